This design comes from an exercise in tuning for small area and a short achievable clock period on the open sky130 flow, not from production work.
RTL that was checked went through simulation tests only; none was proved equivalent to the original.
The runs stand in the order in which they began. Some may have run side by side, so a run need not build on the results above it, and the first need not be the original design.
Some runs may be left out. An edit can pass the tests and still lose a function that they never use.
The RTL of runs 1 and 2 was laid out without a check of its function.
Power is estimated from default activity; no workload was simulated.

[config.mk]
export PLATFORM = sky130hd
export DESIGN_NAME = ultrasonic_ctrl_mc
export DESIGN_NICKNAME = ultrasonic_ctrl_mc
export VERILOG_FILES = /design/flow/design.v
export SDC_FILE = /design/flow/constraint.sdc
export NUM_CORES = 4
export LEC_CHECK = 0
export CAP_MARGIN = 20
export CORE_MARGIN = 2
export CORE_UTILIZATION = 55
export CTS_CLUSTER_DIAMETER = 80
export CTS_CLUSTER_SIZE = 30
export PLACE_DENSITY = 0.65
export SETUP_SLACK_MARGIN = 2.3
export SLEW_MARGIN = 20
[constraint.sdc]
create_clock -name core_clock -period 5.0 [get_ports {clk}]
set_input_delay 1.0000 -clock core_clock [delete_from_list [all_inputs] [get_ports {clk}]]
set_output_delay 1.0000 -clock core_clock [all_outputs]
set_load 0.01 [all_outputs]
[design.v]
module ultrasonic_ctrl_mc #(
  parameter int NCH       = 4,
  parameter int CH_W      = 2,
  parameter int DAC_W     = 12,
  parameter int DATA_W    = 25,
  parameter int DEPTH     = 128,
  parameter int ADDR_W    = 7,
  parameter int RING_MODE = 1
) (
  input  logic                   clk,
  input  logic                   rst_n,
  input  logic                   cmd_valid,
  output logic                   cmd_ready,
  input  logic [2:0]             cmd_op,
  input  logic [CH_W-1:0]        cmd_ch,
  input  logic [7:0]             cmd_amount,
  input  logic                   cmd_capture,
  output logic [NCH*DAC_W-1:0]   dac_out,
  output logic [NCH-1:0]         dac_on,
  input  logic                   rec_en,
  input  logic [DATA_W-1:0]      buf_in,
  output logic                   capturing,
  output logic                   cap_done,
  output logic [CH_W-1:0]        cap_ch,
  output logic [ADDR_W:0]        cap_count,
  output logic [ADDR_W-1:0]      cap_start,
  output logic                   overflow,
  input  logic                   rd_en,
  input  logic [ADDR_W-1:0]      rd_add,
  output logic [DATA_W-1:0]      rd_data,
  output logic                   rd_valid
);
  localparam logic [2:0] OP_ON   = 3'd1;
  localparam logic [2:0] OP_OFF  = 3'd2;
  localparam logic [2:0] OP_INC  = 3'd3;
  localparam logic [2:0] OP_DEC  = 3'd4;
  localparam logic [2:0] OP_SET  = 3'd5;
  localparam logic [2:0] OP_STOP = 3'd6;
  logic                start, stop, wr;
  logic [DAC_W-1:0]    amt_ext;
  assign cmd_ready = 1'b1;
  assign start     = cmd_valid & cmd_capture;
  assign stop      = cmd_valid & (cmd_op == OP_STOP);
  assign wr        = capturing & rec_en & ~start;
  assign amt_ext   = DAC_W'(cmd_amount);
  logic [DAC_W-1:0] level [NCH];
  for (genvar i = 0; i < NCH; i++) begin : g_ch
    logic [DAC_W:0]   sum, diff;
    logic [DAC_W-1:0] lvl_d;
    logic             on_d, hit;
    assign hit  = cmd_valid & (cmd_ch == CH_W'(i));
    assign sum  = {1'b0, level[i]} + {1'b0, amt_ext};
    assign diff = {1'b0, level[i]} - {1'b0, amt_ext};
    always_comb begin
      lvl_d = level[i];
      on_d  = dac_on[i];
      if (hit) begin
        case (cmd_op)
          OP_ON:  on_d  = 1'b1;
          OP_OFF: on_d  = 1'b0;
          OP_INC: lvl_d = sum[DAC_W]  ? '1 : sum[DAC_W-1:0];
          OP_DEC: lvl_d = diff[DAC_W] ? '0 : diff[DAC_W-1:0];
          OP_SET: lvl_d = amt_ext;
          default: ;
        endcase
      end
    end
    always_ff @(posedge clk or negedge rst_n) begin
      if (!rst_n) begin
        level[i]                   <= '0;
        dac_on[i]                  <= 1'b0;
        dac_out[i*DAC_W +: DAC_W]  <= '0;
      end else begin
        level[i]                   <= lvl_d;
        dac_on[i]                  <= on_d;
        dac_out[i*DAC_W +: DAC_W]  <= on_d ? lvl_d : '0;
      end
    end
  end
  logic [ADDR_W-1:0] wr_ptr, wr_ptr_inc;
  assign wr_ptr     = cap_count[ADDR_W-1:0] | cap_start;
  assign wr_ptr_inc = wr_ptr + 1'b1;
  always_ff @(posedge clk or negedge rst_n) begin
    if (!rst_n) begin
      capturing <= 1'b0;
      cap_done  <= 1'b0;
      cap_ch    <= '0;
      cap_count <= '0;
      cap_start <= '0;
      overflow  <= 1'b0;
    end else begin
      if (start) begin
        capturing <= 1'b1;
        cap_done  <= 1'b0;
      end else if (capturing && stop) begin
        capturing <= 1'b0;
        cap_done  <= 1'b1;
      end
      if (start) begin
        cap_ch    <= cmd_ch;
        cap_count <= '0;
        cap_start <= '0;
        overflow  <= 1'b0;
      end else if (wr) begin
        if (!cap_count[ADDR_W]) begin
          cap_count <= cap_count + 1'b1;
        end else begin
          overflow  <= 1'b1;
          cap_start <= wr_ptr_inc;
        end
      end
    end
  end
  logic [ADDR_W-1:0] hold_ptr;
  always_ff @(posedge clk or negedge rst_n) begin
    if (!rst_n)     hold_ptr <= '0;
    else if (start) hold_ptr <= '0;
    else if (wr)    hold_ptr <= hold_ptr + 1'b1;
  end
  logic [DATA_W-1:0] mem [DEPTH];
  logic [DEPTH-1:0]  row_we, row_hold, row_rd;
  for (genvar r = 0; r < DEPTH; r++) begin : g_row
    logic [DATA_W-1:0] q;
    assign row_we[r]   = wr & (wr_ptr == ADDR_W'(r));
    assign row_hold[r] = ~(wr & (hold_ptr == ADDR_W'(r)));
    assign row_rd[r]   = (rd_add == ADDR_W'(r));
    always_ff @(posedge clk)
      q <= ({DATA_W{row_we[r]}} & buf_in) | ({DATA_W{row_hold[r]}} & q);
    assign mem[r] = q;
  end
  logic [DATA_W-1:0] rd_mux;
  always_comb begin
    rd_mux = '0;
    for (int r = 0; r < DEPTH; r++)
      rd_mux = rd_mux | ({DATA_W{row_rd[r]}} & mem[r]);
  end
  always_ff @(posedge clk or negedge rst_n) begin
    if (!rst_n) begin
      rd_data  <= '0;
      rd_valid <= 1'b0;
    end else begin
      rd_valid <= rd_en;
      if (rd_en) rd_data <= rd_mux;
    end
  end
endmodule
[run.sh]
#!/bin/bash
# synth_recipe.tcl (not shown) runs the flow's synth.tcl, then flattens the netlist and writes it again
# the make line also repeats each setting of config.mk as NAME=value (left out here)
make -C /OpenROAD-flow-scripts/flow DESIGN_CONFIG=/design/flow/config.mk WORK_HOME=/design/flow/orfs CLKGATE_MAP_FILE= SYNTH_SCRIPT=/design/flow/synth_recipe.tcl finish
==> flow_metrics.py, run 1 <==
metrics = {
    "placement": {
        "port_buffers": 148,
        "gp_congestion": 1.394,
        "post-dp-hpwl_um": 632700,
        "dpl-instance-area_um2": 140800,
    },
    "clocking": {
        "cts_root_buf": "clkbuf_16",
        "clock-sinks": 3353,
        "cts_buffer_depth": 3,
        "cts_max_level": 4,
        "ctsHoldBuffers": 0,
        "cts_buffers": 150,
    },
    "floorplan": {
        "rows": 176,
        "io_pins": 150,
        "die_h_um": 484.3,
        "die-width_um": 484.3,
        "start_util": 0.5525,
    },
    "logic_synthesis": {
        "ys_ff_latch": 3353,
        "synth_area_um2": 126900,
        "async_reset_ff_frac": 0.04563,
        "yosys_warnings": 3,
        "synth_area_per_cell_um2": 10.74,
        "synth_nets": 11950,
        "synth_top_cell_by_area": "dfxtp_1",
        "synth_common_cells": "a22o_1 (3353), dfxtp_1 (3200), a22oi_1 (1141)",
        "postSynthCellCount": 11820,
        "seq_area_frac_synth": 0.5350,
        "synthTopCellsByArea": "dfxtp_1 (50%), a22o_1 (23%), a22oi_1 (6.8%)",
        "ys.flop_type": "dfxtp_1",
        "netlist-cell-type-count": 91,
        "yosysMostFrequentCell": "a22o_1",
        "synth_edf_count": 0,
        "synth_top_area_share": 0.5049,
    },
    "run_status": {
        "outcome": "aborted with a tool error",
        "stop_stage": "global routing (5_1_grt)",
        "firstError": "[ERROR GRT-0116] Global routing finished with congestion. Check the congestion regions in the DRC Viewer.",
    },
    "global_routing": {
        "grt_pass1_wl_um": 1556000,
        "grt_start_max_net_pins": 80,
        "gr-total-overflow": 4707,
        "grt_pass1_vias": 153400,
        "track_usage": 0.9511,
    },
}
[logic make-up after synthesis]
family / count (synthesis) / synth area share
AOI/OAI and AO/OA: 5394 / 0.3502
DFF: 3353 / 0.5350
and+or+nand+nor: 1522 / 0.05817
buffers and inverters: 1402 / 0.04334
adders and majority gates: 81 / 0.008460
xor gates and xnor gates: 43 / 0.002968
muxes: 22 / 0.001844
other: 1 / 0.00002955
[per-stage QoR]
step           setup slack (ns)  std cells
2_1_floorplan             1.732      11820
3_3_place_gp            -0.6174      14730
3_5_place_dp            -0.3718      14740
4_1_cts                   1.731      15430
[per-layer routing]
| metal | overflow | GRT usage |
|---|---|---|
| met1 | 707 | 0.9504 |
| met2 | 1889 | 1.002 |
| met3 | 734 | 0.9122 |
| met4 | 1262 | 0.9350 |
| met5 | 115 | 0.8247 |
[what timing repair did]
item,4_1_cts
setup endpoints to repair,3415
gates resized for setup,949
endpoints found under the hold margin,0
pin swaps,255
cloned,40
setup buffers,406
[worst max-delay path by stage]
stage	start	to	slack [ns]
2_1_floorplan	cmd_amount[1]	dac_out[16]	1.73
3_3_place_gp	rd_add[0]	rd_data[0]	-0.62
3_5_place_dp	rd_add[6]	rd_data[17]	-0.37
4_1_cts	rd_add[2]	rd_data[9]	1.73
[power groups by stage]
stage / logic [µW] / registers [µW] / clock network (µW)
global placement: 5050 / 29000 / 0
floorplan: 3020 / 28700 / 0
detailed placement: 5140 / 29000 / 0
CTS: 5660 / 28500 / 15900
==> inputs of run 2 (changes only) <==
--- a/design.v
+++ b/design.v
@@ -119,10 +119,9 @@
   end
   logic [DATA_W-1:0] mem [DEPTH];
-  logic [DEPTH-1:0]  row_we, row_hold, row_rd;
+  logic [DEPTH-1:0]  row_we, row_hold;
   for (genvar r = 0; r < DEPTH; r++) begin : g_row
     logic [DATA_W-1:0] q;
     assign row_we[r]   = wr & (wr_ptr == ADDR_W'(r));
     assign row_hold[r] = ~(wr & (hold_ptr == ADDR_W'(r)));
-    assign row_rd[r]   = (rd_add == ADDR_W'(r));
     always_ff @(posedge clk)
       q <= ({DATA_W{row_we[r]}} & buf_in) | ({DATA_W{row_hold[r]}} & q);
@@ -130,9 +129,15 @@
   end
   logic [DATA_W-1:0] rd_mux;
-  always_comb begin
-    rd_mux = '0;
-    for (int r = 0; r < DEPTH; r++)
-      rd_mux = rd_mux | ({DATA_W{row_rd[r]}} & mem[r]);
+  for (genvar l = 0; l <= ADDR_W; l++) begin : g_lvl
+    logic [DATA_W-1:0] n [DEPTH >> l];
+    for (genvar k = 0; k < (DEPTH >> l); k++) begin : g_n
+      if (l == 0) begin : g_leaf
+        assign n[k] = mem[k];
+      end else begin : g_mux
+        assign n[k] = rd_add[l-1] ? g_lvl[l-1].n[2*k+1] : g_lvl[l-1].n[2*k];
+      end
+    end
   end
+  assign rd_mux = g_lvl[ADDR_W].n[0];
   always_ff @(posedge clk or negedge rst_n) begin
     if (!rst_n) begin
==> flow/run.sh (new file) <==
#!/bin/bash
# Standard ORFS layout (standard.sh, unchanged synthesis), except that
# the port buffers placed in global placement are plain buf_4 cells instead of
# the resizer's default pick.
set -euo pipefail
export BUFFER_PORTS_ARGS="-buffer_cell sky130_fd_sc_hd__buf_4"
bash standard.sh "BUFFER_PORTS_ARGS=-buffer_cell sky130_fd_sc_hd__buf_4" finish > orfs_make.log 2>&1
==> standard.sh (new file) <==
#!/bin/bash
# synth_recipe.tcl (not shown) runs the flow's synth.tcl, then flattens the netlist and writes it again
# the make line also repeats each setting of config.mk as NAME=value (left out here)
make -C /OpenROAD-flow-scripts/flow DESIGN_CONFIG=/design/flow/config.mk WORK_HOME=/design/flow/orfs CLKGATE_MAP_FILE= SYNTH_SCRIPT=/design/flow/synth_recipe.tcl "${@:-finish}"
--- a/config.mk
+++ b/config.mk
@@ -8,8 +8,5 @@
 export CAP_MARGIN = 20
 export CORE_MARGIN = 2
-export CORE_UTILIZATION = 55
-export CTS_CLUSTER_DIAMETER = 80
-export CTS_CLUSTER_SIZE = 30
-export PLACE_DENSITY = 0.65
-export SETUP_SLACK_MARGIN = 2.3
+export CORE_UTILIZATION = 45
+export SETUP_SLACK_MARGIN = 1.5
 export SLEW_MARGIN = 20
removed: run.sh
==> run 2 against run 1 <==
  * Now clean on timing, DRC and antenna
  * Area after synthesis increased by 4.6%
  * Synthesized cell count decreased by 9.5%
==> flow_metrics.py, run 2 <==
metrics = {
    "run_status": {
        "outcome": "no timing/DRC/antenna violations",
    },
    "detailed_routing": {
        "drt-pass1-iter-count": 6,
        "drcViolationCount": 0,
        "wl_per_cell_um": 34.37,
        "final_antenna_net_count": 0,
        "vias": 101600,
        "wirelength_um": 507100,
        "drtIter0Drc": 12710,
        "vias_per_cell": 6.883,
    },
    "timing": {
        "report.final.slew_viol_count": 0,
        "tightest_slew_ns": 1.283,
        "post-route-period-util": 0.7131,
        "max_freq_ghz": 0.2805,
        "final-setup-viol-count": 0,
        "final_hold_viol_count": 0,
        "slew_headroom": 0.1395,
        "fin_skew_ns": 0.06931,
        "rsz0062_at_grt": "true",
        "period_needed_ns": 3.565,
        "final.setup.tns_ns": 0,
    },
    "global_routing": {
        "gr-total-overflow": 0,
        "grt_pass1_vias": 99490,
        "antenna_found_initial": 23,
        "grt_pass1_wl_um": 730200,
        "track_usage": 0.3282,
        "grt_start_max_net_pins": 96,
    },
    "placement": {
        "gp_congestion": 0.9641,
        "port_buffers": 148,
        "post-dp-hpwl_um": 311300,
    },
    "floorplan": {
        "die_h_um": 547.1,
        "fp.dieArea_um2": 299300,
        "start_util": 0.4521,
        "die-width_um": 547.1,
        "io_pins": 150,
        "rows": 199,
        "core_um2": 293600,
    },
    "clocking": {
        "cts_tree": "done",
        "cts_max_level": 5,
        "cts_buffer_depth": 4,
        "clock-sinks": 3353,
        "post_cts_buffers": 0,
        "clk_latency_ns": 0.97,
        "cts.clk_slew.worst_paths_ns": 0.06,
        "cts_root_buf": "clkbuf_16",
        "cts_buffers": 353,
    },
    "pwr": {
        "comb_power_share": 0.096,
        "cellLeakagePower_uw": 0.05781,
        "power_frac_seq": 0.461,
        "p_switching_uw": 15680,
        "p_sw_frac": 0.2540,
        "power_uw": 61730,
        "clkPwrFrac": 0.443,
        "irDropWorstVdd_uv": 462.0,
        "power_density_nw_per_um2": 410.0,
        "internal_power_uw": 46050,
    },
    "layout": {
        "final.fill_count": 24950,
        "reg.largest.list": "g_row.q x3200, dac_out x48, level x48",
        "nets": 10670,
        "largest_register_ffs": 3200,
        "syn_to_final_growth_pct": 13.46,
        "mostFrequentLayoutCells": "a22o_1 (3206), dfxtp_1 (3200), mux4_2 (785), buf_4 (640), clkbuf_16 (359)",
        "seqCellArea_um2": 67890,
        "drive_above_1_share": 0.2096,
        "multi_input_area_um2": 59520,
        "largest_register": "g_row.q",
        "final_common_cell": "a22o_1",
    },
    "setup_path": {
        "end_kind": "flip-flop",
        "critPathKind": "reg2reg",
        "startpoint_type": "flip-flop",
        "crit_fanout": 25,
        "required_ns": 5.85,
        "crit_arrival_ns": 4.41,
    },
    "logic_synthesis": {
        "seq_area_frac_synth": 0.5116,
        "synth_edf_count": 0,
        "synth_top_area_share": 0.4827,
        "synth_nets": 10830,
        "ys.flop_type": "dfxtp_1",
        "yosysMostFrequentCell": "a22o_1",
        "synth_top_cell_by_area": "dfxtp_1",
        "synthTopCellsByArea": "dfxtp_1 (48%), a22o_1 (21%), mux4_2 (13%)",
        "yosys_warnings": 11,
        "postSynthCellCount": 10700,
        "synth_common_cells": "a22o_1 (3206), dfxtp_1 (3200), mux4_2 (785)",
        "async_reset_ff_frac": 0.04563,
        "synth_area_per_cell_um2": 12.40,
        "netlist-cell-type-count": 86,
        "synth_area_um2": 132700,
        "ys_ff_latch": 3353,
    },
    "job": {
        "maxCapViolCount": 0,
    },
    "worst_hold_path": {
        "min_path_type": "in2async",
    },
}
-- run 2: cell count changes after synthesis, moves of 147 or more --
cell and delta:
a22oi_1 -1056, mux4_2 +785, clkbuf_1 -364, mux2i_1 +208, buf_2 +170, a22o_1 -147
-- run 2: per-stage QoR --
stage / cells / hold slack [ns] / instance area, µm² / utilization / setup WS, ns
after floorplan: 10700 / 0.4436 / 132700 / - / 1.683
after global placement: 14100 / 0.4553 / 138400 / 0.4714 / 0.3966
after detailed placement: 14100 / 0.4579 / 138400 / 0.4715 / 0.4286
after CTS: 14750 / 0.1355 / 150500 / 0.5127 / 1.554
after global routing: 14750 / 0.1841 / 150500 / 0.5128 / 1.494
final: 14760 / 0.1454 / 150600 / 0.5129 / 1.435
-- run 2: cell families after synthesis --
kind of cell    after synthesis  share of synthesized area
xor+xnor                     29                   0.001914
fa+ha+maj                    81                   0.008090
other cells                   1                 0.00002826
compound gates             3969                     0.2508
buf+inv                    1288                    0.04318
mux                        1019                     0.1510
simple gates                958                    0.03341
flops                      3353                     0.5116
-- run 2: power groups by stage --
| stage | Combinational, µW | Sequential (µW) | Clock, µW |
|---|---|---|---|
| 2_1_floorplan | 3740 | 28800 | 0 |
| 3_3_place_gp | 5680 | 29000 | 0 |
| 3_5_place_dp | 5760 | 29000 | 0 |
| 4_1_cts | 5780 | 28400 | 27500 |
| 5_1_grt | 6230 | 28600 | 28600 |
| 6_report | 5900 | 28500 | 27400 |
-- run 2: layer usage --
metal  global-route usage  share of wire  vias to the layer above
met5                    0        0.00013                        -
li1                     -              -                    41810
met4               0.2047          0.072                       10
met1               0.4316           0.39                    52340
met3              0.08771           0.11                     1327
met2               0.4797           0.43                     6078
-- run 2: worst max-delay path, cell delays in order, from the launching register on --
cell and delay (ns):
dfrtp_1 0.56, nor2_1 0.18, nor3_2 0.63, nand3_1 0.81
buf_4 0.45, nor2_2 0.11, buf_4 0.45, a22o_1 0.20
-- run 2: area by class of cell --
| cell class | count | share of cell area |
|---|---|---|
| Clock inverter | 129 | 0.01060 |
| Timing Repair Buffer | 706 | 0.03917 |
| Sequential cell | 3353 | 0.4509 |
| Inverter | 64 | 0.001612 |
| Clock buffer | 518 | 0.06961 |
| Multi-Input combinational cell | 6057 | 0.3953 |
| Tap cell | 3919 | 0.03257 |
| Antenna cell | 11 | 0.0001828 |
-- run 2: repair_timing --
item	4_1_cts	5_1_grt
cloned	0	0
gates resized for setup	1	5
pin swaps	0	0
endpoints found under the setup margin	1	61
hold buffers	0	0
-- run 2: path summary, 6_finish.rpt --
kind	slack, ns	start	cells past startpoint	endpoint
worst max-delay path	1.43	cap_count[2]	7	g_row[101].q[11]
worst min-delay path	0.15	rst_n	1	dac_out[44]
worst max register to register	1.43	cap_count[2]	7	g_row[101].q[11]
worst min register to register	0.47	g_row[78].q[0]	1	g_row[78].q[0]
max in group asynchronous	3.79	rst_n	2	rd_valid
min in group core_clock	0.31	cmd_ch[1]	3	cap_ch[1]
==> inputs of run 3 (changes only) <==
--- a/design.v
+++ b/design.v
@@ -38,32 +38,36 @@
   localparam logic [2:0] OP_STOP = 3'd6;
   logic                start, stop, wr;
+  logic                cap_on;      
   logic [DAC_W-1:0]    amt_ext;
   assign cmd_ready = 1'b1;
   assign start     = cmd_valid & cmd_capture;
   assign stop      = cmd_valid & (cmd_op == OP_STOP);
-  assign wr        = capturing & rec_en & ~start;
+  assign wr        = cap_on & rec_en & ~start;
   assign amt_ext   = DAC_W'(cmd_amount);
   logic [DAC_W-1:0] level [NCH];
   for (genvar i = 0; i < NCH; i++) begin : g_ch
-    logic [DAC_W:0]   sum, diff;
-    logic [DAC_W-1:0] lvl_d;
-    logic             on_d, hit;
-    assign hit  = cmd_valid & (cmd_ch == CH_W'(i));
-    assign sum  = {1'b0, level[i]} + {1'b0, amt_ext};
-    assign diff = {1'b0, level[i]} - {1'b0, amt_ext};
-    always_comb begin
-      lvl_d = level[i];
-      on_d  = dac_on[i];
-      if (hit) begin
-        case (cmd_op)
-          OP_ON:  on_d  = 1'b1;
-          OP_OFF: on_d  = 1'b0;
-          OP_INC: lvl_d = sum[DAC_W]  ? '1 : sum[DAC_W-1:0];
-          OP_DEC: lvl_d = diff[DAC_W] ? '0 : diff[DAC_W-1:0];
-          OP_SET: lvl_d = amt_ext;
-          default: ;
-        endcase
-      end
-    end
+    logic [7:0]       lo, s_lo, d_lo;
+    logic [3:0]       hi, hi_inc, hi_dec;
+    logic             c8, b8, inc_sat, dec_sat;
+    logic [DAC_W-1:0] inc_res, dec_res, lvl_d;
+    logic             on_d, hit, ld_inc, ld_dec, ld_set, keep;
+    assign lo      = level[i][7:0];
+    assign hi      = level[i][DAC_W-1:8];
+    assign hi_inc  = hi + 1'b1;
+    assign hi_dec  = hi - 1'b1;
+    assign {c8, s_lo} = {1'b0, lo} + {1'b0, cmd_amount};
+    assign {b8, d_lo} = {1'b0, lo} - {1'b0, cmd_amount};
+    assign inc_sat = (&hi) & c8;
+    assign dec_sat = ~(|hi) & b8;
+    assign inc_res = inc_sat ? '1 : {c8 ? hi_inc : hi, s_lo};
+    assign dec_res = dec_sat ? '0 : {b8 ? hi_dec : hi, d_lo};
+    assign hit     = cmd_valid & (cmd_ch == CH_W'(i));
+    assign ld_inc  = hit & (cmd_op == OP_INC);
+    assign ld_dec  = hit & (cmd_op == OP_DEC);
+    assign ld_set  = hit & (cmd_op == OP_SET);
+    assign keep    = ~(ld_inc | ld_dec | ld_set);
+    assign lvl_d   = ({DAC_W{ld_inc}} & inc_res) | ({DAC_W{ld_dec}} & dec_res)
+                   | ({DAC_W{ld_set}} & amt_ext) | ({DAC_W{keep}} & level[i]);
+    assign on_d    = hit ? ((cmd_op == OP_ON) | (dac_on[i] & (cmd_op != OP_OFF))) : dac_on[i];
     always_ff @(posedge clk or negedge rst_n) begin
       if (!rst_n) begin
@@ -81,7 +85,10 @@
   assign wr_ptr     = cap_count[ADDR_W-1:0] | cap_start;
   assign wr_ptr_inc = wr_ptr + 1'b1;
+  logic [7:0]  wp_lo;
+  logic [15:0] wp_hi;
   always_ff @(posedge clk or negedge rst_n) begin
     if (!rst_n) begin
       capturing <= 1'b0;
+      cap_on    <= 1'b0;
       cap_done  <= 1'b0;
       cap_ch    <= '0;
@@ -89,10 +96,14 @@
       cap_start <= '0;
       overflow  <= 1'b0;
+      wp_lo     <= 8'd1;
+      wp_hi     <= 16'd1;
     end else begin
       if (start) begin
         capturing <= 1'b1;
+        cap_on    <= 1'b1;
         cap_done  <= 1'b0;
-      end else if (capturing && stop) begin
+      end else if (cap_on && stop) begin
         capturing <= 1'b0;
+        cap_on    <= 1'b0;
         cap_done  <= 1'b1;
       end
@@ -102,5 +113,9 @@
         cap_start <= '0;
         overflow  <= 1'b0;
+        wp_lo     <= 8'd1;
+        wp_hi     <= 16'd1;
       end else if (wr) begin
+        wp_lo <= {wp_lo[6:0], wp_lo[7]};
+        if (wp_lo[7]) wp_hi <= {wp_hi[14:0], wp_hi[15]};
         if (!cap_count[ADDR_W]) begin
           cap_count <= cap_count + 1'b1;
@@ -112,18 +127,11 @@
     end
   end
-  logic [ADDR_W-1:0] hold_ptr;
-  always_ff @(posedge clk or negedge rst_n) begin
-    if (!rst_n)     hold_ptr <= '0;
-    else if (start) hold_ptr <= '0;
-    else if (wr)    hold_ptr <= hold_ptr + 1'b1;
-  end
   logic [DATA_W-1:0] mem [DEPTH];
-  logic [DEPTH-1:0]  row_we, row_hold;
   for (genvar r = 0; r < DEPTH; r++) begin : g_row
     logic [DATA_W-1:0] q;
-    assign row_we[r]   = wr & (wr_ptr == ADDR_W'(r));
-    assign row_hold[r] = ~(wr & (hold_ptr == ADDR_W'(r)));
+    logic              we;
+    assign we = wr & wp_lo[r % 8] & wp_hi[r / 8];
     always_ff @(posedge clk)
-      q <= ({DATA_W{row_we[r]}} & buf_in) | ({DATA_W{row_hold[r]}} & q);
+      if (we) q <= buf_in;
     assign mem[r] = q;
   end
==> flow/run.sh (replaced) <==
#!/bin/bash
# Standard ORFS layout (standard.sh, unchanged synthesis) with two
# changes: the port buffers placed in global placement are plain buf_4 cells,
# and clock tree synthesis builds the tree from clkbuf_8 cells without dummy
# loads. The make output goes to orfs_make.log; each ORFS step keeps its own
# log under orfs/logs.
set -euo pipefail
BP="-buffer_cell sky130_fd_sc_hd__buf_4"
CA="-sink_clustering_enable -repair_clock_nets -dont_use_dummy_load -buf_list sky130_fd_sc_hd__clkbuf_8"
export BUFFER_PORTS_ARGS="$BP"
export CTS_ARGS="$CA"
bash standard.sh "BUFFER_PORTS_ARGS=$BP" "CTS_ARGS=$CA" finish > orfs_make.log 2>&1
--- a/config.mk
+++ b/config.mk
@@ -9,4 +9,4 @@
 export CORE_MARGIN = 2
 export CORE_UTILIZATION = 45
-export SETUP_SLACK_MARGIN = 1.5
+export SETUP_SLACK_MARGIN = 2.3
 export SLEW_MARGIN = 20
==> run 3 against run 2 <==
  * Total power is 7.1% lower
  * Critical path depth shrank 6
  * Largest power group unchanged
  * Final cell count down 25%
==> flow_metrics.py, run 3 <==
metrics = {
    "placement": {
        "port_buffers": 148,
        "post-dp-hpwl_um": 224800,
        "place_inst": 10370,
        "gp_congestion": 0.8843,
        "dpl-instance-area_um2": 139900,
    },
    "clocking": {
        "cts_buffers": 562,
        "clock-sinks": 3370,
        "clk_latency_ns": 1.18,
        "cts_root_buf": "clkbuf_8",
        "cts_max_level": 6,
        "cts.clk_slew.worst_paths_ns": 0.06,
        "cts_buffer_depth": 4,
        "cts_tree": "done",
    },
    "global_routing": {
        "met1_usage": 0.3507,
        "use_met3": 0.05594,
        "grt_start_max_net_pins": 137,
        "use_met2": 0.3860,
        "antenna_found_initial": 24,
        "gr-total-overflow": 0,
        "grt_pass1_vias": 69630,
        "track_usage": 0.2488,
        "grt_pass1_wl_um": 527800,
        "grt_most_used_layer": "met2",
    },
    "logic_synthesis": {
        "synth_common_cells": "edfxtp_1 (3200), mux4_2 (802), nand2_1 (224)",
        "synth_comb_area_leader": "multiplexers",
        "yosys_warnings": 11,
        "synth_nets": 6512,
        "synth_area_um2": 132700,
        "synth_fa_ha_area_frac": 0.008564,
        "synth_top_cell_by_area": "edfxtp_1",
        "synth_edf_count": 3200,
        "async_reset_ff_frac": 0.05045,
        "yosysMostFrequentCell": "edfxtp_1",
        "ys_ff_latch": 3370,
        "synth_top_area_share": 0.7244,
        "synthTopCellsByArea": "edfxtp_1 (72%), mux4_2 (14%), dfrtp_1 (3.2%)",
        "netlist-cell-type-count": 82,
        "synthMuxAreaShare": 0.1496,
        "synth-simple-area-share": 0.02965,
        "postSynthCellCount": 6375,
        "synth_area_per_cell_um2": 20.81,
        "ys.flop_type": "edfxtp_1",
        "seq_area_frac_synth": 0.7565,
        "synth_compound_area_frac": 0.03723,
        "synth-xor-area-share": 0.002377,
    },
    "timing": {
        "period_needed_ns": 2.919,
        "rsz0062_at_grt": "true",
        "final_hold_viol_count": 0,
        "post-route-period-util": 0.5839,
        "slew_headroom": 0.1977,
        "final.setup.tns_ns": 0,
        "tightest_slew_ns": 1.203,
        "report.final.slew_viol_count": 0,
        "final-setup-viol-count": 0,
        "fin_skew_ns": 0.1310,
        "max_freq_ghz": 0.3426,
    },
    "setup_path": {
        "crit_fanout": 2,
        "path_depth": 1,
        "slowest_stage": "dfrtp_2",
        "rrSetupSlack_ns": 2.28,
        "crit_arrival_ns": 1.92,
        "cpPeakStageDelay_ns": 0.57,
        "cp.buffers_inverters": 1,
        "required_ns": 4.00,
        "startpoint_type": "flip-flop",
        "worstPathCellList": "buf_6",
        "end_kind": "primary output",
        "critPathKind": "reg2out",
        "crit_family": "flip-flops",
        "r2r_cells": 5,
    },
    "detailed_routing": {
        "wl_per_cell_um": 34.51,
        "final_antenna_net_count": 0,
        "wirelength_um": 380200,
        "drcViolationCount": 0,
        "drtIter0Drc": 9709,
        "vias_per_cell": 6.291,
        "drt-pass1-iter-count": 6,
        "vias": 69300,
    },
    "layout": {
        "fin_area_um2": 149500,
        "reg.largest.list": "g_row.q x3200, dac_out x48, level x48",
        "syn_to_final_growth_pct": 12.73,
        "largest_register": "g_row.q",
        "final_common_cell": "edfxtp_1",
        "drive_above_1_share": 0.3007,
        "mostFrequentLayoutCells": "edfxtp_1 (3200), mux4_2 (802), clkbuf_8 (563), buf_4 (311), nand2_1 (224)",
        "largest_register_ffs": 3200,
        "nets": 7228,
        "fin_cells": 11020,
    },
    "floorplan": {
        "io_pins": 150,
        "start_util": 0.4519,
        "die_h_um": 546.9,
        "rows": 199,
        "core_um2": 293600,
        "die-width_um": 546.9,
        "fp.dieArea_um2": 299100,
    },
    "pwr": {
        "irDropWorstVdd_uv": 249.6,
        "cellLeakagePower_uw": 0.04827,
        "power_density_nw_per_um2": 383.6,
    },
    "worst_hold_path": {
        "hold_depth": 1,
        "min_path_type": "in2reg",
    },
    "job": {
        "maxCapViolCount": 0,
    },
    "run_status": {
        "outcome": "no timing/DRC/antenna violations",
    },
}
run 3: changes by cell type after synthesis, sizes merged, moves of 60 or more:
| cell | previous run | this run |
|---|---|---|
| dfxtp | 3200 | 0 |
| edfxtp | 0 | 3200 |
| a22o | 3206 | 18 |
| clkbuf | 766 | 119 |
| buf | 458 | 203 |
| nor2 | 301 | 130 |
| and3 | 17 | 153 |
| nand2 | 299 | 224 |
| mux2i | 219 | 159 |
run 3: path summary, 6_finish.rpt:
path	startpoint	end
max	rd_data[3]	rd_data[3]
min	buf_in[21]	g_row[14].q[21]
max reg2reg	cap_on	g_row[61].q[5]
min reg2reg	wp_hi[0]	wp_hi[0]
max in group asynchronous	rst_n	cap_count[2]
min in group asynchronous	rst_n	dac_on[1]
run 3: layer usage:
layer  wire length, µm  up-vias
met5                23        -
met4             13010        4
met3             38370      643
met2            177200     3637
met1            151600    37230
li1                  -    27790
run 3: per-stage QoR:
step	utilization	total power [µW]	setup slack, ns	hold slack (ns)
finish	0.5094	57370	2.081	0.1946
global route	0.5094	59240	2.016	0.1245
CTS	0.5063	57570	2.020	0.08641
detailed placement	0.4766	37860	0.4446	0.5016
global placement	0.4766	37750	0.3662	0.4887
floorplan	-	35500	1.842	0.4738
run 3: timing repair:
item | 4_1_cts | 5_1_grt
gates resized for setup | 171 | 116
endpoints found under the setup margin | 429 | 1230
hold buffers | 1 | 0
endpoints found under the hold margin | 90 | 0
setup buffers | 40 | 25
pin swaps | 9 | 22
gates cloned | 2 | 6
run 3: final cells by class:
class                   instances  area, µm²
repair buffers                474       4815
multi-input cells            2611      31360
fillers                     23160     144000
inverters                      72      322.8
well taps                    3919       4903
flip-flops and latches       3370     100400
clock buffers                 562       7735
diodes                          8      20.02
run 3: kinds of logic after synthesis:
kind of cell	count (synthesis)
DFF	3370
muxes	978
AOI/OAI and AO/OA	727
adders and majority gates	86
buffers and inverters	394
other	1
xor gates and xnor gates	36
and+or+nand+nor	783
run 3: where the power goes:
part	switching [µW]	internal [µW]	total [µW]	leakage (µW)
Sequential	423	31300	31700	0.0309
Combinational	3540	2480	6020	0.0133
Clock	9740	9870	19600	0.00404
Total	13700	43700	57400	0.0483
==> inputs of run 4 (changes only) <==
==> flow/run.sh (replaced) <==
#!/bin/bash
# Standard ORFS layout (standard.sh, unchanged synthesis), except that
# the port buffers placed in global placement are plain buf_4 cells instead of
# the resizer's default pick.
set -euo pipefail
export BUFFER_PORTS_ARGS="-buffer_cell sky130_fd_sc_hd__buf_4"
bash standard.sh "BUFFER_PORTS_ARGS=-buffer_cell sky130_fd_sc_hd__buf_4" finish > orfs_make.log 2>&1
--- a/config.mk
+++ b/config.mk
@@ -9,4 +9,4 @@
 export CORE_MARGIN = 2
 export CORE_UTILIZATION = 45
-export SETUP_SLACK_MARGIN = 2.3
+export SETUP_SLACK_MARGIN = 2.2
 export SLEW_MARGIN = 20
==> run 4 against run 3 <==
  * Flip-flop and latch count is the same
  * Combinational power shrank 4.2%
  * Sequential share of layout area shrank 1.2 points
  * Clock skew shrank 0.061 ns
==> flow_metrics.py, run 4 <==
metrics = {
    "floorplan": {
        "fp.dieArea_um2": 299100,
        "die_h_um": 546.9,
        "start_util": 0.4519,
        "io_pins": 150,
        "die-width_um": 546.9,
        "core_um2": 293600,
        "rows": 199,
    },
    "logic_synthesis": {
        "seq_area_frac_synth": 0.7565,
        "yosys_warnings": 11,
        "synth_common_cells": "edfxtp_1 (3200), mux4_2 (802), nand2_1 (224)",
        "synth_top_cell_by_area": "edfxtp_1",
        "synth_top_area_share": 0.7244,
        "synth_area_um2": 132700,
        "yosysMostFrequentCell": "edfxtp_1",
        "synth_nets": 6512,
        "postSynthCellCount": 6375,
        "ys.flop_type": "edfxtp_1",
        "synthTopCellsByArea": "edfxtp_1 (72%), mux4_2 (14%), dfrtp_1 (3.2%)",
        "synth_edf_count": 3200,
        "async_reset_ff_frac": 0.05045,
        "netlist-cell-type-count": 82,
        "synth_area_per_cell_um2": 20.81,
        "ys_ff_latch": 3370,
    },
    "setup_path": {
        "rrSetupSlack_ns": 2.27,
        "crit_arrival_ns": 3.73,
        "r2r_start": "g_row[106].q[3]",
        "worstReg2RegEnd": "rd_data[3]",
        "r2r_cells": 4,
        "crit_fanout": 19,
        "cp-startpoint": "rd_add[1]",
        "crit_end": "rd_data[3]",
        "required_ns": 5.74,
        "end_kind": "flip-flop",
        "startpoint_type": "input port",
        "critPathKind": "in2reg",
    },
    "layout": {
        "reg.largest.list": "g_row.q x3200, dac_out x48, level x48",
        "fin_cells": 11080,
        "syn_to_final_growth_pct": 14.74,
        "nets": 7001,
        "multi_input_area_um2": 31090,
        "largest_register_ffs": 3200,
        "mostFrequentLayoutCells": "edfxtp_1 (3200), mux4_2 (802), buf_4 (381), clkbuf_16 (361), nand2_1 (220)",
        "largest_register": "g_row.q",
        "final.fill_count": 22850,
        "seqCellArea_um2": 100400,
        "drive_above_1_share": 0.2827,
        "final_common_cell": "edfxtp_1",
    },
    "placement": {
        "place_ws_ns": 0.4429,
        "post-dp-hpwl_um": 228000,
        "place_inst": 10400,
        "gp_congestion": 0.8926,
        "port_buffers": 148,
    },
    "detailed_routing": {
        "wirelength_um": 380900,
        "final_antenna_net_count": 0,
        "vias_per_cell": 6.229,
        "drt-pass1-iter-count": 5,
        "vias": 69010,
        "wl_per_cell_um": 34.38,
        "drtIter0Drc": 9130,
        "drcViolationCount": 0,
    },
    "clocking": {
        "cts.clk_slew.worst_paths_ns": 0.06,
        "cts_tree": "done",
        "clk_latency_ns": 0.95,
        "cts_buffers": 352,
        "ctsHoldBuffers": 0,
        "cts_max_level": 5,
        "cts_buffer_depth": 4,
        "clock-sinks": 3370,
        "cts_root_buf": "clkbuf_16",
    },
    "run_status": {
        "outcome": "no timing/DRC/antenna violations",
    },
    "global_routing": {
        "grt_pass1_vias": 68000,
        "grt_pass1_wl_um": 530800,
        "antenna_found_initial": 20,
        "grt_start_max_net_pins": 129,
        "gr-total-overflow": 0,
        "track_usage": 0.2510,
    },
    "timing": {
        "fin_skew_ns": 0.06978,
        "max_freq_ghz": 0.3345,
        "rsz0062_at_grt": "true",
        "final_hold_viol_count": 0,
        "final-setup-viol-count": 0,
        "tightest_slew_ns": 1.197,
        "final.setup.tns_ns": 0,
        "slew_headroom": 0.2019,
        "post-route-period-util": 0.5980,
        "period_needed_ns": 2.990,
        "report.final.slew_viol_count": 0,
        "setup_ws_ns": 2.010,
    },
    "pwr": {
        "power_density_nw_per_um2": 413.8,
        "internal_power_uw": 48130,
        "p_switching_uw": 14850,
        "p_sw_frac": 0.2358,
        "comb_power_share": 0.092,
        "power_uw": 62980,
        "power_frac_seq": 0.503,
        "irDropWorstVdd_uv": 333.0,
        "cellLeakagePower_uw": 0.04962,
        "clkPwrFrac": 0.406,
    },
    "worst_hold_path": {
        "min_path_type": "in2async",
    },
    "job": {
        "maxCapViolCount": 0,
    },
}
-- run 4: cell types whose count changed in the layout (fill, tap and decap cells not counted), sizes merged --
cell	change
bufinv	+21
buf	-17
bufbuf	+1
clkinvlp	+16
clkbuf	-102
inv	+13
clkinv	+132
nor2	+1
diode	-1
dlygate4sd3	-1
-- run 4: final cells by class --
type                       count  area share
inverter                      72    0.001998
clock inverter               182     0.01176
tap                         3919     0.03222
sequential                  3370      0.6593
antenna                        7   0.0001151
timing repair buffer         456     0.02803
multi-input combinational   2612      0.2043
clock buffer                 461     0.06231
-- run 4: how the worst min path moves through the flow --
stage                    from           to  cells past startpoint
detailed placement  cap_ch[0]    cap_ch[0]                      1
floorplan            wp_hi[0]     wp_hi[0]                      2
global route            rst_n  dac_out[18]                      1
global placement     overflow     overflow                      2
finish                  rst_n  dac_out[19]                      1
CTS                     rst_n  dac_out[19]                      1
-- run 4: cells by family after synthesis --
| group | after synthesis | share of synthesized area |
|---|---|---|
| AND/OR/NAND/NOR | 783 | 0.02965 |
| flip-flops | 3370 | 0.7565 |
| buffers and inverters | 394 | 0.01606 |
| XOR/XNOR | 36 | 0.002377 |
| multiplexers | 978 | 0.1496 |
| AO/OA/AOI/OAI | 727 | 0.03723 |
| other | 1 | 0.00002827 |
| adder cells (fa/ha/maj) | 86 | 0.008564 |
-- run 4: power by group through the flow --
stage	clock network, µW	logic (µW)	registers (µW)
floorplan	0	3270	32200
global placement	0	5500	32200
detailed placement	0	5580	32200
CTS	25900	5670	31700
global route	27000	6160	31700
finish	25500	5770	31700
-- run 4: critical path, cell delays in order --
cell and delay [ns]:
buf_16 0.20, buf_12 0.24, buf_8 0.20, mux4_2 0.32
mux4_2 0.52, o211ai_1 0.94, o221ai_1 0.21
-- run 4: repair_timing --
| action | in CTS | in global routing |
|---|---|---|
| endpoints found under the hold margin | 0 | 0 |
| resized for setup | 66 | 63 |
| gates cloned | 4 | 5 |
| setup endpoints to repair | 1124 | 51 |
| pin swaps | 4 | 14 |
| setup buffers | 4 | 15 |
-- run 4: routing by layer --
metal,global-route usage,vias to the layer above,part of all wire
met1,0.3552,37190,0.39
met2,0.3982,3496,0.48
li1,-,27770,-
met3,0.04308,552,0.094
met5,0,-,0.000034
met4,0.08308,2,0.035
-- run 4: metrics by stage --
stage	cell area [µm²]	hold slack, ns	utilization
after floorplan	133700	0.4738	-
after global placement	139900	0.4837	0.4766
after detailed placement	139900	0.5076	0.4767
after CTS	151600	0.02830	0.5165
after global routing	152200	0.05000	0.5184
final	152200	0.03965	0.5185
==> inputs of run 5 (changes only) <==
--- a/design.v
+++ b/design.v
@@ -82,9 +82,7 @@
     end
   end
-  logic [ADDR_W-1:0] wr_ptr, wr_ptr_inc;
-  assign wr_ptr     = cap_count[ADDR_W-1:0] | cap_start;
-  assign wr_ptr_inc = wr_ptr + 1'b1;
-  logic [7:0]  wp_lo;
-  logic [15:0] wp_hi;
+  localparam int HI_N = DEPTH / 8;
+  logic [7:0]      wp_lo;
+  logic [HI_N-1:0] wp_hi;
   always_ff @(posedge clk or negedge rst_n) begin
     if (!rst_n) begin
@@ -97,5 +95,5 @@
       overflow  <= 1'b0;
       wp_lo     <= 8'd1;
-      wp_hi     <= 16'd1;
+      wp_hi     <= HI_N'(1);
     end else begin
       if (start) begin
@@ -103,5 +101,6 @@
         cap_on    <= 1'b1;
         cap_done  <= 1'b0;
-      end else if (cap_on && stop) begin
+      end else if (cap_on && (stop || (RING_MODE == 0 && wr &&
+                                        cap_count == (ADDR_W+1)'(DEPTH - 1)))) begin
         capturing <= 1'b0;
         cap_on    <= 1'b0;
@@ -114,13 +113,13 @@
         overflow  <= 1'b0;
         wp_lo     <= 8'd1;
-        wp_hi     <= 16'd1;
+        wp_hi     <= HI_N'(1);
       end else if (wr) begin
         wp_lo <= {wp_lo[6:0], wp_lo[7]};
-        if (wp_lo[7]) wp_hi <= {wp_hi[14:0], wp_hi[15]};
+        if (wp_lo[7]) wp_hi <= {wp_hi[HI_N-2:0], wp_hi[HI_N-1]};
         if (!cap_count[ADDR_W]) begin
           cap_count <= cap_count + 1'b1;
         end else begin
           overflow  <= 1'b1;
-          cap_start <= wr_ptr_inc;
+          cap_start <= cap_start + 1'b1;
         end
       end
--- a/config.mk
+++ b/config.mk
@@ -8,5 +8,6 @@
 export CAP_MARGIN = 20
 export CORE_MARGIN = 2
-export CORE_UTILIZATION = 45
-export SETUP_SLACK_MARGIN = 2.2
+export CORE_UTILIZATION = 55
+export PLACE_DENSITY = 0.65
+export SETUP_SLACK_MARGIN = 2.5
 export SLEW_MARGIN = 20
==> run 5 against run 4 <==
  * Now fails the layout checks on capacitance limit, slew limit
  * Cell area up 3.2%
  * Maximum frequency up 2.1%
  * First-iteration DRC count up 28%
  * Critical path depth up 4
  * Die area down 18%
  * Worst setup slack better by 0.061 ns
  * Sequential share of layout area down 2.0 points
  * Combinational power up 16%
  * Final cell count down 3.6%
  * Critical endpoint is now rd_data[9]
  * Highest routed layer unchanged
==> flow_metrics.py, run 5 <==
metrics = {
    "run_status": {
        "outcome": "complete, but fails checks",
        "failed_checks": "capacitance limit, slew limit",
    },
    "setup_path": {
        "startpoint_type": "input port",
        "worstPathCellList": "buf_16, buf_6, buf_16, buf_6, buf_12, bufbuf_16, mux4_2, mux2i_2, a22oi_2, nand4_1, nand2_1",
        "crit_fanout": 5,
        "critPathKind": "in2reg",
        "end_kind": "flip-flop",
        "cp.buffers_inverters": 6,
        "required_ns": 5.86,
        "cpPeakStageDelay_ns": 0.60,
        "crit_family": "buffers and inverters",
        "crit_arrival_ns": 3.78,
        "slowest_stage": "a22oi_2",
    },
    "global_routing": {
        "grt_pass1_wl_um": 552300,
        "gr-total-overflow": 0,
        "grt_pass1_vias": 69590,
        "track_usage": 0.3274,
        "grt_start_max_net_pins": 107,
        "antenna_found_initial": 25,
    },
    "logic_synthesis": {
        "synth_common_cells": "edfxtp_1 (3200), mux4_2 (764), mux2i_1 (250)",
        "synth_fa_ha_area_frac": 0.008561,
        "synth-simple-area-share": 0.03040,
        "synth-xor-area-share": 0.003300,
        "yosys_warnings": 11,
        "synth_nets": 6565,
        "synthMuxAreaShare": 0.1497,
        "synth_area_um2": 132700,
        "async_reset_ff_frac": 0.05045,
        "synth_top_area_share": 0.7241,
        "synth_comb_area_leader": "multiplexers",
        "ys_ff_latch": 3370,
        "synth_edf_count": 3200,
        "postSynthCellCount": 6428,
        "ys.flop_type": "edfxtp_1",
        "netlist-cell-type-count": 84,
        "synth_area_per_cell_um2": 20.64,
        "seq_area_frac_synth": 0.7562,
        "yosysMostFrequentCell": "edfxtp_1",
        "synth_top_cell_by_area": "edfxtp_1",
        "synthTopCellsByArea": "edfxtp_1 (72%), mux4_2 (13%), dfrtp_1 (3.2%)",
        "synth_compound_area_frac": 0.03619,
    },
    "detailed_routing": {
        "drtIter0Drc": 11730,
        "drt-pass1-iter-count": 6,
        "final_antenna_net_count": 0,
        "vias": 74400,
        "vias_per_cell": 6.968,
        "wl_per_cell_um": 39.27,
        "drcViolationCount": 0,
        "wirelength_um": 419300,
    },
    "timing": {
        "final_hold_viol_count": 0,
        "post-route-period-util": 0.5857,
        "report.final.slew_viol_count": 67,
        "period_needed_ns": 2.928,
        "final.setup.tns_ns": 0,
        "max_freq_ghz": 0.3415,
        "rsz0062_at_grt": "true",
        "slew_headroom": -0.1160,
        "fin_skew_ns": 0.08279,
        "final-setup-viol-count": 0,
        "tightest_slew_ns": 1.674,
        "setup_ws_ns": 2.072,
    },
    "pwr": {
        "comb_power_share": 0.105,
        "cellLeakagePower_uw": 0.05178,
        "power_frac_seq": 0.496,
        "clkPwrFrac": 0.400,
        "irDropWorstVdd_uv": 385.6,
        "internal_power_uw": 49170,
        "power_density_nw_per_um2": 409.1,
        "p_switching_uw": 15100,
        "p_sw_frac": 0.2349,
    },
    "layout": {
        "nets": 7344,
        "final_common_cell": "edfxtp_1",
        "final.fill_count": 15650,
        "seqCellArea_um2": 100400,
        "syn_to_final_growth_pct": 18.37,
        "fin_cells": 10680,
        "mostFrequentLayoutCells": "edfxtp_1 (3200), mux4_2 (764), buf_4 (373), clkbuf_16 (370), mux2i_1 (222)",
        "largest_register": "g_row.q",
        "largest_register_ffs": 3200,
        "reg.largest.list": "g_row.q x3200, dac_out x48, level x48",
        "drive_above_1_share": 0.3306,
        "multi_input_area_um2": 34060,
    },
    "floorplan": {
        "core_um2": 240300,
        "start_util": 0.5522,
        "rows": 180,
        "fp.dieArea_um2": 245200,
        "io_pins": 150,
        "die-width_um": 495.2,
        "die_h_um": 495.2,
    },
    "clocking": {
        "cts_buffers": 354,
        "cts.clk_slew.worst_paths_ns": 0.06,
        "clk_latency_ns": 1.02,
        "cts_tree": "done",
        "cts_max_level": 5,
        "cts_root_buf": "clkbuf_16",
        "clock-sinks": 3370,
        "cts_buffer_depth": 4,
    },
    "placement": {
        "gp_congestion": 0.9081,
        "place_ws_ns": 0.3459,
        "post-dp-hpwl_um": 226400,
        "place_inst": 9685,
        "port_buffers": 148,
    },
    "worst_hold_path": {
        "min_path_type": "in2async",
    },
    "job": {
        "maxCapViolCount": 2,
    },
}
==> run 5: cell count changes after synthesis, sizes merged, moves of 9 or more <==
cell	change
mux2i	+91
o221ai	-14
o2111ai	+9
o21ai	-10
nand4	+15
and2	+10
inv	-12
o22ai	+12
xor2	+11
a21oi	-27
a22oi	+29
and3	-9
mux4	-38
==> run 5: cells by family after synthesis <==
family / Yosys count
AND/OR/NAND/NOR: 801
buffers and inverters: 391
adder cells (fa/ha/maj): 86
flip-flops: 3370
other: 1
XOR/XNOR: 50
AO/OA/AOI/OAI: 701
multiplexers: 1028
==> run 5: layer usage <==
layer  vias to the layer above  GRT usage  routed length [µm]
met4                        14     0.1349               21710
met2                      5551     0.4842              189000
li1                      28690          -                   -
met1                     39170     0.4630              150100
met3                       979    0.09439               58410
met5                         -          0                  81
==> run 5: final cells by class <==
| class | count | share of cell area |
|---|---|---|
| antenna | 15 | 0.0002390 |
| sequential | 3370 | 0.6391 |
| timing repair buffer | 633 | 0.04563 |
| clock inverter | 167 | 0.01022 |
| multi-input combinational | 2789 | 0.2169 |
| inverter | 59 | 0.001808 |
| tap | 3185 | 0.02537 |
| clock buffer | 459 | 0.06076 |
==> run 5: worst paths after layout <==
kind                            cells past startpoint              to  slack [ns]         from
worst max-delay path                               11      rd_data[9]        2.07    rd_add[0]
max in group asynchronous                           2     level[0][9]        3.73        rst_n
min in group core_clock                             2       cap_ch[1]        0.39    cmd_ch[1]
worst min register to register                      2     level[2][3]        0.56  level[2][3]
worst max register to register                      1  g_row[3].q[21]        2.27     wp_lo[3]
worst min-delay path                                1    level[2][10]        0.05        rst_n
==> run 5: repair_timing <==
action	CTS	global route
endpoints found under the setup margin	3355	1903
cloned	78	72
setup buffers	106	92
pin swaps	87	90
resized for setup	400	192
hold buffers	0	0
==> run 5: power groups by stage <==
stage               Combinational [µW]  Sequential, µW  Clock (µW)
floorplan                         3570           32200           0
global placement                  5690           32300           0
detailed placement                5780           32400           0
CTS                               6280           31800       25800
global route                      7070           31900       26900
finish                            6720           31900       25700
==> run 5: stage by stage <==
step	total power [µW]	area [µm²]	hold WS (ns)	utilization
after CTS	63930	154600	0.02527	0.6434
after global routing	65870	157100	0.04781	0.6536
final	64270	157100	0.04667	0.6537
after floorplan	35800	134700	0.4851	-
after detailed placement	38140	139800	0.5034	0.5817
after global placement	38030	139800	0.4955	0.5816
==> inputs of run 6 (changes only) <==
==> flow/run.sh (replaced) <==
#!/bin/bash
# Standard ORFS layout (standard.sh, unchanged synthesis) with two
# changes: the port buffers placed in global placement are plain buf_4 cells,
# and clock tree synthesis builds the tree from clkbuf_8 cells without dummy
# loads. The make output goes to orfs_make.log; each ORFS step keeps its own
# log under orfs/logs.
set -euo pipefail
BP="-buffer_cell sky130_fd_sc_hd__buf_4"
CA="-sink_clustering_enable -repair_clock_nets -dont_use_dummy_load -buf_list sky130_fd_sc_hd__clkbuf_8"
export BUFFER_PORTS_ARGS="$BP"
export CTS_ARGS="$CA"
bash standard.sh "BUFFER_PORTS_ARGS=$BP" "CTS_ARGS=$CA" finish > orfs_make.log 2>&1
--- a/config.mk
+++ b/config.mk
@@ -8,6 +8,5 @@
 export CAP_MARGIN = 20
 export CORE_MARGIN = 2
-export CORE_UTILIZATION = 55
-export PLACE_DENSITY = 0.65
-export SETUP_SLACK_MARGIN = 2.5
+export CORE_UTILIZATION = 45
+export SETUP_SLACK_MARGIN = 2.3
 export SLEW_MARGIN = 20
==> run 6 against run 5 <==
  * The run now finishes clean
  * Worst setup slack got worse by 0.016 ns
  * Register-to-register slack is essentially flat
  * Clock skew rose by 0.051 ns
  * Sequential power about the same
==> flow_metrics.py, run 6 <==
metrics = {
    "run_status": {
        "outcome": "no timing/DRC/antenna violations",
    },
    "setup_path": {
        "slowest_stage": "o221ai_2",
        "rrSetupSlack_ns": 2.28,
        "cp.buffers_inverters": 4,
        "crit_family": "compound AO/OA/AOI/OAI gates",
        "crit_arrival_ns": 3.88,
        "r2r_start": "wp_lo[6]",
        "worstReg2RegEnd": "g_row[22].q[1]",
        "cpPeakStageDelay_ns": 0.64,
        "critPathKind": "in2reg",
        "end_kind": "flip-flop",
        "crit_fanout": 24,
        "r2r_cells": 2,
        "startpoint_type": "input port",
        "required_ns": 5.93,
        "worstPathCellList": "buf_16, inv_4, buf_12, buf_4, nand2_1, o22ai_1, a31oi_1, o221ai_2, o221ai_1",
    },
    "pwr": {
        "power_uw": 57620,
        "power_density_nw_per_um2": 382.9,
        "cellLeakagePower_uw": 0.04874,
        "irDropWorstVdd_uv": 264.7,
    },
    "worst_hold_path": {
        "min_from": "rd_en",
        "hold_path_end": "rd_valid",
        "min_path_type": "in2reg",
        "hold_depth": 1,
    },
    "global_routing": {
        "grt_pass1_vias": 69440,
        "grt_pass1_wl_um": 543200,
        "gr-total-overflow": 0,
        "grt_start_max_net_pins": 129,
        "track_usage": 0.2573,
        "antenna_found_initial": 34,
    },
    "job": {
        "maxCapViolCount": 0,
    },
    "timing": {
        "final.setup.tns_ns": 0,
        "setup_ws_ns": 2.056,
        "slew_headroom": 0.2204,
        "period_needed_ns": 2.944,
        "post-route-period-util": 0.5889,
        "fin_skew_ns": 0.1335,
        "max_freq_ghz": 0.3396,
        "final-setup-viol-count": 0,
        "report.final.slew_viol_count": 0,
        "tightest_slew_ns": 1.160,
        "rsz0062_at_grt": "true",
        "final_hold_viol_count": 0,
    },
    "layout": {
        "largest_register_ffs": 3200,
        "nets": 7287,
        "fin_cells": 11080,
        "final_common_cell": "edfxtp_1",
        "reg.largest.list": "g_row.q x3200, dac_out x48, level x48",
        "largest_register": "g_row.q",
        "mostFrequentLayoutCells": "edfxtp_1 (3200), mux4_2 (764), clkbuf_8 (559), buf_4 (304), mux2i_1 (243)",
        "drive_above_1_share": 0.3005,
        "syn_to_final_growth_pct": 13.39,
    },
    "detailed_routing": {
        "drtIter0Drc": 9964,
        "wl_per_cell_um": 35.46,
        "drcViolationCount": 0,
        "vias": 70060,
        "drt-pass1-iter-count": 6,
        "final_antenna_net_count": 0,
        "wirelength_um": 392800,
        "vias_per_cell": 6.325,
    },
    "logic_synthesis": {
        "ys.flop_type": "edfxtp_1",
        "netlist-cell-type-count": 84,
        "synth_area_um2": 132700,
        "ys_ff_latch": 3370,
        "synth_nets": 6565,
        "synth_edf_count": 3200,
        "async_reset_ff_frac": 0.05045,
        "synthTopCellsByArea": "edfxtp_1 (72%), mux4_2 (13%), dfrtp_1 (3.2%)",
        "yosys_warnings": 11,
        "synth_top_cell_by_area": "edfxtp_1",
        "synth_area_per_cell_um2": 20.64,
        "yosysMostFrequentCell": "edfxtp_1",
        "synth_top_area_share": 0.7241,
        "synth_common_cells": "edfxtp_1 (3200), mux4_2 (764), mux2i_1 (250)",
        "seq_area_frac_synth": 0.7562,
        "postSynthCellCount": 6428,
    },
    "clocking": {
        "clock-sinks": 3370,
        "cts.clk_slew.worst_paths_ns": 0.06,
        "cts_buffer_depth": 4,
        "cts_root_buf": "clkbuf_8",
        "cts_buffers": 559,
        "cts_tree": "done",
        "clk_latency_ns": 1.17,
        "cts_max_level": 6,
    },
    "placement": {
        "place_ws_ns": 0.3916,
        "port_buffers": 148,
        "gp_congestion": 0.9652,
        "place_inst": 10420,
        "post-dp-hpwl_um": 233100,
    },
    "floorplan": {
        "rows": 199,
        "core_um2": 293600,
        "start_util": 0.4521,
        "die_h_um": 547.0,
        "die-width_um": 547.0,
        "fp.dieArea_um2": 299300,
        "io_pins": 150,
    },
}
-- run 6: final cells by class --
cell class	instances	area (µm²)
Fill cell	23020	143100
Sequential cell	3370	100400
Multi-Input combinational cell	2668	31860
Clock buffer	559	7694
Timing Repair Buffer	492	5321
Tap cell	3919	4903
Inverter	59	277.8
Antenna cell	9	22.52
-- run 6: metal layers --
metal	wire length, µm	GRT usage
met5	90	0
met4	17560	0.1061
met3	39350	0.05650
met2	182000	0.3958
met1	153800	0.3580
-- run 6: worst max path at each step --
| stage | start | endpoint | slack, ns | cells after the start |
|---|---|---|---|---|
| floorplan | cmd_amount[2] | dac_out[21] | 2.09 | 10 |
| global placement | rd_add[0] | rd_data[18] | 0.40 | 8 |
| detailed placement | rd_add[0] | rd_data[18] | 0.39 | 8 |
| CTS | rd_data[19] | rd_data[19] | 1.99 | 1 |
| global route | rd_data[19] | rd_data[19] | 2.06 | 1 |
| finish | rd_add[2] | rd_data[18] | 2.06 | 9 |
-- run 6: kinds of logic after synthesis --
| family | count (synthesis) | share of synthesized area |
|---|---|---|
| other | 1 | 0.00002826 |
| adder cells (fa/ha/maj) | 86 | 0.008561 |
| flip-flops | 3370 | 0.7562 |
| AND/OR/NAND/NOR | 801 | 0.03040 |
| multiplexers | 1028 | 0.1497 |
| XOR/XNOR | 50 | 0.003300 |
| AO/OA/AOI/OAI | 701 | 0.03619 |
| buffers and inverters | 391 | 0.01560 |
-- run 6: through the flow --
stage                     hold slack, ns  area [µm²]    util
final                             0.2235      150500  0.5126
after CTS                         0.1194      149500  0.5091
after global routing              0.1670      150400  0.5125
after detailed placement          0.4908      140300  0.4778
after floorplan                   0.4738      134300       -
after global placement            0.4813      140300  0.4778
-- run 6: repair_timing --
| item | 4_1_cts | 5_1_grt |
|---|---|---|
| endpoints found under the setup margin | 2578 | 193 |
| gates cloned | 8 | 12 |
| setup buffers | 38 | 31 |
| resized for setup | 246 | 81 |
| hold buffers | 1 | 0 |
| pin swaps | 8 | 13 |
| hold endpoints to repair | 86 | 0 |
-- run 6: report_power, final --
group | leakage (µW) | internal [µW] | total [µW] | switching [µW]
Combinational | 0.0138 | 2610 | 6220 | 3610
Sequential | 0.0309 | 31300 | 31800 | 517
Clock | 0.00402 | 9820 | 19600 | 9730
Total | 0.0487 | 43800 | 57600 | 13900
==> inputs of run 7 (changes only) <==
--- a/design.v
+++ b/design.v
@@ -72,13 +72,12 @@
     always_ff @(posedge clk or negedge rst_n) begin
       if (!rst_n) begin
-        level[i]                   <= '0;
-        dac_on[i]                  <= 1'b0;
-        dac_out[i*DAC_W +: DAC_W]  <= '0;
+        level[i]  <= '0;
+        dac_on[i] <= 1'b0;
       end else begin
-        level[i]                   <= lvl_d;
-        dac_on[i]                  <= on_d;
-        dac_out[i*DAC_W +: DAC_W]  <= on_d ? lvl_d : '0;
+        level[i]  <= lvl_d;
+        dac_on[i] <= on_d;
       end
     end
+    assign dac_out[i*DAC_W +: DAC_W] = dac_on[i] ? level[i] : '0;
   end
   localparam int HI_N = DEPTH / 8;
==> run 7 against run 6 <==
  * Global-route usage fell by 0.95 points
  * Synthesized cell count fell by 3.6%
  * Core utilization fell by 0.13 points
  * Critical path type is now reg2out
  * Sequential share of layout area rose by 0.51 points
  * Die area fell by 1.4%
  * First-iteration DRC count fell by 7.8%
  * Worst setup slack got worse by 0.040 ns
  * Combinational power fell by 3%
  * Final cell count fell by 2.6%
  * Maximum frequency fell by 1.3%
  * Count of clock-buffer cells in the layout fell by 5
==> flow_metrics.py, run 7 <==
metrics = {
    "run_status": {
        "outcome": "no timing/DRC/antenna violations",
    },
    "layout": {
        "largest_register_ffs": 3200,
        "drive_above_1_share": 0.3093,
        "nets": 7032,
        "largest_register": "g_row.q",
        "final_common_cell": "edfxtp_1",
        "syn_to_final_growth_pct": 12.81,
        "reg.largest.list": "g_row.q x3200, level x48, rd_data x25",
        "mostFrequentLayoutCells": "edfxtp_1 (3200), mux4_2 (778), clkbuf_8 (555), buf_4 (289), mux2i_1 (202)",
        "final.fill_count": 22490,
    },
    "global_routing": {
        "gr-total-overflow": 0,
        "grt_most_used_layer": "met2",
        "use_met3": 0.04913,
        "grt_start_max_net_pins": 129,
        "antenna_found_initial": 27,
        "grt_pass1_wl_um": 514900,
        "grt_pass1_vias": 67560,
        "use_met2": 0.3904,
        "track_usage": 0.2479,
        "met1_usage": 0.3456,
    },
    "floorplan": {
        "die-width_um": 543.1,
        "core_um2": 288600,
        "fp.dieArea_um2": 295000,
        "start_util": 0.4532,
        "rows": 197,
        "die_h_um": 543.1,
        "io_pins": 150,
    },
    "logic_synthesis": {
        "seq_area_frac_synth": 0.7580,
        "synth_top_cell_by_area": "edfxtp_1",
        "yosys_warnings": 11,
        "synth_nets": 6336,
        "async_reset_ff_frac": 0.03672,
        "yosysMostFrequentCell": "edfxtp_1",
        "netlist-cell-type-count": 67,
        "ys_ff_latch": 3322,
        "synth_area_per_cell_um2": 21.10,
        "synth_edf_count": 3200,
        "synth_area_um2": 130800,
        "synthTopCellsByArea": "edfxtp_1 (73%), mux4_2 (13%), dfrtp_1 (2.3%)",
        "synth_common_cells": "edfxtp_1 (3200), mux4_2 (778), mux2i_1 (205)",
        "postSynthCellCount": 6199,
        "synth_top_area_share": 0.7346,
        "ys.flop_type": "edfxtp_1",
    },
    "detailed_routing": {
        "final_antenna_net_count": 0,
        "drtIter0Drc": 9184,
        "wl_per_cell_um": 34.44,
        "vias_per_cell": 6.302,
        "wirelength_um": 371600,
        "drcViolationCount": 0,
        "drt-pass1-iter-count": 6,
        "vias": 67980,
    },
    "timing": {
        "fin_skew_ns": 0.1528,
        "rsz0062_at_grt": "true",
        "tightest_slew_ns": 1.212,
        "report.final.slew_viol_count": 0,
        "final-setup-viol-count": 0,
        "final_hold_viol_count": 0,
        "setup_ws_ns": 2.016,
        "slew_headroom": 0.1918,
        "period_needed_ns": 2.984,
        "final.setup.tns_ns": 0,
        "post-route-period-util": 0.5969,
        "max_freq_ghz": 0.3351,
    },
    "setup_path": {
        "crit_arrival_ns": 1.98,
        "rrSetupSlack_ns": 2.32,
        "crit_fanout": 5,
        "startpoint_type": "flip-flop",
        "critPathKind": "reg2out",
        "required_ns": 4.00,
        "end_kind": "primary output",
    },
    "placement": {
        "port_buffers": 148,
        "gp_congestion": 0.8426,
        "place_ws_ns": 0.4198,
        "post-dp-hpwl_um": 214700,
    },
    "clocking": {
        "cts_root_buf": "clkbuf_8",
        "cts.clk_slew.worst_paths_ns": 0.06,
        "clk_latency_ns": 1.20,
        "clock-sinks": 3322,
        "cts_max_level": 6,
        "cts_buffer_depth": 4,
        "cts_buffers": 554,
        "cts_tree": "done",
    },
    "pwr": {
        "cellLeakagePower_uw": 0.04750,
        "power_density_nw_per_um2": 384.0,
        "irDropWorstVdd_uv": 244.8,
    },
    "job": {
        "maxCapViolCount": 0,
    },
    "worst_hold_path": {
        "min_path_type": "in2reg",
    },
}
[run 7: cell types whose count changed after synthesis, sizes merged, moves of 37 or more]
| cell | before | now |
|---|---|---|
| buf | 210 | 173 |
| a22oi | 96 | 151 |
| clkbuf | 122 | 163 |
| mux2i | 250 | 205 |
| nand2 | 224 | 119 |
| dfrtp | 168 | 120 |
[run 7: per-stage QoR]
| step | power [µW] | util | cell area [µm²] | hold WS [ns] | instances |
|---|---|---|---|---|---|
| 2_1_floorplan | 35020 | - | 131600 | 0.4738 | 6199 |
| 3_3_place_gp | 37260 | 0.4785 | 138100 | 0.4893 | 10150 |
| 3_5_place_dp | 37360 | 0.4785 | 138100 | 0.4967 | 10150 |
| 4_1_cts | 56890 | 0.5094 | 147000 | 0.08218 | 10760 |
| 5_1_grt | 58540 | 0.5111 | 147500 | 0.1736 | 10770 |
| 6_report | 56660 | 0.5112 | 147600 | 0.2152 | 10790 |
[run 7: routing by layer]
metal | part of all wire | wire (µm) | vias to the layer above
li1 | - | - | 27170
met1 | 0.40 | 147900 | 36710
met2 | 0.47 | 176000 | 3477
met3 | 0.092 | 34340 | 615
met4 | 0.036 | 13280 | 4
met5 | 0.000054 | 20 | -
[run 7: worst max-delay path, stage by stage (launching register included)]
cell and delay, ns:
dfrtp_2 0.44, buf_12 0.15, and2_4 0.17, buf_6 0.12
[run 7: cell type report]
type | count | area [µm²] | area share
multi-input combinational | 2489 | 30640 | 0.2077
timing repair buffer | 474 | 4982 | 0.03377
tap | 3880 | 4855 | 0.03290
inverter | 54 | 210.2 | 0.001425
antenna | 14 | 35.03 | 0.0002374
sequential | 3322 | 99200 | 0.6723
clock buffer | 554 | 7625 | 0.05167
[run 7: logic make-up after synthesis]
kind of cell             synth area share
multiplexers                       0.1515
flip-flops                         0.7580
other                          0.00002867
XOR/XNOR                         0.004352
buffers and inverters             0.01487
adder cells (fa/ha/maj)          0.008686
AO/OA/AOI/OAI                     0.03658
AND/OR/NAND/NOR                   0.02593
[run 7: what timing repair did]
action | CTS | global route
cloned | 5 | 5
setup buffers | 44 | 10
hold buffers | 1 | 0
gates resized for setup | 221 | 58
endpoints found under the setup margin | 3190 | 122
pin swaps | 4 | 2
hold endpoints to repair | 25 | 0
[run 7: worst paths after layout]
path / endpoint / startpoint / cells past startpoint
worst max-delay path: dac_out[1] / dac_on[0] / 3
max in group asynchronous: rd_data[6] / rst_n / 3
worst max register to register: g_row[62].q[15] / wp_lo[6] / 2
worst min register to register: wp_hi[0] / wp_hi[0] / 2
worst min-delay path: dac_on[0] / cmd_op[0] / 3
min in group asynchronous: level[3][6] / rst_n / 2
[run 7: where the power goes]
part | total [µW] | switching (µW) | internal, µW
Combinational | 6030 | 3370 | 2660
Sequential | 31300 | 496 | 30800
Clock | 19300 | 9590 | 9730
Total | 56700 | 13500 | 43200
==> inputs of run 8 (changes only) <==
==> flow/run.sh (replaced) <==
#!/bin/bash
# Standard ORFS layout (standard.sh, unchanged synthesis) with two
# changes: the port buffers placed in global placement are plain buf_4 cells,
# and clock tree synthesis builds the tree from clkbuf_8 cells, in sink
# clusters of up to 16 flip-flops within 60 um, without dummy
# loads. The make output goes to orfs_make.log; each ORFS step keeps its own
# log under orfs/logs.
set -euo pipefail
BP="-buffer_cell sky130_fd_sc_hd__buf_4"
CA="-sink_clustering_enable -sink_clustering_size 16 -sink_clustering_max_diameter 60 -repair_clock_nets -dont_use_dummy_load -buf_list sky130_fd_sc_hd__clkbuf_8"
export BUFFER_PORTS_ARGS="$BP"
export CTS_ARGS="$CA"
bash standard.sh "BUFFER_PORTS_ARGS=$BP" "CTS_ARGS=$CA" finish > orfs_make.log 2>&1
==> run 8 against run 7 <==
  * Cell area shrank 2.7%
  * Hold slack gained 0.099 ns
  * Largest cell class unchanged
  * Critical path type is now in2reg
  * Area after synthesis unchanged
==> flow_metrics.py, run 8 <==
metrics = {
    "global_routing": {
        "grt_start_max_net_pins": 129,
        "track_usage": 0.2465,
        "grt_most_used_layer": "met2",
        "gr-total-overflow": 0,
        "grt_pass1_vias": 65020,
        "met1_usage": 0.3489,
        "antenna_found_initial": 25,
        "use_met2": 0.3900,
        "use_met3": 0.04523,
        "grt_pass1_wl_um": 510400,
    },
    "layout": {
        "mostFrequentLayoutCells": "edfxtp_1 (3200), mux4_2 (778), buf_4 (295), clkbuf_8 (268), mux2i_1 (202)",
        "reg.largest.list": "g_row.q x3200, level x48, rd_data x25",
        "fin_cells": 10480,
        "drive_above_1_share": 0.2798,
        "nets": 6733,
        "final_common_cell": "edfxtp_1",
        "fin_area_um2": 143500,
        "seqCellArea_um2": 99200,
        "largest_register": "g_row.q",
        "multi_input_area_um2": 30750,
        "final.fill_count": 22760,
        "largest_register_ffs": 3200,
        "syn_to_final_growth_pct": 9.742,
    },
    "setup_path": {
        "required_ns": 5.92,
        "critPathKind": "in2reg",
        "worstPathCellList": "buf_4, nand2_1, buf_4, nor2_1, a221oi_1, nand3_1, a211oi_1, buf_4, o22ai_1",
        "slowest_stage": "nor2_1",
        "startpoint_type": "input port",
        "crit_arrival_ns": 3.79,
        "end_kind": "flip-flop",
        "cpPeakStageDelay_ns": 0.92,
        "path_common_cell": "buf_4",
        "crit_fanout": 16,
    },
    "pwr": {
        "power_density_nw_per_um2": 352.1,
        "comb_power_share": 0.119,
        "cellLeakagePower_uw": 0.04539,
        "p_switching_uw": 12330,
        "internal_power_uw": 38210,
        "irDropWorstVdd_uv": 253.9,
        "power_frac_seq": 0.618,
        "clkPwrFrac": 0.263,
        "p_sw_frac": 0.2440,
    },
    "placement": {
        "post-dp-hpwl_um": 214700,
        "place_inst": 10150,
        "port_buffers": 148,
        "place_ws_ns": 0.4198,
        "dpl-instance-area_um2": 138100,
        "gp_congestion": 0.8426,
    },
    "floorplan": {
        "die_h_um": 543.1,
        "start_util": 0.4532,
        "rows": 197,
        "fp.dieArea_um2": 295000,
        "core_um2": 288600,
        "die-width_um": 543.1,
        "io_pins": 150,
    },
    "detailed_routing": {
        "drt-pass1-iter-count": 6,
        "drcViolationCount": 0,
        "vias_per_cell": 6.346,
        "drtIter0Drc": 9145,
        "wirelength_um": 368300,
        "wl_per_cell_um": 35.14,
        "vias": 66520,
        "final_antenna_net_count": 0,
    },
    "timing": {
        "report.final.slew_viol_count": 0,
        "final_hold_viol_count": 0,
        "setup_ws_ns": 2.125,
        "holdWs_ns": 0.3141,
        "final-setup-viol-count": 0,
        "fin_skew_ns": 0.1303,
        "tightest_slew_ns": 1.205,
        "final.setup.tns_ns": 0,
        "slew_headroom": 0.1936,
        "rsz0062_at_grt": "true",
        "max_freq_ghz": 0.3478,
        "period_needed_ns": 2.875,
        "post-route-period-util": 0.5750,
    },
    "logic_synthesis": {
        "ys.flop_type": "edfxtp_1",
        "synth_top_cell_by_area": "edfxtp_1",
        "synth_common_cells": "edfxtp_1 (3200), mux4_2 (778), mux2i_1 (205)",
        "yosysMostFrequentCell": "edfxtp_1",
        "synth_edf_count": 3200,
        "seq_area_frac_synth": 0.7580,
        "synthMuxAreaShare": 0.1515,
        "synth-simple-area-share": 0.02593,
        "async_reset_ff_frac": 0.03672,
        "synth-xor-area-share": 0.004352,
        "synth_compound_area_frac": 0.03658,
        "yosys_warnings": 11,
        "synth_area_per_cell_um2": 21.10,
        "netlist-cell-type-count": 67,
        "synth_fa_ha_area_frac": 0.008686,
        "synth_top_area_share": 0.7346,
        "synth_nets": 6336,
        "synth_area_um2": 130800,
        "postSynthCellCount": 6199,
        "ys_ff_latch": 3322,
        "synth_comb_area_leader": "multiplexers",
        "synthTopCellsByArea": "edfxtp_1 (73%), mux4_2 (13%), dfrtp_1 (2.3%)",
    },
    "clocking": {
        "cts_buffers": 268,
        "clk_latency_ns": 1.11,
        "cts_tree": "done",
        "cts.clk_slew.worst_paths_ns": 0.09,
        "cts_max_level": 5,
        "clock-sinks": 3322,
        "cts_buffer_depth": 4,
        "cts_root_buf": "clkbuf_8",
    },
    "worst_hold_path": {
        "min_path_type": "in2reg",
    },
    "run_status": {
        "outcome": "no timing/DRC/antenna violations",
    },
    "job": {
        "maxCapViolCount": 0,
    },
}
## run 8: cell counts after synthesis
Identical to the previous run, type by type.
## run 8: what timing repair did
item                        CTS  global route
pin swaps                     7             3
setup buffers                35             5
cloned                        9             3
hold buffers                  1             0
setup endpoints to repair  3191           111
gates resized for setup     220            63
hold endpoints to repair     25             0
## run 8: metal layers
metal | share of wire | vias up
met4 | 0.033 | 6
met1 | 0.40 | 36160
met2 | 0.47 | 3320
li1 | - | 26520
met5 | 0.00011 | -
met3 | 0.093 | 509
## run 8: cells by family after synthesis
| group | after synthesis |
|---|---|
| AOI/OAI and AO/OA | 691 |
| xor gates and xnor gates | 65 |
| adders and majority gates | 86 |
| buffers and inverters | 390 |
| DFF | 3322 |
| muxes | 1005 |
| other | 1 |
| and+or+nand+nor | 639 |
## run 8: final timing paths
path                                         to  depth (start not counted)       from  slack [ns]
worst min-delay path                  dac_on[1]                          3  cmd_op[0]        0.31
min in group asynchronous           level[1][1]                          2      rst_n        0.44
worst min register to register        cap_ch[0]                          1  cap_ch[0]        0.52
worst max register to register  g_row[62].q[24]                          2   wp_lo[6]        2.29
worst max-delay path                rd_data[11]                          9  rd_add[5]        2.12
max in group asynchronous           rd_data[19]                          3      rst_n        3.19
## run 8: area by class of cell
cell class | count | share of cell area
sequential | 3322 | 0.6911
timing repair buffer | 461 | 0.03356
clock buffer | 268 | 0.02570
antenna | 7 | 0.0001220
tap | 3880 | 0.03382
multi-input combinational | 2489 | 0.2142
inverter | 54 | 0.001464
## run 8: through the flow
step / total power [µW] / util
6_report: 50540 / 0.4973
5_1_grt: 52220 / 0.4973
4_1_cts: 50710 / 0.4958
3_5_place_dp: 37360 / 0.4785
3_3_place_gp: 37260 / 0.4785
2_1_floorplan: 35020 / -
## run 8: worst max-delay path, delay by kind of cell
family	cells	cell delay [ns]
AO/OA/AOI/OAI	3	0.56
AND/OR/NAND/NOR	3	1.44
buffers and inverters	3	0.73
## run 8: power groups by stage
stage          Combinational (µW)  Clock [µW]  Sequential [µW]
2_1_floorplan                3440           0            31600
3_3_place_gp                 5450           0            31800
3_5_place_dp                 5530           0            31800
4_1_cts                      5920       13600            31200
5_1_grt                      6470       14500            31300
6_report                     6030       13300            31200
==> inputs of run 9 (changes only) <==
--- a/config.mk
+++ b/config.mk
@@ -9,4 +9,4 @@
 export CORE_MARGIN = 2
 export CORE_UTILIZATION = 45
-export SETUP_SLACK_MARGIN = 2.3
-export SLEW_MARGIN = 20
+export SETUP_SLACK_MARGIN = 2.4
+export SLEW_MARGIN = 40
==> run 9 against run 8 <==
  * Sequential power barely moved
  * Worst setup slack worse by 0.030 ns
  * Synthesized cell count did not move
  * Largest cell class unchanged
  * Via count is 1.4% higher
  * Sequential share of layout area fell by 0.73 points
  * Clock power hardly changed
  * Combinational power grew 0.8%
  * Area after synthesis did not move
==> flow_metrics.py, run 9 <==
metrics = {
    "run_status": {
        "outcome": "no timing/DRC/antenna violations",
    },
    "logic_synthesis": {
        "async_reset_ff_frac": 0.03672,
        "synth_top_cell_by_area": "edfxtp_1",
        "postSynthCellCount": 6199,
        "seq_area_frac_synth": 0.7580,
        "synth_area_per_cell_um2": 21.10,
        "ys_ff_latch": 3322,
        "synth_common_cells": "edfxtp_1 (3200), mux4_2 (778), mux2i_1 (205)",
        "synth_top_area_share": 0.7346,
        "yosysMostFrequentCell": "edfxtp_1",
        "ys.flop_type": "edfxtp_1",
        "synth_nets": 6336,
        "synth_area_um2": 130800,
        "synthTopCellsByArea": "edfxtp_1 (73%), mux4_2 (13%), dfrtp_1 (2.3%)",
        "yosys_warnings": 11,
        "synth_edf_count": 3200,
        "netlist-cell-type-count": 67,
    },
    "floorplan": {
        "die_h_um": 543.1,
        "start_util": 0.4532,
        "fp.dieArea_um2": 295000,
        "rows": 197,
        "core_um2": 288600,
        "die-width_um": 543.1,
        "io_pins": 150,
    },
    "setup_path": {
        "crit_fanout": 6,
        "crit_arrival_ns": 1.90,
        "path_common_cell": "buf_6",
        "critPathKind": "reg2out",
        "required_ns": 4.00,
        "slowest_stage": "dfrtp_2",
        "end_kind": "primary output",
        "startpoint_type": "flip-flop",
        "worstPathCellList": "buf_6, and2_4, buf_6",
        "cpPeakStageDelay_ns": 0.44,
    },
    "placement": {
        "post-dp-hpwl_um": 210400,
        "dpl-instance-area_um2": 138500,
        "place_ws_ns": 0.4588,
        "port_buffers": 148,
        "gp_congestion": 0.8343,
    },
    "detailed_routing": {
        "wl_per_cell_um": 35.67,
        "drcViolationCount": 0,
        "drt-pass1-iter-count": 7,
        "maxUsedRoutingLayer": "met5",
        "vias": 67420,
        "wirelength_um": 377100,
        "met1_length_um": 151100,
        "dr_wl_met2_um": 179000,
        "dr_wl_met3_um": 35050,
        "final_antenna_net_count": 0,
        "vias_per_cell": 6.378,
        "drtIter0Drc": 9014,
    },
    "layout": {
        "syn_to_final_growth_pct": 10.90,
        "fin_area_um2": 145100,
        "reg.largest.list": "g_row.q x3200, level x48, rd_data x25",
        "drive_above_1_share": 0.2898,
        "final_util": 0.5026,
        "nets": 6817,
        "largest_register": "g_row.q",
        "mostFrequentLayoutCells": "edfxtp_1 (3200), mux4_2 (778), buf_4 (288), clkbuf_8 (273), mux2i_1 (201)",
        "largest_register_ffs": 3200,
        "final_common_cell": "edfxtp_1",
    },
    "worst_hold_path": {
        "min_path_type": "in2reg",
    },
    "global_routing": {
        "grt_pass1_wl_um": 518000,
        "antenna_found_initial": 24,
        "track_usage": 0.2495,
        "grt_pass1_vias": 66570,
        "grt_start_max_net_pins": 129,
        "gr-total-overflow": 0,
    },
    "clocking": {
        "cts_buffers": 273,
        "clock-sinks": 3322,
        "cts_root_buf": "clkbuf_8",
        "clk_latency_ns": 1.07,
        "cts_tree": "done",
        "cts_buffer_depth": 4,
        "cts_max_level": 5,
        "cts.clk_slew.worst_paths_ns": 0.07,
    },
    "pwr": {
        "cellLeakagePower_uw": 0.04574,
        "irDropWorstVdd_uv": 249.1,
        "power_density_nw_per_um2": 349.2,
    },
    "timing": {
        "fin_skew_ns": 0.1452,
        "final.setup.tns_ns": 0,
        "post-route-period-util": 0.5810,
        "period_needed_ns": 2.905,
        "tightest_slew_ns": 1.034,
        "max_freq_ghz": 0.3443,
        "slew_headroom": 0.3107,
        "final_hold_viol_count": 0,
        "setup_ws_ns": 2.095,
        "final-setup-viol-count": 0,
        "holdWs_ns": 0.2878,
        "rsz0062_at_grt": "true",
        "report.final.slew_viol_count": 0,
    },
    "job": {
        "maxCapViolCount": 0,
    },
}
## run 9: cell types whose count changed in the layout (fill, tap and decap cells not counted), sizes merged
cell      delta
diode        +6
nor2         -1
inv          +1
clkinvlp     -1
clkbuf       +4
nor2b        -1
and3        +52
bufbuf       +1
buf         +29
## run 9: logic make-up after synthesis
group,share of synthesized area
xor+xnor,0.004352
mux,0.1515
simple gates,0.02593
buf+inv,0.01487
compound gates,0.03658
fa+ha+maj,0.008686
other cells,0.00002867
flops,0.7580
## run 9: per-layer routing
metal,global-route usage,vias up
met1,0.3573,36480
met5,0,-
met3,0.04203,609
met2,0.3984,3520
li1,-,26820
met4,0.06768,4
## run 9: per-stage QoR
step,std cells,power (µW)
detailed placement,10140,37320
global route,10570,52310
global placement,10130,37180
finish,10570,50650
CTS,10510,50750
floorplan,6199,35050
## run 9: what timing repair did
item                                    4_1_cts  5_1_grt
setup buffers                                64       17
resized for setup                           245       65
hold buffers                                  1        0
endpoints found under the setup margin     2706      359
pin swaps                                     9       15
hold endpoints to repair                     62        0
cloned                                       35       26
## run 9: final timing paths
path / from / endpoint / slack, ns / cells past startpoint
worst min-delay path: cmd_op[0] / dac_on[2] / 0.29 / 3
worst min register to register: cap_ch[0] / cap_ch[0] / 0.53 / 1
max in group asynchronous: rst_n / rd_data[4] / 3.38 / 3
min in group asynchronous: rst_n / level[1][10] / 0.56 / 2
worst max register to register: capturing / g_row[119].q[3] / 2.35 / 6
worst max-delay path: dac_on[0] / dac_out[1] / 2.10 / 3
## run 9: report_power, final
group | switching (µW) | leakage (µW) | internal, µW
sequential | 449 | 0.0303 | 30700
clock | 8490 | 0.00196 | 4900
combinational | 3410 | 0.0135 | 2660
total | 12400 | 0.0457 | 38300
## run 9: worst max-delay path: cells and delay by family (launching register included)
kind	cells	cell delay [ns]
buf+inv	2	0.26
flops	1	0.44
simple gates	1	0.17
## run 9: layout make-up
cell class | instances | area (µm²)
tap | 3880 | 4855
inverter | 54 | 206.4
timing repair buffer | 490 | 5298
multi-input combinational | 2539 | 31720
antenna | 13 | 32.53
clock buffer | 273 | 3757
sequential | 3322 | 99190
fill | 22870 | 143600

[what the ideal ports hide]
Ports are ideal in the flow. The routed layouts listed here were re-timed in OpenROAD. Step 1, drivers: a clkbuf_16 drives clk and a buf_2 each remaining input, both assumed. Step 2 moves the port delays by t, midway between the first and last clock arrival at a register: inputs arrive t later, outputs are due t later. That takes back most of the time a late clock gives input paths. Slacks: ideal / step 1 / step 2; pairs: ideal / step 1.
run | t, ns | slack for setup (ns) | worst hold slack (ns) | worst setup path after step 2
run 2 | 1.032 | 1.435 / 1.435 / 0.418 | 0.145 / 0.083 / 0.470 | input to register
run 3 | 1.232 | 2.081 / 1.949 / 0.717 | 0.195 / 0.131 / 0.533 | input to register
run 4 | 1.005 | 2.010 / 1.769 / 0.764 | 0.040 / -0.014 / 0.512 | input to register
run 5 | 1.075 | 2.072 / 1.881 / 0.807 | 0.047 / 0.004 / 0.556 | input to register
run 6 | 1.215 | 2.056 / 1.876 / 0.661 | 0.223 / 0.149 / 0.521 | input to register
run 7 | 1.212 | 2.016 / 1.912 / 0.704 | 0.215 / 0.141 / 0.524 | input to register
run 8 | 1.100 | 2.125 / 1.749 / 0.648 | 0.314 / 0.255 / 0.515 | input to register
run 9 | 1.121 | 2.095 / 1.989 / 1.005 | 0.288 / 0.207 / 0.533 | input to register
For run 8, which loses most, drivers alone change the setup slack by -0.376 ns; drivers and shift together by -1.477 ns.
